From an optimization exercise on the open Yosys and OpenROAD flow, aimed at small area, a short achievable clock period and few clock cycles; shortcuts taken in it are not production practice.
Only simulation tests tie the RTL to the original design; equivalence was not proved.
Runs are listed by start time; runs that overlapped did not see each other's results, and the first one shown may already differ from the original design.
The series may have gaps, and a smaller design here may also do less where the tests do not look.
Power and IR drop assume default switching activity.

$ cat constraint.sdc
create_clock -name core_clock -period 10.0 [get_ports {clk}]
set_input_delay 2.0000 -clock core_clock [delete_from_list [all_inputs] [get_ports {clk}]]
set_output_delay 2.0000 -clock core_clock [all_outputs]
set_load 0.01 [all_outputs]
$ cat design.v
`default_nettype none
package cpu_pkg;
    typedef enum logic [2:0] {
        op_arith   = 3'd0,   
        op_slt_mul = 3'd1,   
        op_load    = 3'd2,
        op_store   = 3'd3,
        op_beq     = 3'd4,
        op_jump    = 3'd5
    } opcode_e;
    typedef struct packed {
        opcode_e    opcode;   
        logic [3:0] rs;       
        logic [3:0] rt;       
        logic [3:0] rd;       
        logic       func;     
    } inst_t;
    typedef logic signed [16-1:0] word_t;
    typedef struct packed {
        logic       is_dmem;   
        logic [7:0] idx;       
        word_t      data;
    } prog_wr_t;
    typedef struct packed {
        word_t       value;     
        logic [7:0]  idx;       
        logic        taken;     
        logic [11:0] next_pc;
        word_t       st_data;   
    } exec_res_t;
    typedef struct packed {
        logic [32-1:0] addr;   
        word_t                      data;
    } mem_wr_t;
    typedef struct packed {
        logic [11:0] pc;
        logic        we;
        logic [3:0]  rd;
        word_t       value;
    } retire_t;
endpackage
`default_nettype wire
`timescale 1ns/1ps
`default_nettype none
module inst_fetch (
    input  logic        clk,
    input  logic        wr_en,
    input  logic [7:0]  wr_idx,
    input  logic [15:0] wr_val,
    input  logic [7:0]  rd_idx,
    output logic [15:0] rd_val
);
    logic [15:0] imem [0:255];
    always_ff @(posedge clk) begin
        if (wr_en)
            imem[wr_idx] <= wr_val;
    end
    assign rd_val = imem[rd_idx];
endmodule
`default_nettype wire
`timescale 1ns/1ps
`default_nettype none
module reg_file (
    input  logic        clk,
    input  logic        rst_n,
    input  logic [3:0]  rs_idx,
    input  logic [3:0]  rt_idx,
    output logic [15:0] rs_val,
    output logic [15:0] rt_val,
    input  logic        wr_en,
    input  logic [3:0]  wr_idx,
    input  logic [15:0] wr_val
);
    logic [15:0] regs [0:15];
    always_ff @(posedge clk or negedge rst_n) begin
        if (!rst_n) begin
            for (int i = 0; i < 16; i++)
                regs[i] <= '0;
        end else if (wr_en) begin
            regs[wr_idx] <= wr_val;
        end
    end
    assign rs_val = regs[rs_idx];
    assign rt_val = regs[rt_idx];
endmodule
`default_nettype wire
`timescale 1ns/1ps
`default_nettype none
module exec_unit (
    input  logic [15:0] ir,
    input  logic [15:0] a,
    input  logic [15:0] b,
    output logic [15:0] alu,       
    output logic [7:0]  idx,       
    output logic        eq         
);
    logic [15:0] sum, diff;
    logic        lt;
    assign sum  = a + b;
    assign diff = a - b;
    assign lt   = $signed(a) < $signed(b);
    assign eq   = (a == b);
    assign idx  = a[7:0] + {{3{ir[4]}}, ir[4:0]};
    always_comb begin
        if (ir[13])                               
            alu = {15'd0, lt};
        else
            alu = ir[0] ? diff : sum;
    end
endmodule
`default_nettype wire
`timescale 1ns/1ps
`default_nettype none
module data_mem (
    input  logic        clk,
    input  logic        wr_en,
    input  logic [7:0]  wr_idx,
    input  logic [15:0] wr_val,
    input  logic [7:0]  rd_idx,
    output logic [15:0] rd_val
);
    logic [15:0] mem [0:255];
    always_ff @(posedge clk) begin
        if (wr_en)
            mem[wr_idx] <= wr_val;
    end
    assign rd_val = mem[rd_idx];
endmodule
`default_nettype wire
`timescale 1ns/1ps
`default_nettype none
module axi_lite_writer #(
    parameter int DEPTH_LG = 2
) (
    input  logic                       clk,
    input  logic                       rst_n,
    input  logic                       push,
    input  logic [7:0]                 push_idx,
    input  logic [15:0]                push_data,
    output logic                       full,
    output logic                       awvalid,
    input  logic                       awready,
    output logic [32-1:0] awaddr,
    output logic                       wvalid,
    input  logic                       wready,
    output logic [15:0]                wdata,
    output logic [1:0]                 wstrb,
    input  logic                       bvalid,
    output logic                       bready
);
    localparam int DEPTH = 1 << DEPTH_LG;
    logic [7:0]        q_idx  [0:DEPTH-1];
    logic [15:0]       q_data [0:DEPTH-1];
    logic [DEPTH_LG:0] wp, awp, wdp;
    logic [7:0]        aw_idx;
    logic              aw_avail, w_avail, aw_hold, w_hold;
    always_ff @(posedge clk) begin
        if (push) begin
            q_idx[wp[DEPTH_LG-1:0]]  <= push_idx;
            q_data[wp[DEPTH_LG-1:0]] <= push_data;
        end
    end
    assign full = ((wp[DEPTH_LG] != awp[DEPTH_LG]) && (wp[DEPTH_LG-1:0] == awp[DEPTH_LG-1:0])) ||
                  ((wp[DEPTH_LG] != wdp[DEPTH_LG]) && (wp[DEPTH_LG-1:0] == wdp[DEPTH_LG-1:0]));
    assign aw_avail = (awp != wp);
    assign w_avail  = (wdp != wp);
    assign aw_hold  = awvalid && !awready;    
    assign w_hold   = wvalid && !wready;
    always_ff @(posedge clk or negedge rst_n) begin
        if (!rst_n) begin
            wp      <= '0;
            awp     <= '0;
            wdp     <= '0;
            awvalid <= 1'b0;
            wvalid  <= 1'b0;
        end else begin
            if (push)
                wp <= wp + 1'b1;
            if (!aw_hold) begin
                awvalid <= aw_avail;
                if (aw_avail)
                    awp <= awp + 1'b1;
            end
            if (!w_hold) begin
                wvalid <= w_avail;
                if (w_avail)
                    wdp <= wdp + 1'b1;
            end
        end
    end
    always_ff @(posedge clk) begin
        if (!aw_hold)
            aw_idx <= q_idx[awp[DEPTH_LG-1:0]];
        if (!w_hold)
            wdata <= q_data[wdp[DEPTH_LG-1:0]];
    end
    assign awaddr = 32'h0000_1000 + {{(32-9){1'b0}}, aw_idx, 1'b0};
    assign wstrb  = 2'b11;
    assign bready = 1'b1;
endmodule
`default_nettype wire
`timescale 1ns/1ps
`default_nettype none
module core_ctrl (
    input  logic        clk,
    input  logic        rst_n,
    input  logic        run,           
    input  logic        prog_we_i,     
    input  logic        prog_we_d,
    input  logic [7:0]  prog_idx,
    input  logic [15:0] prog_data,
    output logic        st_push,
    output logic [7:0]  st_idx,
    output logic [15:0] st_data,
    input  logic        st_full,
    output logic        retire_valid,
    output logic [32:0] retire
);
    logic [11:0] pc, pc_inc;
    logic [15:0] if_ins;
    logic        if_jump;
    inst_fetch u_imem (
        .clk,
        .wr_en  (prog_we_i),
        .wr_idx (prog_idx),
        .wr_val (prog_data),
        .rd_idx (pc[8:1]),
        .rd_val (if_ins)
    );
    assign if_jump = (if_ins[15:13] == 3'd5);
    assign pc_inc  = pc + 12'd2;
    logic        ex_v;
    logic [15:0] ir;
    logic [11:0] ex_pc;
    logic [2:0]  ex_op;
    logic [3:0]  ex_rs, ex_rt;
    logic        uses_rs, uses_rt, fwd_rs, fwd_rt, hazard, stall, taken, ex_store;
    logic [15:0] rf_rs, rf_rt, a, b, alu;
    logic [7:0]  idx;
    logic        eq;
    logic [11:0] br_target;
    logic        mem_v, mem_we, mem_load, mem_mul, mem_store;
    logic [3:0]  mem_rd;
    logic [11:0] mem_pc;
    logic [15:0] mem_val, mem_a, mem_b, res;
    logic [7:0]  mem_idx;
    assign ex_op    = ir[15:13];
    assign ex_rs    = ir[12:9];
    assign ex_rt    = ir[8:5];
    assign uses_rs  = (ex_op <= 3'd4);
    assign uses_rt  = (ex_op <= 3'd4) && (ex_op != 3'd2);
    assign ex_store = (ex_op == 3'd3);
    reg_file u_rf (
        .clk, .rst_n,
        .rs_idx (ex_rs),
        .rt_idx (ex_rt),
        .rs_val (rf_rs),
        .rt_val (rf_rt),
        .wr_en  (mem_v && mem_we),
        .wr_idx (mem_rd),
        .wr_val (res)
    );
    assign fwd_rs = mem_v && mem_we && (mem_rd == ex_rs);
    assign fwd_rt = mem_v && mem_we && (mem_rd == ex_rt);
    assign a      = fwd_rs ? mem_val : rf_rs;
    assign b      = fwd_rt ? mem_val : rf_rt;
    assign hazard = ex_v && mem_v && (mem_load || mem_mul) &&
                    ((uses_rs && fwd_rs) || (uses_rt && fwd_rt));
    assign stall  = hazard || (ex_v && ex_store && st_full);
    exec_unit u_exec (
        .ir, .a, .b, .alu, .idx, .eq
    );
    assign taken     = ex_v && (ex_op == 3'd4) && eq && !stall;
    assign br_target = ex_pc + 12'd2 + {{6{ir[4]}}, ir[4:0], 1'b0};
    assign st_push = ex_v && ex_store && !stall;
    assign st_idx  = idx;
    assign st_data = b;
    logic [15:0] dm_rd, prod;
    data_mem u_dmem (
        .clk,
        .wr_en  (prog_we_d || (mem_v && mem_store)),
        .wr_idx (prog_we_d ? prog_idx : mem_idx),
        .wr_val (prog_we_d ? prog_data : mem_b),
        .rd_idx (mem_idx),
        .rd_val (dm_rd)
    );
    assign prod = mem_a * mem_b;
    assign res  = mem_load ? dm_rd : (mem_mul ? prod : mem_val);
    always_ff @(posedge clk or negedge rst_n) begin
        if (!rst_n) begin
            pc           <= '0;
            ex_v         <= 1'b0;
            mem_v        <= 1'b0;
            retire_valid <= 1'b0;
        end else begin
            if (taken) begin
                pc   <= br_target;
                ex_v <= 1'b0;                 
            end else if (!stall) begin
                ex_v <= run;
                if (run)
                    pc <= if_jump ? if_ins[11:0] : pc_inc;
            end
            mem_v        <= ex_v && !stall;
            retire_valid <= mem_v;
        end
    end
    always_ff @(posedge clk) begin
        if (!stall) begin
            ir    <= if_ins;
            ex_pc <= pc;
        end
        mem_pc    <= ex_pc;
        mem_we    <= (ex_op <= 3'd2);
        mem_rd    <= (ex_op == 3'd2) ? ex_rt : ir[4:1];
        mem_load  <= (ex_op == 3'd2);
        mem_mul   <= (ex_op == 3'd1) && ir[0];
        mem_store <= ex_store;
        mem_val   <= alu;
        mem_idx   <= idx;
        mem_a     <= a;
        mem_b     <= b;
        retire    <= {mem_pc, mem_we, mem_rd, res};
    end
endmodule
`default_nettype wire
`timescale 1ns/1ps
`default_nettype none
module cpu_top (
    input  logic                       clk,
    input  logic                       rst_n,
    input  logic                       run,
    input  logic                       prog_valid,
    input  cpu_pkg::prog_wr_t          prog,
    output logic                       retire_valid,
    output cpu_pkg::retire_t           retire,
    output logic                       awvalid,
    input  logic                       awready,
    output logic [32-1:0] awaddr,
    output logic                       wvalid,
    input  logic                       wready,
    output cpu_pkg::word_t             wdata,
    output logic [1:0]                 wstrb,
    input  logic                       bvalid,
    output logic                       bready
);
    logic        run_q, prog_v_q;
    logic [24:0] prog_q;
    logic        st_push, st_full;
    logic [7:0]  st_idx;
    logic [15:0] st_data;
    always_ff @(posedge clk or negedge rst_n) begin
        if (!rst_n) begin
            run_q    <= 1'b0;
            prog_v_q <= 1'b0;
        end else begin
            run_q    <= run;
            prog_v_q <= prog_valid;
        end
    end
    always_ff @(posedge clk) begin
        prog_q <= prog;
    end
    core_ctrl u_core (
        .clk, .rst_n,
        .run       (run_q),
        .prog_we_i (prog_v_q && !prog_q[24]),
        .prog_we_d (prog_v_q &&  prog_q[24]),
        .prog_idx  (prog_q[23:16]),
        .prog_data (prog_q[15:0]),
        .st_push, .st_idx, .st_data, .st_full,
        .retire_valid,
        .retire
    );
    axi_lite_writer u_axi_wr (
        .clk, .rst_n,
        .push      (st_push),
        .push_idx  (st_idx),
        .push_data (st_data),
        .full      (st_full),
        .awvalid, .awready, .awaddr,
        .wvalid, .wready, .wdata, .wstrb,
        .bvalid, .bready
    );
endmodule
`default_nettype wire
$ cat config.mk
export PLATFORM = sky130hd
export DESIGN_NAME = cpu_top
export DESIGN_NICKNAME = cpu_top
export VERILOG_FILES = /design/flow/design.v
export SDC_FILE = /design/flow/constraint.sdc
export NUM_CORES = 4
export LEC_CHECK = 0
export CAP_MARGIN = 20
export CORE_MARGIN = 2
export CORE_UTILIZATION = 22
export PLACE_DENSITY = 0.35
export SLEW_MARGIN = 20
$ cat run.sh
#!/bin/bash
# synth_recipe.tcl (not shown) runs the flow's synth.tcl, then flattens the netlist and writes it again
# the make line also repeats each setting of config.mk as NAME=value (left out here)
make -C /OpenROAD-flow-scripts/flow DESIGN_CONFIG=/design/flow/config.mk WORK_HOME=/design/flow/orfs CLKGATE_MAP_FILE= SYNTH_SCRIPT=/design/flow/synth_recipe.tcl finish
==> flow_summary.yaml, run 1 <==
run_status:
  status: "no timing/DRC/antenna violations"
timing:
  finalHoldViolCount: 0
  fin_skew_ns: 0.1197
  tns_ns: 0
  slew_violations: 0
  post-route-period-util_pct: 65.77
  fmax_mhz: 152.0
  rsz0062_at_grt: "no"
  final-setup-viol-count: 0
  slew_headroom_pct: 4.251
  min_period_ns: 6.577
  tightest_slew_ns: 1.428
synth:
  synthCells: 15544
  synth_area_per_cell_um2: 22.05
  synth_ff_type: "edfxtp_1"
  synthXorXnorAreaFrac_pct: 0.2197
  ys_ff_latch: 8758
  synth_warnings: 8
  synth_area_um2: 342800
  synthArstFlopShare_pct: 3.243
  synthMuxAreaShare_pct: 17.69
  synth_edf_count: 8340
  synth_cell_types: 81
  synth_fa_ha_area_share_pct: 0.9029
  synth_comb_area_leader: "multiplexers"
  yosysSeqAreaShare_pct: 75.91
  synth-simple-area-share_pct: 1.850
  synth-compound-area-share_pct: 1.983
die:
  die-area_um2: 1568000
  start_util_pct: 22.05
  core_um2: 1555000
  die_x_mm: 1.252
  io_pins: 119
  std_cell_rows: 458
  die_h_mm: 1.252
final_layout:
  synthToLayoutAreaGrowth_pct: 18.44
  mostFrequentLayoutCells: "edfxtp_1 (8,340), mux4_2 (2,471), clkbuf_16 (962)"
  final_common_cell: "edfxtp_1"
  finish.utilization_pct: 26.12
  drive_gt1_share_pct: 31.82
  nets: 16767
  fin_area_um2: 406000
worst_setup_path:
  worstPathRequired_ns: 11.14
  worst-path-max-fanout: 17
  path_class: "register to register"
  reg2reg_slack_ns: 3.42
  r2r_cells: 20
  slowest_delay_ns: 0.83
  path_delay_family: "adder cells"
  cp-end-kind: "register"
  r2r_start: "u_core.mem_b[1]$_DFF_P_"
  cp-start-kind: "register"
  worstReg2RegEnd: "u_core.u_rf.regs[3][15]$_DFFE_PN0P_"
  worstPathArrival_ns: 7.72
  path_cells: "nand2_1 -> fa_1 -> fa_1 -> inv_1 -> fa_1 -> fa_1 -> inv_1 -> fa_1 -> fa_1 -> xnor2_1 -> xnor2_1 -> xnor2_1 -> xnor2_1 -> xnor2_1 -> xnor2_1 -> nand4_1 -> a311oi_1 -> a21oi_1 -> buf_4 -> mux2_2"
  crit_slowest_cell: "dfxtp_1"
  cp_num_buf_inv: 3
route:
  first_iter_violations: 17224
  wl_met2_mm: 569.2
  highest_layer: "met5"
  drc: 0
  vias: 167285
  via_per_inst: 4.393
  wl_mm: 1207
  route.met3.wl_mm: 53.59
  firstDrtPassIters: 6
  antenna_left: 0
  wl_met1_mm: 561.4
  wl_per_cell_um: 31.70
placement:
  dp_hpwl_mm: 729.6
  io_buffers: 90
  place.gp.congestion: 0.7607
  postPlaceCellArea_um2: 375500
clock_tree:
  clock_sinks: 8758
  cts_resized: 0
  cts_buffers: 953
  cts-root-buf: "clkbuf_16"
  cts_max_level: 6
  cts_hold_buf: 0
  clk_latency_ns: 1.26
  cts_buffer_depth: 5
  tritoncts: "done"
  post-cts-setup-buffers: 0
  clk_pin_slew_ns: 0.06
power:
  vdd_drop_max_mv: 0.2261
  power_switching_mw: 41.73
  p_seq_share_pct: 37.3
  power.density_nw_per_um2: 292.2
  intPower_mw: 76.90
  clkPwrFrac_pct: 29.4
  p_sw_share_pct: 35.17
  power_leakage_nw: 124.5
  p_comb_share_pct: 33.3
global_routing:
  gr-total-overflow: 0
  grt_max_degree: 191
  grt_util_all_layers_pct: 14.94
  grt_pass1_vias: 172093
  grt_pass1_wl_mm: 1617
  antenna_found_initial: 100
worst_hold_path:
  worst_hold_path.endpoint: "u_core.retire[26]$_DFF_P_"
  min_path_type: "register to register"
  hold_depth: 0
  worstHoldStart: "u_core.mem_pc[5]$_DFF_P_"
run:
  drv_cap: 0
-- registers in the layout (all words and copies together), names as in the netlist, 16 cells and up --
| register | flops |
|---|---|
| u_axi_wr.q_idx | 32 |
| u_core.u_dmem.mem | 4096 |
| u_core.u_rf.regs | 256 |
| u_core.mem_a | 16 |
| u_core.retire | 33 |
| u_core.mem_b | 16 |
| prog_q | 25 |
| u_core.mem_val | 16 |
| u_core.u_imem.imem | 4096 |
| u_axi_wr.wdata | 16 |
| u_core.ir | 16 |
| u_axi_wr.q_data | 64 |
-- logic make-up (layout without fill, tap and decap cells) --
logic type                 Yosys count  in the layout
AOI/OAI and AO/OA                  992            992
xor gates and xnor gates            86             86
adders and majority gates          197            197
buffers and inverters             1097           2870
DFF                               8758           8758
muxes                             2945           2945
other                                2             69
and+or+nand+nor                   1467           1467
-- cell type report --
cell class	count	area, um^2
flip-flops and latches	8758	260300
clock buffers	1203	25070
multi-input cells	5714	80750
repair buffers	931	7991
diodes	42	105.1
well taps	20700	25900
fillers	155216	1149000
inverters	180	700.7
clock inverters	556	5160
-- metrics by stage --
stage | setup WS (ns) | cells | hold slack (ns) | total power [mW]
2_1_floorplan | 2.524 | 15569 | 0.3096 | 66.80
3_3_place_gp | 2.943 | 36272 | 0.3173 | 85.66
3_5_place_dp | 3.299 | 36278 | 0.3147 | 85.65
4_1_cts | 3.241 | 38037 | 0.3241 | 120.9
5_1_grt | 3.009 | 38046 | 0.3344 | 123.3
6_report | 3.423 | 38084 | 0.3262 | 118.6
-- how the worst max path moves through the flow --
stage | from | end | cells past startpoint
2_1_floorplan | prog_q[0]$_DFF_P_ | u_core.u_dmem.mem[0][0]$_DFFE_PP_ | 2
3_3_place_gp | u_core.mem_b[1]$_DFF_P_ | u_core.u_rf.regs[12][12]$_DFFE_PN0P_ | 19
3_5_place_dp | u_core.mem_b[1]$_DFF_P_ | u_core.u_rf.regs[13][13]$_DFFE_PN0P_ | 17
4_1_cts | u_core.pc[1]$_DFFE_PN0P_ | u_core.pc[4]$_DFFE_PN0P_ | 12
5_1_grt | u_core.mem_b[1]$_DFF_P_ | u_core.u_rf.regs[7][13]$_DFFE_PN0P_ | 17
6_report | u_core.mem_b[1]$_DFF_P_ | u_core.u_rf.regs[3][15]$_DFFE_PN0P_ | 20
-- Yosys cell counts, types with 38 or more instances --
cell type	instances	share of area [%]
dfxtp_1	134	0.78
clkbuf_1	444	0.49
o22ai_1	67	0.12
and2_1	84	0.15
nand4_1	61	0.11
ha_1	113	0.41
buf_2	237	0.35
buf_4	102	0.22
dfrtp_1	284	2.1
mux4_2	2471	16
inv_1	175	0.19
buf_1	116	0.13
nand2_1	358	0.39
o21ai_0	88	0.13
xnor2_1	57	0.15
nor3_1	51	0.074
nor2_1	729	0.80
a22oi_1	218	0.48
fa_1	84	0.49
edfxtp_1	8340	73
mux2i_1	263	0.77
a21oi_1	261	0.38
a221oi_1	65	0.17
nand3_1	74	0.11
mux2_2	211	0.69
o221ai_1	38	0.097
-- worst reg2reg max path, delay by kind of cell (launching register included) --
family,cells,cell delay (ns)
flip-flops,1,0.83
XOR/XNOR,6,1.27
buffers and inverters,3,0.36
AO/OA/AOI/OAI,2,0.36
multiplexers,1,0.31
adder cells (fa/ha/maj),6,3.00
AND/OR/NAND/NOR,2,0.35
-- power groups by stage --
stage          logic [mW]  registers, mW  clock network, mW
2_1_floorplan        22.3           44.5                  0
3_3_place_gp         40.6           45.1                  0
3_5_place_dp         40.6           45.0                  0
4_1_cts              40.7           44.3               35.9
5_1_grt              41.7           44.3               37.2
6_report             39.5           44.2               34.8
-- layer usage --
metal | up-vias | track usage [%]
li1 | 67355 | -
met1 | 94224 | 21.52
met2 | 4434 | 24.21
met3 | 1268 | 2.005
met4 | 4 | 2.855
met5 | - | 0
Testbench counts, summed over its fixed seeds: cycles 20,294.
==> run 2, diff against run 1 <==
--- a/design.v
+++ b/design.v
@@ -47,15 +47,27 @@
     input  logic        wr_en,
     input  logic [7:0]  wr_idx,
     input  logic [15:0] wr_val,
-    input  logic [7:0]  rd_idx,
+    input  logic [15:0] lo_hot,      
+    input  logic [15:0] hi_hot,      
     output logic [15:0] rd_val
 );
     logic [15:0] imem [0:255];
+    logic [15:0] grp  [0:15];
     always_ff @(posedge clk) begin
-        if (wr_en)
-            imem[wr_idx] <= wr_val;
+        for (int i = 0; i < 256; i++)
+            if (wr_en && wr_idx == 8'(i))
+                imem[i] <= wr_val;
+    end
+    always_comb begin
+        for (int g = 0; g < 16; g++) begin
+            grp[g] = '0;
+            for (int j = 0; j < 16; j++)
+                grp[g] = grp[g] | (imem[16*g + j] & {16{lo_hot[j]}});
+        end
+        rd_val = '0;
+        for (int g = 0; g < 16; g++)
+            rd_val = rd_val | (grp[g] & {16{hi_hot[g]}});
     end
-    assign rd_val = imem[rd_idx];
 endmodule
 `default_nettype wire
 `timescale 1ns/1ps
@@ -63,8 +75,8 @@
 module reg_file (
     input  logic        clk,
     input  logic        rst_n,
-    input  logic [3:0]  rs_idx,
-    input  logic [3:0]  rt_idx,
+    input  logic [15:0] rs_hot,      
+    input  logic [15:0] rt_hot,
     output logic [15:0] rs_val,
     output logic [15:0] rt_val,
     input  logic        wr_en,
@@ -80,8 +92,14 @@
             regs[wr_idx] <= wr_val;
         end
     end
-    assign rs_val = regs[rs_idx];
-    assign rt_val = regs[rt_idx];
+    always_comb begin
+        rs_val = '0;
+        rt_val = '0;
+        for (int i = 0; i < 16; i++) begin
+            rs_val = rs_val | (regs[i] & {16{rs_hot[i]}});
+            rt_val = rt_val | (regs[i] & {16{rt_hot[i]}});
+        end
+    end
 endmodule
 `default_nettype wire
 `timescale 1ns/1ps
@@ -92,45 +110,148 @@
     input  logic [15:0] b,
     output logic [15:0] alu,       
     output logic [7:0]  idx,       
-    output logic        eq         
+    output logic [15:0] lo_hot,    
+    output logic [15:0] hi_hot,    
+    output logic        eq,        
+    output logic [5:0][15:0] mrow
 );
     logic [15:0] sum, diff;
     logic        lt;
-    assign sum  = a + b;
-    assign diff = a - b;
-    assign lt   = $signed(a) < $signed(b);
+    pfx_add u_add (.x(a), .y(b),  .cin(1'b0), .s(sum));
+    pfx_add u_sub (.x(a), .y(~b), .cin(1'b1), .s(diff));
+    assign lt   = (a[15] != b[15]) ? a[15] : diff[15];
     assign eq   = (a == b);
     assign idx  = a[7:0] + {{3{ir[4]}}, ir[4:0]};
     always_comb begin
+        for (int i = 0; i < 16; i++) begin
+            lo_hot[i] = (idx[3:0] == 4'(i));
+            hi_hot[i] = (idx[7:4] == 4'(i));
+        end
+    end
+    always_comb begin
         if (ir[13])                               
             alu = {15'd0, lt};
         else
             alu = ir[0] ? diff : sum;
     end
+    logic [15:0] pp [0:15];
+    logic [15:0] l1 [0:10];
+    logic [15:0] l2 [0:7];
+    always_comb begin
+        for (int j = 0; j < 16; j++)
+            pp[j] = (a << j) & {16{b[j]}};
+        for (int k = 0; k < 5; k++) begin
+            l1[2*k]   = pp[3*k] ^ pp[3*k+1] ^ pp[3*k+2];
+            l1[2*k+1] = ((pp[3*k] & pp[3*k+1]) | (pp[3*k] & pp[3*k+2]) | (pp[3*k+1] & pp[3*k+2])) << 1;
+        end
+        l1[10] = pp[15];
+        for (int k = 0; k < 3; k++) begin
+            l2[2*k]   = l1[3*k] ^ l1[3*k+1] ^ l1[3*k+2];
+            l2[2*k+1] = ((l1[3*k] & l1[3*k+1]) | (l1[3*k] & l1[3*k+2]) | (l1[3*k+1] & l1[3*k+2])) << 1;
+        end
+        l2[6] = l1[9];
+        l2[7] = l1[10];
+        for (int k = 0; k < 2; k++) begin
+            mrow[2*k]   = l2[3*k] ^ l2[3*k+1] ^ l2[3*k+2];
+            mrow[2*k+1] = ((l2[3*k] & l2[3*k+1]) | (l2[3*k] & l2[3*k+2]) | (l2[3*k+1] & l2[3*k+2])) << 1;
+        end
+        mrow[4] = l2[6];
+        mrow[5] = l2[7];
+    end
+endmodule
+module mul_finish (
+    input  logic [5:0][15:0] mrow,
+    output logic [15:0] prod
+);
+    logic [15:0] l4 [0:3];
+    logic [15:0] l5 [0:2];
+    logic [15:0] s6, c6;
+    always_comb begin
+        for (int k = 0; k < 2; k++) begin
+            l4[2*k]   = mrow[3*k] ^ mrow[3*k+1] ^ mrow[3*k+2];
+            l4[2*k+1] = ((mrow[3*k] & mrow[3*k+1]) | (mrow[3*k] & mrow[3*k+2]) | (mrow[3*k+1] & mrow[3*k+2])) << 1;
+        end
+        l5[0] = l4[0] ^ l4[1] ^ l4[2];
+        l5[1] = ((l4[0] & l4[1]) | (l4[0] & l4[2]) | (l4[1] & l4[2])) << 1;
+        l5[2] = l4[3];
+        s6 = l5[0] ^ l5[1] ^ l5[2];
+        c6 = ((l5[0] & l5[1]) | (l5[0] & l5[2]) | (l5[1] & l5[2])) << 1;
+    end
+    assign prod = s6 + c6;
 endmodule
 `default_nettype wire
+module pfx_add (
+    input  logic [15:0] x,
+    input  logic [15:0] y,
+    input  logic        cin,
+    output logic [15:0] s
+);
+    logic [15:0] p;
+    logic [16:0] g [0:5];      
+    logic [16:0] t [0:5];      
+    always_comb begin
+        p       = x ^ y;
+        g[0][0] = cin;
+        t[0][0] = 1'b0;
+        for (int i = 1; i <= 16; i++) begin
+            g[0][i] = x[i-1] & y[i-1];
+            t[0][i] = p[i-1];
+        end
+        for (int k = 1; k <= 5; k++) begin
+            for (int i = 0; i <= 16; i++) begin
+                if (i >= (1 << (k-1))) begin
+                    g[k][i] = g[k-1][i] | (t[k-1][i] & g[k-1][i - (1 << (k-1))]);
+                    t[k][i] = t[k-1][i] & t[k-1][i - (1 << (k-1))];
+                end else begin
+                    g[k][i] = g[k-1][i];
+                    t[k][i] = t[k-1][i];
+                end
+            end
+        end
+        s = p ^ g[5][15:0];
+    end
+endmodule
 `timescale 1ns/1ps
 `default_nettype none
 module data_mem (
     input  logic        clk,
-    input  logic        wr_en,
-    input  logic [7:0]  wr_idx,
-    input  logic [15:0] wr_val,
-    input  logic [7:0]  rd_idx,
+    input  logic        prog_en,
+    input  logic [7:0]  prog_idx,
+    input  logic [15:0] prog_val,
+    input  logic        st_en,
+    input  logic [15:0] lo_hot,      
+    input  logic [15:0] hi_hot,      
+    input  logic [15:0] st_val,
     output logic [15:0] rd_val
 );
     logic [15:0] mem [0:255];
+    logic [15:0] grp [0:15];
     always_ff @(posedge clk) begin
-        if (wr_en)
-            mem[wr_idx] <= wr_val;
+        for (int i = 0; i < 256; i++) begin
+            if (prog_en) begin
+                if (prog_idx == 8'(i))
+                    mem[i] <= prog_val;
+            end else if (st_en && hi_hot[i / 16] && lo_hot[i % 16]) begin
+                mem[i] <= st_val;
+            end
+        end
+    end
+    always_comb begin
+        for (int g = 0; g < 16; g++) begin
+            grp[g] = '0;
+            for (int j = 0; j < 16; j++)
+                grp[g] = grp[g] | (mem[16*g + j] & {16{lo_hot[j]}});
+        end
+        rd_val = '0;
+        for (int g = 0; g < 16; g++)
+            rd_val = rd_val | (grp[g] & {16{hi_hot[g]}});
     end
-    assign rd_val = mem[rd_idx];
 endmodule
 `default_nettype wire
 `timescale 1ns/1ps
 `default_nettype none
 module axi_lite_writer #(
-    parameter int DEPTH_LG = 2
+    parameter int DEPTH_LG = 1
 ) (
     input  logic                       clk,
     input  logic                       rst_n,
@@ -160,8 +281,15 @@
             q_data[wp[DEPTH_LG-1:0]] <= push_data;
         end
     end
-    assign full = ((wp[DEPTH_LG] != awp[DEPTH_LG]) && (wp[DEPTH_LG-1:0] == awp[DEPTH_LG-1:0])) ||
-                  ((wp[DEPTH_LG] != wdp[DEPTH_LG]) && (wp[DEPTH_LG-1:0] == wdp[DEPTH_LG-1:0]));
+    logic [DEPTH_LG:0] wp_nx;
+    assign wp_nx = wp + {{DEPTH_LG{1'b0}}, push};
+    always_ff @(posedge clk or negedge rst_n) begin
+        if (!rst_n)
+            full <= 1'b0;
+        else
+            full <= ((wp_nx[DEPTH_LG] != awp[DEPTH_LG]) && (wp_nx[DEPTH_LG-1:0] == awp[DEPTH_LG-1:0])) ||
+                    ((wp_nx[DEPTH_LG] != wdp[DEPTH_LG]) && (wp_nx[DEPTH_LG-1:0] == wdp[DEPTH_LG-1:0]));
+    end
     assign aw_avail = (awp != wp);
     assign w_avail  = (wdp != wp);
     assign aw_hold  = awvalid && !awready;    
@@ -216,59 +344,110 @@
     output logic        retire_valid,
     output logic [32:0] retire
 );
-    logic [11:0] pc, pc_inc;
+    logic [11:0] pc, pc_inc, pc_nx;
+    logic [15:0] pc_lo, pc_hi;           
     logic [15:0] if_ins;
-    logic        if_jump;
+    logic        if_jump, pc_hold;
     inst_fetch u_imem (
         .clk,
         .wr_en  (prog_we_i),
         .wr_idx (prog_idx),
         .wr_val (prog_data),
-        .rd_idx (pc[8:1]),
+        .lo_hot (pc_lo),
+        .hi_hot (pc_hi),
         .rd_val (if_ins)
     );
     assign if_jump = (if_ins[15:13] == 3'd5);
     assign pc_inc  = pc + 12'd2;
+    logic [15:0] pc_lo_nx, pc_hi_nx;
+    always_comb begin
+        if (taken) begin
+            pc_nx    = br_target;
+            pc_lo_nx = 16'd1 << br_target[4:1];
+            pc_hi_nx = 16'd1 << br_target[8:5];
+        end else if (pc_hold) begin
+            pc_nx    = pc;
+            pc_lo_nx = pc_lo;
+            pc_hi_nx = pc_hi;
+        end else if (if_jump) begin
+            pc_nx    = if_ins[11:0];
+            pc_lo_nx = 16'd1 << if_ins[4:1];
+            pc_hi_nx = 16'd1 << if_ins[8:5];
+        end else begin
+            pc_nx    = pc_inc;
+            pc_lo_nx = 16'd1 << pc_inc[4:1];
+            pc_hi_nx = 16'd1 << pc_inc[8:5];
+        end
+    end
     logic        ex_v;
     logic [15:0] ir;
     logic [11:0] ex_pc;
     logic [2:0]  ex_op;
     logic [3:0]  ex_rs, ex_rt;
-    logic        uses_rs, uses_rt, fwd_rs, fwd_rt, hazard, stall, taken, ex_store;
+    logic        fwd_rs_w, fwd_rt_w;
+    logic        wb_we;
+    logic [3:0]  wb_rd;
+    logic [15:0] wb_val;
+    logic        uses_rs, uses_rt, fwd_rs, fwd_rt, hazard, stall, taken, ex_store, ex_we;
+    logic [3:0]  ex_rd;
+    logic [15:0] rs_hot, rt_hot;
     logic [15:0] rf_rs, rf_rt, a, b, alu;
     logic [7:0]  idx;
+    logic [15:0] ex_lo, ex_hi;
+    logic [5:0][15:0] ex_mrow;
     logic        eq;
     logic [11:0] br_target;
     logic        mem_v, mem_we, mem_load, mem_mul, mem_store;
     logic [3:0]  mem_rd;
     logic [11:0] mem_pc;
-    logic [15:0] mem_val, mem_a, mem_b, res;
-    logic [7:0]  mem_idx;
+    logic [15:0] mem_val, mem_b, res;
+    logic [15:0] mem_lo, mem_hi;
+    logic [5:0][15:0] mem_mrow;
     assign ex_op    = ir[15:13];
     assign ex_rs    = ir[12:9];
     assign ex_rt    = ir[8:5];
     assign uses_rs  = (ex_op <= 3'd4);
     assign uses_rt  = (ex_op <= 3'd4) && (ex_op != 3'd2);
     assign ex_store = (ex_op == 3'd3);
+    assign ex_we    = (ex_op <= 3'd2);
+    assign ex_rd    = (ex_op == 3'd2) ? ex_rt : ir[4:1];
     reg_file u_rf (
         .clk, .rst_n,
-        .rs_idx (ex_rs),
-        .rt_idx (ex_rt),
+        .rs_hot (rs_hot),
+        .rt_hot (rt_hot),
         .rs_val (rf_rs),
         .rt_val (rf_rt),
-        .wr_en  (mem_v && mem_we),
-        .wr_idx (mem_rd),
-        .wr_val (res)
+        .wr_en  (wb_we),                 
+        .wr_idx (wb_rd),
+        .wr_val (wb_val)
     );
-    assign fwd_rs = mem_v && mem_we && (mem_rd == ex_rs);
-    assign fwd_rt = mem_v && mem_we && (mem_rd == ex_rt);
-    assign a      = fwd_rs ? mem_val : rf_rs;
-    assign b      = fwd_rt ? mem_val : rf_rt;
-    assign hazard = ex_v && mem_v && (mem_load || mem_mul) &&
+    logic fwd_rs_if, fwd_rt_if, fwd_rs_w_if, fwd_rt_w_if, fwd_rs_w_ex, fwd_rt_w_ex;
+    assign fwd_rs_if   = ex_v && ex_we && (ex_rd == if_ins[12:9]);
+    assign fwd_rt_if   = ex_v && ex_we && (ex_rd == if_ins[8:5]);
+    assign fwd_rs_w_if = mem_v && mem_we && (mem_rd == if_ins[12:9]);
+    assign fwd_rt_w_if = mem_v && mem_we && (mem_rd == if_ins[8:5]);
+    assign fwd_rs_w_ex = mem_v && mem_we && (mem_rd == ex_rs);
+    assign fwd_rt_w_ex = mem_v && mem_we && (mem_rd == ex_rt);
+    always_ff @(posedge clk) begin
+        if (!stall) begin
+            rs_hot <= 16'd1 << if_ins[12:9];
+            rt_hot <= 16'd1 << if_ins[8:5];
+        end
+        fwd_rs   <= !stall && fwd_rs_if;
+        fwd_rt   <= !stall && fwd_rt_if;
+        fwd_rs_w <= stall ? fwd_rs_w_ex : fwd_rs_w_if;
+        fwd_rt_w <= stall ? fwd_rt_w_ex : fwd_rt_w_if;
+    end
+    assign a      = fwd_rs ? mem_val : (fwd_rs_w ? wb_val : rf_rs);
+    assign b      = fwd_rt ? mem_val : (fwd_rt_w ? wb_val : rf_rt);
+    assign hazard = ex_v && (mem_load || mem_mul) &&
                     ((uses_rs && fwd_rs) || (uses_rt && fwd_rt));
     assign stall  = hazard || (ex_v && ex_store && st_full);
+    assign pc_hold = stall || !run;
     exec_unit u_exec (
-        .ir, .a, .b, .alu, .idx, .eq
+        .ir, .a, .b, .alu, .idx,
+        .lo_hot (ex_lo), .hi_hot (ex_hi),
+        .eq, .mrow (ex_mrow)
     );
     assign taken     = ex_v && (ex_op == 3'd4) && eq && !stall;
     assign br_target = ex_pc + 12'd2 + {{6{ir[4]}}, ir[4:0], 1'b0};
@@ -278,31 +457,40 @@
     logic [15:0] dm_rd, prod;
     data_mem u_dmem (
         .clk,
-        .wr_en  (prog_we_d || (mem_v && mem_store)),
-        .wr_idx (prog_we_d ? prog_idx : mem_idx),
-        .wr_val (prog_we_d ? prog_data : mem_b),
-        .rd_idx (mem_idx),
-        .rd_val (dm_rd)
+        .prog_en  (prog_we_d),
+        .prog_idx (prog_idx),
+        .prog_val (prog_data),
+        .st_en    (mem_v && mem_store),
+        .lo_hot   (mem_lo),
+        .hi_hot   (mem_hi),
+        .st_val   (mem_b),
+        .rd_val   (dm_rd)
+    );
+    mul_finish u_mul (
+        .mrow (mem_mrow),
+        .prod
     );
-    assign prod = mem_a * mem_b;
     assign res  = mem_load ? dm_rd : (mem_mul ? prod : mem_val);
     always_ff @(posedge clk or negedge rst_n) begin
         if (!rst_n) begin
             pc           <= '0;
+            pc_lo        <= 16'd1;
+            pc_hi        <= 16'd1;
             ex_v         <= 1'b0;
             mem_v        <= 1'b0;
             retire_valid <= 1'b0;
+            wb_we        <= 1'b0;
         end else begin
-            if (taken) begin
-                pc   <= br_target;
+            pc    <= pc_nx;
+            pc_lo <= pc_lo_nx;
+            pc_hi <= pc_hi_nx;
+            if (taken)
                 ex_v <= 1'b0;                 
-            end else if (!stall) begin
+            else if (!stall)
                 ex_v <= run;
-                if (run)
-                    pc <= if_jump ? if_ins[11:0] : pc_inc;
-            end
             mem_v        <= ex_v && !stall;
             retire_valid <= mem_v;
+            wb_we        <= mem_v && mem_we;
         end
     end
     always_ff @(posedge clk) begin
@@ -311,16 +499,21 @@
             ex_pc <= pc;
         end
         mem_pc    <= ex_pc;
-        mem_we    <= (ex_op <= 3'd2);
-        mem_rd    <= (ex_op == 3'd2) ? ex_rt : ir[4:1];
+        mem_we    <= ex_we;
+        mem_rd    <= ex_rd;
         mem_load  <= (ex_op == 3'd2);
         mem_mul   <= (ex_op == 3'd1) && ir[0];
         mem_store <= ex_store;
         mem_val   <= alu;
-        mem_idx   <= idx;
-        mem_a     <= a;
+        mem_lo    <= ex_lo;
+        mem_hi    <= ex_hi;
+        mem_mrow  <= ex_mrow;
         mem_b     <= b;
         retire    <= {mem_pc, mem_we, mem_rd, res};
+        if (mem_v && mem_we) begin
+            wb_rd  <= mem_rd;                
+            wb_val <= res;                   
+        end
     end
 endmodule
 `default_nettype wire
--- a/config.mk
+++ b/config.mk
@@ -9,4 +9,5 @@
 export CORE_MARGIN = 2
 export CORE_UTILIZATION = 22
 export PLACE_DENSITY = 0.35
+export SETUP_SLACK_MARGIN = 5
 export SLEW_MARGIN = 20
==> flow_summary.yaml, run 2 <==
run_status:
  status: "no timing/DRC/antenna violations"
route:
  antenna_left: 0
  firstDrtPassIters: 6
  wl_per_cell_um: 36.45
  via_per_inst: 4.893
  wl_mm: 1447
  first_iter_violations: 22575
  drc: 0
  vias: 194198
die:
  io_pins: 119
  std_cell_rows: 448
  die_h_mm: 1.224
  core_um2: 1487000
  die-area_um2: 1499000
  start_util_pct: 22.04
  die_x_mm: 1.224
clock_tree:
  clock_sinks: 8851
  clk_latency_ns: 1.27
  clk_pin_slew_ns: 0.06
  cts_max_level: 6
  cts_hold_buf: 0
  tritoncts: "done"
  cts-root-buf: "clkbuf_16"
  cts_buffer_depth: 5
  cts_buffers: 958
worst_setup_path:
  worst-path-max-fanout: 50
  r2r_cells: 14
  worstPathRequired_ns: 11.10
  reg2reg_slack_ns: 4.87
  cp-end-kind: "register"
  r2r_start: "u_core.pc_lo[9]$_DFFE_PN0P_"
  worstReg2RegEnd: "u_core.pc_lo[7]$_DFFE_PN0P_"
  worstSetupEndpoint: "u_core.pc_lo[7]$_DFFE_PN0P_"
  cp-start-kind: "register"
  critPathLaunch: "u_core.pc_lo[9]$_DFFE_PN0P_"
  path_class: "register to register"
  worstPathArrival_ns: 6.23
synth:
  yosysSeqAreaShare_pct: 80.04
  synth_area_leader_cell: "edfxtp_1"
  yosysTopAreaCellShare_pct: 76.46
  synth_area_per_cell_um2: 18.31
  ys_ff_latch: 8851
  synth_warnings: 21
  synth_ff_type: "edfxtp_1"
  synth_cell_types: 81
  synth.most_common_cell: "edfxtp_1"
  synthCells: 17901
  synthArstFlopShare_pct: 3.559
  synth_area_um2: 327700
  synthTopCellsByCount: "edfxtp_1 (8,344), a22o_1 (1,601), a221oi_1 (1,592), a22oi_1 (1,305), clkbuf_1 (709)"
  yosys-top-cells-area: "edfxtp_1 (76%), a22o_1 (4.3%), a221oi_1 (4.3%)"
  synth_edf_count: 8344
timing:
  slew_violations: 0
  tightest_slew_ns: 1.303
  worst_slack_ns: 4.868
  post-route-period-util_pct: 51.32
  rsz0062_at_grt: "yes"
  slew_headroom_pct: 12.21
  fin_skew_ns: 0.1251
  tns_ns: 0
  min_period_ns: 5.132
  finalHoldViolCount: 0
  fmax_mhz: 194.9
  final-setup-viol-count: 0
placement:
  post-place-ws_ns: 3.452
  dp_hpwl_mm: 841.8
  place.gp.congestion: 0.7958
  io_buffers: 90
global_routing:
  grt_max_degree: 178
  grt_util_all_layers_pct: 18.52
  antenna_found_initial: 108
  grt_pass1_wl_mm: 1893
  gr-total-overflow: 0
  grt_pass1_vias: 189650
final_layout:
  nets: 19266
  multi_input_area_um2: 63430
  final-seq-area_um2: 262500
  fill_cells: 149937
  reg_top3: "u_core.u_dmem.mem: 4096 flops, u_core.u_imem.imem: 4096 flops, u_core.u_rf.regs: 256 flops"
  mostFrequentLayoutCells: "edfxtp_1 (8,344), a22o_1 (1,597), a221oi_1 (1,573)"
  synthToLayoutAreaGrowth_pct: 20.48
  drive_gt1_share_pct: 19.21
  final_common_cell: "edfxtp_1"
power:
  power.density_nw_per_um2: 296.1
  power_leakage_nw: 122.8
  vdd_drop_max_mv: 0.2421
worst_hold_path:
  min_path_type: "register to register"
run:
  drv_cap: 0
[run 2: cell type report]
cell class                      instances  area share (%)
Antenna cell                           35         0.02218
Sequential cell                      8851           66.48
Multi-Input combinational cell       7660           16.06
Tap cell                            19800           6.275
Inverter                              145          0.1436
Clock buffer                         1243           6.470
Clock inverter                        525           1.236
Timing Repair Buffer                 1430           3.306
[run 2: through the flow]
stage	power, mW	utilization (%)	cells	area, um^2	hold WS [ns]
final	116.9	26.56	39689	394800	0.3245
after global routing	120.6	26.56	39662	394800	0.3351
after CTS	117.7	26.52	39633	394300	0.3274
after detailed placement	80.53	24.31	37740	361300	0.3144
after global placement	80.65	24.30	37735	361200	0.3165
after floorplan	61.08	-	17926	327800	0.3096
[run 2: critical path: stages, from the launching register on]
cell      delay (ns)
dfrtp_4         0.49
buf_12          0.16
buf_4           0.21
buf_12          0.22
a22o_1          0.33
a221oi_1        0.30
nand4_1         0.68
a22oi_1         0.58
and4_2          0.54
o211ai_1        0.16
nor4bb_2        0.39
a211oi_2        0.08
buf_4           0.17
a21boi_2        0.19
a32o_1          0.28
[run 2: worst min-delay path by stage]
stage                        startpoint                   endpoint  slack [ns]  depth (start not counted)
2_1_floorplan  u_core.mem_pc[0]$_DFF_P_  u_core.retire[21]$_DFF_P_        0.31                          0
3_3_place_gp   u_core.mem_pc[7]$_DFF_P_  u_core.retire[28]$_DFF_P_        0.32                          0
3_5_place_dp   u_core.mem_pc[6]$_DFF_P_  u_core.retire[27]$_DFF_P_        0.31                          0
4_1_cts        u_core.mem_pc[6]$_DFF_P_  u_core.retire[27]$_DFF_P_        0.33                          0
5_1_grt        u_core.mem_pc[7]$_DFF_P_  u_core.retire[28]$_DFF_P_        0.34                          0
6_report       u_core.mem_pc[6]$_DFF_P_  u_core.retire[27]$_DFF_P_        0.32                          0
[run 2: cell families after synthesis]
logic type / count (synthesis) / synth area share [%]
adders and majority gates: 188 / 0.9194
other: 2 / 0.002292
buffers and inverters: 1417 / 1.917
AOI/OAI and AO/OA: 5236 / 12.92
and+or+nand+nor: 1748 / 2.722
DFF: 8851 / 80.04
xor gates and xnor gates: 106 / 0.2833
muxes: 353 / 1.201
[run 2: power by group]
| group | switching [mW] | total [mW] | internal [mW] | leakage [nW] |
|---|---|---|---|---|
| clock | 15.5 | 35.2 | 19.7 | 14.9 |
| combinational | 26.5 | 36.9 | 10.4 | 26.7 |
| sequential | 1.38 | 44.8 | 43.5 | 81.3 |
| total | 43.4 | 117 | 73.5 | 123 |
[run 2: what timing repair did]
| item | CTS | global route |
|---|---|---|
| resized for setup | 233 | 57 |
| pin swaps | 59 | 19 |
| setup endpoints to repair | 125 | 40 |
| gates cloned | 13 | 4 |
| setup buffers | 112 | 17 |
[run 2: layer usage]
metal | up-vias | wire (um) | share of wire (%) | GRT usage [%]
met2 | 6846 | 685000 | 47 | 30.61
met4 | 12 | 36880 | 2.5 | 4.219
met3 | 1468 | 75650 | 5.2 | 2.366
met1 | 107741 | 649000 | 45 | 25.89
li1 | 78131 | - | - | -
met5 | - | 66 | 0.0046 | 0
Testbench counts for the RTL of run 2, summed over its fixed seeds: cycles 20,369.
==> run 3, diff against run 2 <==
==> flow/run.sh (new file) <==
#!/bin/bash
set -euo pipefail
MARGIN=${MARGIN:-7}
sed -E "s/SETUP_SLACK_MARGIN=[-0-9.]+/SETUP_SLACK_MARGIN=${MARGIN}/" standard.sh > standard_margin.sh
grep -q "SETUP_SLACK_MARGIN=${MARGIN}" standard_margin.sh
bash standard_margin.sh > standard_margin.log 2>&1
==> standard.sh (new file) <==
#!/bin/bash
# synth_recipe.tcl (not shown) runs the flow's synth.tcl, then flattens the netlist and writes it again
# the make line also repeats each setting of config.mk as NAME=value (left out here)
make -C /OpenROAD-flow-scripts/flow DESIGN_CONFIG=/design/flow/config.mk WORK_HOME=/design/flow/orfs CLKGATE_MAP_FILE= SYNTH_SCRIPT=/design/flow/synth_recipe.tcl "${@:-finish}"
--- a/config.mk
+++ b/config.mk
@@ -11,3 +11,4 @@
 export PLACE_DENSITY = 0.35
 export SETUP_SLACK_MARGIN = 5
 export SLEW_MARGIN = 20
+export TNS_END_PERCENT = 5
removed: run.sh
==> flow_summary.yaml, run 3 <==
worst_setup_path:
  cpMostUsedCell: "nand4_1"
  worstSetupEndpoint: "u_core.pc_lo[6]$_DFFE_PN0P_"
  slowest_delay_ns: 0.67
  reg2reg_slack_ns: 5.35
  critPathLaunch: "u_core.pc_lo[10]$_DFFE_PN0P_"
  r2r_cells: 13
  cp-start-kind: "register"
  path_cells: "buf_12 -> buf_16 -> a22o_1 -> a221oi_1 -> nand4_1 -> a22oi_2 -> nand4_1 -> or3_4 -> nor3_2 -> mux2i_2 -> buf_4 -> a21oi_4 -> a32o_1"
  crit_slowest_cell: "or3_4"
  worstReg2RegEnd: "u_core.pc_lo[6]$_DFFE_PN0P_"
  path_delay_family: "simple AND/OR/NAND/NOR gates"
  cp.depth: 13
  worstPathRequired_ns: 11.17
  worst-path-max-fanout: 22
  worstPathArrival_ns: 5.82
  path_class: "register to register"
  cp_num_buf_inv: 3
  cp-end-kind: "register"
  r2r_start: "u_core.pc_lo[10]$_DFFE_PN0P_"
placement:
  post-place-ws_ns: 3.174
  place.gp.congestion: 0.7878
  dp_hpwl_mm: 838.8
  io_buffers: 90
clock_tree:
  cts_buffers: 943
  clk_latency_ns: 1.29
  cts_max_level: 6
  cts-root-buf: "clkbuf_16"
  tritoncts: "done"
  clk_pin_slew_ns: 0.06
  clock_sinks: 8851
  cts_buffer_depth: 5
  cts_hold_buf: 0
die:
  die_h_mm: 1.224
  std_cell_rows: 448
  core_um2: 1487000
  io_pins: 119
  start_util_pct: 22.04
  die-area_um2: 1499000
  die_x_mm: 1.224
global_routing:
  grt_pass1_wl_mm: 2016
  antenna_found_initial: 107
  grt_pass1_vias: 193301
  gr-total-overflow: 0
  grt_util_all_layers_pct: 19.96
  grt_max_degree: 168
synth:
  synthTopCellsByCount: "edfxtp_1 (8,344), a22o_1 (1,601), a221oi_1 (1,592), a22oi_1 (1,305), clkbuf_1 (709)"
  synth_edf_count: 8344
  yosys-top-cells-area: "edfxtp_1 (76%), a22o_1 (4.3%), a221oi_1 (4.3%)"
  yosysTopAreaCellShare_pct: 76.46
  ys_ff_latch: 8851
  synth_area_leader_cell: "edfxtp_1"
  synthCells: 17901
  synth_ff_type: "edfxtp_1"
  yosysSeqAreaShare_pct: 80.04
  synth_area_per_cell_um2: 18.31
  synth_area_um2: 327700
  synth_cell_types: 81
  synthArstFlopShare_pct: 3.559
  synth_warnings: 21
  synth.most_common_cell: "edfxtp_1"
route:
  wl_mm: 1567
  route.met3.wl_mm: 90.63
  wl_met1_mm: 690.4
  highest_layer: "met5"
  first_iter_violations: 25769
  wl_per_cell_um: 38.78
  firstDrtPassIters: 6
  antenna_left: 0
  via_per_inst: 4.987
  vias: 201469
  wl_met2_mm: 738.9
  drc: 0
run_status:
  status: "no timing/DRC/antenna violations"
timing:
  fmax_mhz: 214.8
  slew_headroom_pct: 12.16
  hold_slack_ns: 0.3252
  fin_skew_ns: 0.1033
  tightest_slew_ns: 1.304
  final-setup-viol-count: 0
  rsz0062_at_grt: "yes"
  slew_violations: 0
  min_period_ns: 4.655
  finalHoldViolCount: 0
  post-route-period-util_pct: 46.55
  worst_slack_ns: 5.345
  tns_ns: 0
final_layout:
  final_common_cell: "edfxtp_1"
  drive_gt1_share_pct: 25.64
  synthToLayoutAreaGrowth_pct: 26.04
  reg_top3: "u_core.u_dmem.mem: 4096 flops, u_core.u_imem.imem: 4096 flops, u_core.u_rf.regs: 256 flops"
  nets: 19970
  mostFrequentLayoutCells: "edfxtp_1 (8,344), a22o_1 (1,582), a221oi_1 (1,311)"
power:
  vdd_drop_max_mv: 0.3095
  power.density_nw_per_um2: 306.4
  power_leakage_nw: 130.5
worst_hold_path:
  hold_depth: 0
  min_path_type: "register to register"
run:
  drv_cap: 0
run 3: changes by cell type in the layout (fill, tap and decap cells not counted), moves of 49 or more:
| cell | previous run | this run |
|---|---|---|
| bufbuf_16 | 11 | 109 |
| clkdlybuf4s50_1 | 89 | 29 |
| a22oi_2 | 32 | 81 |
| nor2_4 | 66 | 121 |
| a221oi_1 | 1573 | 1311 |
| buf_6 | 39 | 223 |
| buf_12 | 98 | 215 |
| buf_4 | 1164 | 1266 |
| a22oi_1 | 1273 | 1224 |
| a221oi_2 | 26 | 263 |
| buf_16 | 16 | 173 |
| buf_8 | 8 | 82 |
| o21ai_0 | 160 | 109 |
run 3: power by group:
| part | switching, mW | leakage, nW | internal (mW) |
|---|---|---|---|
| Combinational | 30.7 | 34.5 | 15.7 |
| Sequential | 1.52 | 81.3 | 43.4 |
| Clock | 15.7 | 14.8 | 19.6 |
run 3: per-layer routing:
layer | vias to the layer above | track usage, %
met1 | 112060 | 27.92
met4 | 28 | 4.996
met5 | - | 0
met2 | 7944 | 32.84
met3 | 1653 | 2.450
li1 | 79784 | -
run 3: cell type report:
cell class	count	area [um^2]
fill	148314	1074000
sequential	8851	262500
multi-input combinational	7685	68380
timing repair buffer	2124	26360
clock buffer	1200	25120
tap	19800	24770
clock inverter	545	5142
inverter	145	585.6
antenna	45	112.6
run 3: worst register-to-register path, delay by kind of cell, from the launching register on:
family	cells	cell delay [ns]
AOI/OAI and AO/OA	5	1.71
muxes	1	0.09
DFF	1	0.57
buffers and inverters	3	0.55
and+or+nand+nor	4	1.65
run 3: how the worst min path moves through the flow:
stage                                    from                        end  slack, ns
floorplan            u_core.mem_pc[0]$_DFF_P_  u_core.retire[21]$_DFF_P_       0.31
global placement     u_core.mem_pc[7]$_DFF_P_  u_core.retire[28]$_DFF_P_       0.32
detailed placement  u_core.mem_pc[10]$_DFF_P_  u_core.retire[31]$_DFF_P_       0.32
CTS                 u_core.mem_pc[10]$_DFF_P_  u_core.retire[31]$_DFF_P_       0.33
global route        u_core.mem_pc[10]$_DFF_P_  u_core.retire[31]$_DFF_P_       0.33
finish              u_core.mem_pc[10]$_DFF_P_  u_core.retire[31]$_DFF_P_       0.33
run 3: per-stage QoR:
step | area (um^2) | utilization, % | power [mW] | instances
after floorplan | 328000 | - | 61.05 | 17926
after global placement | 361100 | 24.29 | 80.69 | 37671
after detailed placement | 361300 | 24.30 | 80.66 | 37678
after CTS | 410400 | 27.61 | 125.3 | 40217
after global routing | 412900 | 27.78 | 129.7 | 40358
final | 413000 | 27.78 | 126.6 | 40395
run 3: kinds of logic (layout without fill, tap and decap cells):
| family | count (synthesis) | after routing | synth area share, % |
|---|---|---|---|
| AND/OR/NAND/NOR | 1748 | 1753 | 2.722 |
| buffers and inverters | 1417 | 4014 | 1.917 |
| AO/OA/AOI/OAI | 5236 | 5239 | 12.92 |
| adder cells (fa/ha/maj) | 188 | 188 | 0.9194 |
| multiplexers | 353 | 372 | 1.201 |
| flip-flops | 8851 | 8851 | 80.04 |
| other | 2 | 72 | 0.002292 |
| XOR/XNOR | 106 | 106 | 0.2833 |
run 3: repair_timing:
item,CTS,global route
cloned,156,15
endpoints found under the setup margin,12115,9879
pin swaps,457,220
setup buffers,638,113
gates resized for setup,1883,482
==> run 4, diff against run 3 <==
==> run.sh (new file) <==
#!/bin/bash
# synth_recipe.tcl (not shown) runs the flow's synth.tcl, then flattens the netlist and writes it again
# the make line also repeats each setting of config.mk as NAME=value (left out here)
make -C /OpenROAD-flow-scripts/flow DESIGN_CONFIG=/design/flow/config.mk WORK_HOME=/design/flow/orfs CLKGATE_MAP_FILE= SYNTH_SCRIPT=/design/flow/synth_recipe.tcl finish
--- a/config.mk
+++ b/config.mk
@@ -8,7 +8,8 @@
 export CAP_MARGIN = 20
 export CORE_MARGIN = 2
 export CORE_UTILIZATION = 22
+export CTS_CLUSTER_DIAMETER = 80
+export CTS_CLUSTER_SIZE = 20
 export PLACE_DENSITY = 0.35
 export SETUP_SLACK_MARGIN = 5
 export SLEW_MARGIN = 20
-export TNS_END_PERCENT = 5
removed: flow/run.sh
removed: standard.sh
==> flow_summary.yaml, run 4 <==
global_routing:
  grt_pass1_wl_mm: 1879
  gr-total-overflow: 0
  grt_util_all_layers_pct: 18.41
  grt_pass1_vias: 185804
  antenna_found_initial: 107
  grt_max_degree: 178
worst_setup_path:
  critPathLaunch: "u_core.pc_lo[7]$_DFFE_PN0P_"
  r2r_start: "u_core.pc_lo[7]$_DFFE_PN0P_"
  reg2reg_slack_ns: 4.94
  worstPathArrival_ns: 6.07
  worstReg2RegEnd: "u_core.rs_hot[2]$_SDFFCE_PN0N_"
  r2r_cells: 11
  worstPathRequired_ns: 11.01
  worstSetupEndpoint: "u_core.rs_hot[2]$_SDFFCE_PN0N_"
  cp-end-kind: "register"
  path_class: "register to register"
  worst-path-max-fanout: 65
  cp-start-kind: "register"
placement:
  io_buffers: 90
  place.gp.congestion: 0.7958
  post-place-ws_ns: 3.452
  dp_hpwl_mm: 841.8
  postPlaceCellArea_um2: 361300
  placedCellCount: 37740
die:
  die_h_mm: 1.224
  die_x_mm: 1.224
  die-area_um2: 1499000
  start_util_pct: 22.04
  io_pins: 119
  std_cell_rows: 448
  core_um2: 1487000
clock_tree:
  cts_hold_buf: 0
  cts_max_level: 6
  clk_pin_slew_ns: 0.09
  tritoncts: "done"
  cts_buffer_depth: 5
  cts-root-buf: "clkbuf_16"
  clk_latency_ns: 1.21
  cts_buffers: 576
  clock_sinks: 8851
synth:
  yosysSeqAreaShare_pct: 80.04
  synth_area_um2: 327700
  synth_ff_type: "edfxtp_1"
  synth_edf_count: 8344
  yosysTopAreaCellShare_pct: 76.46
  synth_area_leader_cell: "edfxtp_1"
  synthCells: 17901
  yosys-top-cells-area: "edfxtp_1 (76%), a22o_1 (4.3%), a221oi_1 (4.3%)"
  synth.most_common_cell: "edfxtp_1"
  synthArstFlopShare_pct: 3.559
  ys_ff_latch: 8851
  synth_warnings: 21
  synth_cell_types: 81
  synth_area_per_cell_um2: 18.31
  synthTopCellsByCount: "edfxtp_1 (8,344), a22o_1 (1,601), a221oi_1 (1,592), a22oi_1 (1,305), clkbuf_1 (709)"
timing:
  fin_skew_ns: 0.09939
  hold_slack_ns: 0.3307
  tightest_slew_ns: 1.301
  final-setup-viol-count: 0
  post-route-period-util_pct: 50.59
  fmax_mhz: 197.7
  min_period_ns: 5.059
  rsz0062_at_grt: "yes"
  worst_slack_ns: 4.941
  slew_headroom_pct: 13.30
  finalHoldViolCount: 0
  tns_ns: 0
  slew_violations: 0
power:
  p_sw_share_pct: 38.78
  power.total_mw: 107.2
  p_seq_share_pct: 41.7
  vdd_drop_max_mv: 0.2163
  p_comb_share_pct: 34.3
  power_switching_mw: 41.58
  power_leakage_nw: 116.6
  power.density_nw_per_um2: 280.4
  clkPwrFrac_pct: 23.9
  intPower_mw: 65.64
route:
  antenna_left: 0
  vias: 191330
  wl_mm: 1438
  drc: 0
  firstDrtPassIters: 6
  via_per_inst: 4.928
  wl_per_cell_um: 37.04
  first_iter_violations: 23032
final_layout:
  synthToLayoutAreaGrowth_pct: 16.69
  final_common_cell: "edfxtp_1"
  mostFrequentLayoutCells: "edfxtp_1 (8,344), a22o_1 (1,597), a221oi_1 (1,571)"
  finish.utilization_pct: 25.72
  nets: 18880
  fin_cells: 38826
  fin_area_um2: 382400
  drive_gt1_share_pct: 17.40
  reg_top3: "u_core.u_dmem.mem: 4096 flops, u_core.u_imem.imem: 4096 flops, u_core.u_rf.regs: 256 flops"
  fill_cells: 150613
worst_hold_path:
  min_path_type: "register to register"
run_status:
  status: "no timing/DRC/antenna violations"
run:
  drv_cap: 0
run 4: cell counts after synthesis:
Identical to the previous run, type by type.
run 4: cell families (layout without fill, tap and decap cells):
kind of cell	after synthesis	in the layout	synth area share [%]
mux	353	353	1.201
simple gates	1748	1748	2.722
other cells	2	83	0.002292
buf+inv	1417	2459	1.917
xor+xnor	106	106	0.2833
fa+ha+maj	188	188	0.9194
compound gates	5236	5238	12.92
flops	8851	8851	80.04
run 4: how the worst min path moves through the flow:
stage                                 to  cells after the start                 startpoint
4_1_cts        u_core.retire[31]$_DFF_P_                      0  u_core.mem_pc[10]$_DFF_P_
3_3_place_gp   u_core.retire[28]$_DFF_P_                      0   u_core.mem_pc[7]$_DFF_P_
2_1_floorplan  u_core.retire[21]$_DFF_P_                      0   u_core.mem_pc[0]$_DFF_P_
6_report       u_core.retire[27]$_DFF_P_                      0   u_core.mem_pc[6]$_DFF_P_
3_5_place_dp   u_core.retire[27]$_DFF_P_                      0   u_core.mem_pc[6]$_DFF_P_
5_1_grt        u_core.retire[31]$_DFF_P_                      0  u_core.mem_pc[10]$_DFF_P_
run 4: power by group through the flow:
stage,Clock (mW),Sequential [mW],Combinational (mW)
global route,27.5,44.9,38.3
floorplan,0,45.0,16.1
finish,25.7,44.8,36.8
detailed placement,0,46.0,34.6
CTS,26.3,44.8,36.8
global placement,0,46.0,34.7
run 4: repair_timing:
item | 4_1_cts | 5_1_grt
gates cloned | 13 | 2
pin swaps | 51 | 33
setup buffers | 110 | 17
endpoints found under the setup margin | 126 | 47
gates resized for setup | 227 | 70
run 4: final cells by class:
type,count,area (um^2),share of cell area (%)
clock inverters,218,2955,0.7728
flip-flops and latches,8851,262500,68.64
repair buffers,1426,13000,3.400
diodes,56,140.1,0.03665
multi-input cells,7660,63450,16.59
inverters,145,566.8,0.1482
well taps,19800,24770,6.479
clock buffers,670,15030,3.931
run 4: worst max-delay path: stages, from the launching register on:
cell,delay (ns)
dfrtp_4,0.58
buf_4,0.18
buf_12,0.17
a22o_1,0.36
a221oi_1,0.23
nand3_1,0.12
o21ai_1,0.77
nand4_1,0.39
nor2_1,0.72
nand4_4,0.51
or2_1,0.44
nor2_1,0.12
run 4: metal layers:
metal | global-route usage [%] | part of all wire, % | vias up
met2 | 30.57 | 48 | 6514
li1 | - | - | 76770
met3 | 2.169 | 5.2 | 1163
met5 | 0 | 0.0020 | -
met4 | 3.925 | 2.4 | 6
met1 | 25.85 | 45 | 106877
==> run 5, diff against run 4 <==
==> flow/run.sh (new file) <==
#!/bin/bash
set -euo pipefail
MARGIN=${MARGIN:-7}
sed -E "s/SETUP_SLACK_MARGIN=[-0-9.]+/SETUP_SLACK_MARGIN=${MARGIN}/" standard.sh > standard_margin.sh
grep -q "SETUP_SLACK_MARGIN=${MARGIN}" standard_margin.sh
bash standard_margin.sh > standard_margin.log 2>&1
==> standard.sh (new file) <==
#!/bin/bash
# synth_recipe.tcl (not shown) runs the flow's synth.tcl, then flattens the netlist and writes it again
# the make line also repeats each setting of config.mk as NAME=value (left out here)
make -C /OpenROAD-flow-scripts/flow DESIGN_CONFIG=/design/flow/config.mk WORK_HOME=/design/flow/orfs CLKGATE_MAP_FILE= SYNTH_SCRIPT=/design/flow/synth_recipe.tcl "${@:-finish}"
--- a/config.mk
+++ b/config.mk
@@ -13,3 +13,4 @@
 export PLACE_DENSITY = 0.35
 export SETUP_SLACK_MARGIN = 5
 export SLEW_MARGIN = 20
+export TNS_END_PERCENT = 5
removed: run.sh
==> flow_summary.yaml, run 5 <==
route:
  drc: 0
  via_per_inst: 5.028
  wl_per_cell_um: 39.51
  first_iter_violations: 25954
  wl_mm: 1564
  firstDrtPassIters: 6
  antenna_left: 0
  vias: 199006
timing:
  min_period_ns: 4.688
  post-route-period-util_pct: 46.88
  worst_slack_ns: 5.312
  final-setup-viol-count: 0
  slew_headroom_pct: 11.46
  tns_ns: 0
  finalHoldViolCount: 0
  tightest_slew_ns: 1.320
  fmax_mhz: 213.3
  rsz0062_at_grt: "yes"
  fin_skew_ns: 0.1001
  slew_violations: 0
worst_setup_path:
  cp-start-kind: "register"
  path_class: "register to register"
  crit_slowest_cell: "nand4_1"
  worst-path-max-fanout: 20
  cpMostUsedCell: "buf_12"
  worstPathRequired_ns: 11.09
  cp-end-kind: "register"
  reg2reg_slack_ns: 5.31
  path_cells: "buf_12 -> buf_12 -> buf_8 -> a22o_1 -> a221oi_2 -> nand4_1 -> a221oi_2 -> nand4_4 -> buf_12 -> buf_8 -> a31oi_1 -> a211oi_2 -> buf_4 -> o21bai_4 -> o31ai_2"
  worstPathArrival_ns: 5.78
  slowest_delay_ns: 0.75
global_routing:
  gr-total-overflow: 0
  grt_util_all_layers_pct: 19.88
  antenna_found_initial: 106
  grt_max_degree: 168
  grt_pass1_wl_mm: 2005
  grt_pass1_vias: 189744
clock_tree:
  clk_latency_ns: 1.24
  cts_buffer_depth: 5
  clock_sinks: 8851
  tritoncts: "done"
  cts_max_level: 6
  cts_buffers: 573
  clk_pin_slew_ns: 0.09
  cts-root-buf: "clkbuf_16"
final_layout:
  fin_area_um2: 401000
  nets: 19641
  mostFrequentLayoutCells: "edfxtp_1 (8,344), a22o_1 (1,586), a221oi_1 (1,318)"
  finish.utilization_pct: 26.98
  drive_gt1_share_pct: 24.14
  reg_top3: "u_core.u_dmem.mem: 4096 flops, u_core.u_imem.imem: 4096 flops, u_core.u_rf.regs: 256 flops"
  final_common_cell: "edfxtp_1"
  synthToLayoutAreaGrowth_pct: 22.38
  fill_cells: 149174
power:
  vdd_drop_max_mv: 0.3034
  power_leakage_nw: 124.7
  power.total_mw: 117.2
  power.density_nw_per_um2: 292.3
synth:
  synth_cell_types: 81
  synth_area_um2: 327700
  synthArstFlopShare_pct: 3.559
  yosys-top-cells-area: "edfxtp_1 (76%), a22o_1 (4.3%), a221oi_1 (4.3%)"
  ys_ff_latch: 8851
  synth_ff_type: "edfxtp_1"
  yosysTopAreaCellShare_pct: 76.46
  synthTopCellsByCount: "edfxtp_1 (8,344), a22o_1 (1,601), a221oi_1 (1,592), a22oi_1 (1,305), clkbuf_1 (709)"
  synth_edf_count: 8344
  synth_area_leader_cell: "edfxtp_1"
  yosysSeqAreaShare_pct: 80.04
  synth.most_common_cell: "edfxtp_1"
  synth_area_per_cell_um2: 18.31
  synthCells: 17901
  synth_warnings: 21
placement:
  io_buffers: 90
  place.gp.congestion: 0.7878
  postPlaceCellArea_um2: 361300
  post-place-ws_ns: 3.174
  dp_hpwl_mm: 838.8
die:
  start_util_pct: 22.04
  io_pins: 119
  die_h_mm: 1.224
  std_cell_rows: 448
  die-area_um2: 1499000
  core_um2: 1487000
  die_x_mm: 1.224
worst_hold_path:
  min_path_type: "register to register"
run_status:
  status: "no timing/DRC/antenna violations"
run:
  drv_cap: 0
## run 5: cell counts after synthesis
No cell type changed its count.
## run 5: critical path, delay by kind of cell (launching register included)
kind | cells | cell delay [ns]
AO/OA/AOI/OAI | 7 | 1.93
buffers and inverters | 6 | 1.09
flip-flops | 1 | 0.50
AND/OR/NAND/NOR | 2 | 0.89
## run 5: layer usage
metal  track usage [%]  up-vias  wire [um]
met5                 0        -         50
met4             4.422        8      41610
met3             2.182     1347      85760
met2             33.02     7692     742900
met1             27.94   111418     693700
li1                  -    78541          -
## run 5: per-stage QoR
step           hold slack (ns)  cells
2_1_floorplan           0.3096  17926
3_3_place_gp            0.3212  37671
3_5_place_dp            0.3154  37678
4_1_cts                 0.2808  39390
5_1_grt                 0.2886  39548
6_report                0.2741  39580
## run 5: path summary, 6_finish.rpt
check | depth (start not counted) | end | start
setup / recovery | 15 | u_core.pc_lo[8]$_DFFE_PN0P_ | u_core.pc_lo[0]$_DFFE_PN1P_
hold / removal | 0 | u_core.retire[27]$_DFF_P_ | u_core.mem_pc[6]$_DFF_P_
setup reg to reg | 15 | u_core.pc_lo[8]$_DFFE_PN0P_ | u_core.pc_lo[0]$_DFFE_PN1P_
hold reg to reg | 0 | u_core.retire[27]$_DFF_P_ | u_core.mem_pc[6]$_DFF_P_
max in group asynchronous | 2 | u_core.pc_lo[14]$_DFFE_PN0P_ | rst_n
min in group asynchronous | 1 | u_core.u_rf.regs[6][10]$_DFFE_PN0P_ | rst_n
## run 5: report_power, final
group	internal [mW]	switching [mW]	leakage, nW
Combinational	16.0	30.7	34.7
Clock	11.9	13.8	8.65
Sequential	43.4	1.52	81.3
## run 5: what timing repair did
action                                  in CTS  in global routing
cloned                                     151                 15
setup buffers                              663                136
pin swaps                                  427                232
endpoints found under the setup margin   12311              10269
hold endpoints to repair                     0                  0
hold buffers                                 0                  0
gates resized for setup                   1862                533
## run 5: cell type report
type	instances	area, um^2	share of cell area [%]
clock inverters	205	2651	0.6611
clock buffers	693	15200	3.789
inverters	145	595.6	0.1485
flip-flops and latches	8851	262500	65.47
diodes	36	90.09	0.02246
well taps	19800	24770	6.177
repair buffers	2168	26850	6.695
multi-input cells	7682	68330	17.04
## run 5: cells by family (layout without fill, tap and decap cells)
kind of cell	Yosys count	after routing	share of synthesized area, %
other	2	63	0.002292
AND/OR/NAND/NOR	1748	1751	2.722
adder cells (fa/ha/maj)	188	188	0.9194
multiplexers	353	371	1.201
buffers and inverters	1417	3211	1.917
XOR/XNOR	106	106	0.2833
AO/OA/AOI/OAI	5236	5239	12.92
flip-flops	8851	8851	80.04
==> run 6, diff against run 5 <==
--- a/config.mk
+++ b/config.mk
@@ -7,10 +7,10 @@
 export LEC_CHECK = 0
 export CAP_MARGIN = 20
 export CORE_MARGIN = 2
-export CORE_UTILIZATION = 22
+export CORE_UTILIZATION = 30
 export CTS_CLUSTER_DIAMETER = 80
 export CTS_CLUSTER_SIZE = 20
-export PLACE_DENSITY = 0.35
+export PLACE_DENSITY = 0.45
 export SETUP_SLACK_MARGIN = 5
 export SLEW_MARGIN = 20
 export TNS_END_PERCENT = 5
==> flow_summary.yaml, run 6 <==
timing:
  slew_violations: 0
  post-route-period-util_pct: 45.83
  fmax_mhz: 218.2
  fin_skew_ns: 0.07788
  finalHoldViolCount: 0
  slew_headroom_pct: 13.63
  tightest_slew_ns: 1.296
  tns_ns: 0
  rsz0062_at_grt: "yes"
  min_period_ns: 4.583
  final-setup-viol-count: 0
synth:
  synth_area_per_cell_um2: 18.31
  ys_ff_latch: 8851
  yosysSeqAreaShare_pct: 80.04
  synth_ff_type: "edfxtp_1"
  synth_cell_types: 81
  yosysTopAreaCellShare_pct: 76.46
  synthTopCellsByCount: "edfxtp_1 (8,344), a22o_1 (1,601), a221oi_1 (1,592), a22oi_1 (1,305), clkbuf_1 (709)"
  synth_area_leader_cell: "edfxtp_1"
  synth.most_common_cell: "edfxtp_1"
  synthArstFlopShare_pct: 3.559
  synth_area_um2: 327700
  synth_edf_count: 8344
  yosys-top-cells-area: "edfxtp_1 (76%), a22o_1 (4.3%), a221oi_1 (4.3%)"
  synth_warnings: 21
  synthCells: 17901
worst_setup_path:
  cp-end-kind: "register"
  cp-start-kind: "register"
  worstPathRequired_ns: 11.02
  worstPathArrival_ns: 5.60
  r2r_cells: 15
  worst-path-max-fanout: 19
  path_class: "register to register"
die:
  core_um2: 1088000
  std_cell_rows: 383
  die-area_um2: 1101000
  die_x_mm: 1.049
  start_util_pct: 30.11
  io_pins: 119
  die_h_mm: 1.049
power:
  power_leakage_nw: 122.1
  power.density_nw_per_um2: 288.1
  power.total_mw: 112.2
  vdd_drop_max_mv: 0.2574
final_layout:
  nets: 19460
  mostFrequentLayoutCells: "edfxtp_1 (8,344), a22o_1 (1,587), a221oi_1 (1,361)"
  synthToLayoutAreaGrowth_pct: 18.80
  fin_cells: 33916
  final_common_cell: "edfxtp_1"
  reg_top3: "u_core.u_dmem.mem: 4096 flops, u_core.u_imem.imem: 4096 flops, u_core.u_rf.regs: 256 flops"
  drive_gt1_share_pct: 23.00
clock_tree:
  cts_hold_buf: 0
  cts-root-buf: "clkbuf_16"
  cts_max_level: 6
  tritoncts: "done"
  clk_latency_ns: 1.11
  cts_buffers: 548
  clk_pin_slew_ns: 0.09
  cts_buffer_depth: 5
  clock_sinks: 8851
global_routing:
  antenna_found_initial: 89
  grt_util_all_layers_pct: 24.00
  gr-total-overflow: 0
  grt_pass1_wl_mm: 1809
  grt_pass1_vias: 187502
  grt_max_degree: 195
route:
  vias: 200160
  first_iter_violations: 29965
  wl_per_cell_um: 41.01
  wl_mm: 1391
  drc: 0
  firstDrtPassIters: 7
  antenna_left: 0
  via_per_inst: 5.902
run_status:
  status: "no timing/DRC/antenna violations"
worst_hold_path:
  hold_depth: 0
  min_path_type: "register to register"
placement:
  placedCellCount: 32285
  place.gp.congestion: 0.8327
  dp_hpwl_mm: 741.1
  io_buffers: 90
run:
  drv_cap: 0
==> run 6: power by group <==
part	total, mW	internal (mW)	switching (mW)
combinational	44.0	15.2	28.9
clock	23.4	10.6	12.8
sequential	44.7	43.4	1.34
total	112	69.1	43.0
==> run 6: cells by family after synthesis <==
group | share of synthesized area [%]
flip-flops | 80.04
AO/OA/AOI/OAI | 12.92
AND/OR/NAND/NOR | 2.722
buffers and inverters | 1.917
multiplexers | 1.201
adder cells (fa/ha/maj) | 0.9194
XOR/XNOR | 0.2833
other | 0.002292
==> run 6: routing by layer <==
metal  global-route usage [%]  vias up  wire length [um]
met3                    3.943     1869            115100
met2                    38.88    10332            648400
met5                        0        -               230
met1                    32.59   109959            561900
met4                    8.775       34             65350
li1                         -    77966                 -
==> run 6: per-stage QoR <==
stage	worst slack [ns]	utilization (%)	instance area, um^2	hold WS (ns)
2_1_floorplan	5.991	-	328000	0.3096
3_3_place_gp	3.665	32.52	353900	0.3191
3_5_place_dp	3.671	32.53	354000	0.3143
4_1_cts	5.555	35.46	385900	0.3137
5_1_grt	5.345	35.77	389200	0.3266
6_report	5.417	35.77	389300	0.3150
==> run 6: path summary, 6_finish.rpt <==
kind / start / endpoint / slack, ns
max: u_core.pc_lo[3]$_DFFE_PN0P_ / u_core.pc_lo[2]$_DFFE_PN0P_ / 5.42
min: u_core.mem_pc[1]$_DFF_P_ / u_core.retire[22]$_DFF_P_ / 0.31
max reg2reg: u_core.pc_lo[3]$_DFFE_PN0P_ / u_core.pc_lo[2]$_DFFE_PN0P_ / 5.42
min reg2reg: u_core.mem_pc[1]$_DFF_P_ / u_core.retire[22]$_DFF_P_ / 0.31
max in group asynchronous: rst_n / u_core.pc_lo[2]$_DFFE_PN0P_ / 7.78
min in group asynchronous: rst_n / u_core.u_rf.regs[3][12]$_DFFE_PN0P_ / 0.86
==> run 6: cell type report <==
type | count | area, um^2
repair buffers | 2027 | 24460
diodes | 38 | 95.09
inverters | 145 | 600.6
multi-input cells | 7667 | 68060
flip-flops and latches | 8851 | 262500
clock buffers | 667 | 14590
clock inverters | 84 | 905.9
well taps | 14437 | 18060
fillers | 101342 | 699000
==> run 6: repair_timing <==
item / 4_1_cts / 5_1_grt
gates cloned: 127 / 14
endpoints found under the setup margin: 9321 / 8734
resized for setup: 1893 / 404
pin swaps: 481 / 276
setup buffers: 566 / 133
==> run 6: critical path, cell delays in order, from the launching register on <==
cell and delay (ns):
dfrtp_4 0.66, buf_16 0.23, buf_16 0.17, buf_16 0.19, buf_4 0.28, a221oi_1 0.34, nand4_1 0.51, a22oi_2 0.50
and4_4 0.40, o211ai_1 0.13, nor4bb_2 0.36, a211oi_2 0.06, buf_4 0.17, buf_6 0.12, a21oi_4 0.17, a32o_1 0.19
==> run 7, diff against run 6 <==
==> config.mk (replaced) <==
export PLATFORM = sky130hd
export DESIGN_NAME = cpu_top
export DESIGN_NICKNAME = cpu_top
export VERILOG_FILES = /design/flow/design.v
export SDC_FILE = /design/flow/constraint.sdc
export NUM_CORES = 4
export LEC_CHECK = 0
export CAP_MARGIN = 20
export CORE_MARGIN = 2
export CORE_UTILIZATION = 22
export CTS_BUF_LIST = sky130_fd_sc_hd__clkbuf_8
export CTS_CLUSTER_DIAMETER = 60
export CTS_CLUSTER_SIZE = 15
export PLACE_DENSITY = 0.35
export SETUP_SLACK_MARGIN = 5
export SLEW_MARGIN = 20
export TNS_END_PERCENT = 0
==> flow_summary.yaml, run 7 <==
run_status:
  status: "no timing/DRC/antenna violations"
final_layout:
  final_common_cell: "edfxtp_1"
  mostFrequentLayoutCells: "edfxtp_1 (8,344), a22o_1 (1,596), a221oi_1 (1,517)"
  drive_gt1_share_pct: 19.87
  synthToLayoutAreaGrowth_pct: 16.72
  reg_top3: "u_core.u_dmem.mem: 4096 flops, u_core.u_imem.imem: 4096 flops, u_core.u_rf.regs: 256 flops"
  fill_cells: 150700
  finish.utilization_pct: 25.73
  fin_cells: 39270
  nets: 19253
  fin_area_um2: 382500
worst_hold_path:
  min_path_type: "register to register"
synth:
  synth_area_leader_cell: "edfxtp_1"
  yosys-top-cells-area: "edfxtp_1 (76%), a22o_1 (4.3%), a221oi_1 (4.3%)"
  synth.most_common_cell: "edfxtp_1"
  ys_ff_latch: 8851
  synth_area_um2: 327700
  synthTopCellsByCount: "edfxtp_1 (8,344), a22o_1 (1,601), a221oi_1 (1,592), a22oi_1 (1,305), clkbuf_1 (709)"
  synth_warnings: 21
  synth_area_per_cell_um2: 18.31
  yosysSeqAreaShare_pct: 80.04
  synth_edf_count: 8344
  synthCells: 17901
  yosysTopAreaCellShare_pct: 76.46
  synthArstFlopShare_pct: 3.559
  synth_cell_types: 81
  synth_ff_type: "edfxtp_1"
power:
  power.density_nw_per_um2: 276.2
  power_leakage_nw: 117.1
  power.total_mw: 105.6
  vdd_drop_max_mv: 0.2371
clock_tree:
  tritoncts: "done"
  cts_buffers: 745
  clock_sinks: 8851
  cts_max_level: 6
  cts-root-buf: "clkbuf_8"
  cts_buffer_depth: 5
  clk_latency_ns: 1.52
  clk_pin_slew_ns: 0.10
timing:
  worst_slack_ns: 5.161
  fin_skew_ns: 0.1631
  fmax_mhz: 206.6
  tightest_slew_ns: 1.316
  finalHoldViolCount: 0
  slew_violations: 0
  post-route-period-util_pct: 48.39
  final-setup-viol-count: 0
  slew_headroom_pct: 11.34
  rsz0062_at_grt: "yes"
  hold_slack_ns: 0.3050
  tns_ns: 0
  min_period_ns: 4.839
die:
  start_util_pct: 22.04
  std_cell_rows: 448
  die_x_mm: 1.224
  io_pins: 119
  die-area_um2: 1499000
  core_um2: 1487000
  die_h_mm: 1.224
placement:
  post-place-ws_ns: 3.254
  place.gp.congestion: 0.7942
  dp_hpwl_mm: 855.7
  postPlaceCellArea_um2: 361600
  io_buffers: 90
  placedCellCount: 37763
global_routing:
  antenna_found_initial: 103
  gr-usage-met3_pct: 2.427
  grt_pass1_vias: 187861
  grt_pass1_wl_mm: 1912
  top_usage_layer: "met2"
  grt_util_all_layers_pct: 18.80
  met1_usage_pct: 26.00
  gr-total-overflow: 0
  grt_max_degree: 186
  use_met2_pct: 31.12
run:
  drv_cap: 0
route:
  firstDrtPassIters: 6
  wl_per_cell_um: 37.64
  first_iter_violations: 22755
  drc: 0
  vias: 194069
  via_per_inst: 4.942
  wl_mm: 1478
  antenna_left: 0
worst_setup_path:
  worst-path-max-fanout: 35
  cp-start-kind: "register"
  path_class: "register to register"
  worstPathRequired_ns: 11.36
  cp-end-kind: "register"
  worstPathArrival_ns: 6.19
## run 7: cell counts after synthesis
Identical to the previous run, type by type.
## run 7: what timing repair did
action,4_1_cts,5_1_grt
hold buffers,0,0
gates cloned,15,17
pin swaps,98,131
setup buffers,198,89
resized for setup,443,305
endpoints found under the setup margin,10066,10177
## run 7: power by group
group          internal [mW]  switching (mW)  total, mW  leakage [nW]
registers               43.4            1.44       44.8          81.3
logic                   11.6            27.6       39.1          28.5
clock network           8.23            13.4       21.7          7.42
total                   63.2            42.5        106           117
## run 7: layout make-up
cell class	count	area, um^2	share of cell area [%]
Antenna cell	37	92.59	0.02421
Clock buffer	760	10460	2.735
Clock inverter	387	3423	0.8950
Inverter	145	579.3	0.1515
Multi-Input combinational cell	7659	64730	16.92
Sequential cell	8851	262500	68.63
Tap cell	19800	24770	6.477
Timing Repair Buffer	1631	15930	4.165
## run 7: critical path, cell delays in order (launching register included)
cell       delay, ns
dfrtp_4         0.53
buf_12          0.16
buf_4           0.26
buf_12          0.23
a22oi_1         0.27
nand4_1         0.17
o31ai_1         0.98
o2111ai_1       0.21
buf_4           0.27
nor4_4          0.28
buf_12          0.18
inv_2           0.08
a21oi_2         0.34
and2_2          0.32
o22ai_1         0.14
o211ai_1        0.12
## run 7: worst paths after layout
path | from | endpoint | slack (ns) | cells past startpoint
min reg2reg | u_core.mem_pc[2]$_DFF_P_ | u_core.retire[23]$_DFF_P_ | 0.31 | 0
max | u_core.pc_lo[7]$_DFFE_PN0P_ | u_core.pc_hi[2]$_DFFE_PN0P_ | 5.16 | 15
max in group asynchronous | rst_n | u_core.pc_lo[12]$_DFFE_PN0P_ | 7.91 | 2
min in group asynchronous | rst_n | u_core.u_rf.regs[6][12]$_DFFE_PN0P_ | 0.58 | 1
min | u_core.mem_pc[2]$_DFF_P_ | u_core.retire[23]$_DFF_P_ | 0.31 | 0
max reg2reg | u_core.pc_lo[7]$_DFFE_PN0P_ | u_core.pc_hi[2]$_DFFE_PN0P_ | 5.16 | 15
## run 7: kinds of logic after synthesis
group,share of synthesized area (%)
other,0.002292
flip-flops,80.04
XOR/XNOR,0.2833
adder cells (fa/ha/maj),0.9194
buffers and inverters,1.917
AO/OA/AOI/OAI,12.92
AND/OR/NAND/NOR,2.722
multiplexers,1.201
## run 7: layer usage
metal  vias up  share of wire, %
met5         -            0.0061
met4        14               3.1
met3      1539               5.3
met2      6740                47
met1    108371                44
li1      77405                 -
==> run 8, diff against run 7 <==
--- a/design.v
+++ b/design.v
@@ -543,16 +543,14 @@
     logic [7:0]  st_idx;
     logic [15:0] st_data;
     always_ff @(posedge clk or negedge rst_n) begin
-        if (!rst_n) begin
-            run_q    <= 1'b0;
-            prog_v_q <= 1'b0;
-        end else begin
-            run_q    <= run;
-            prog_v_q <= prog_valid;
-        end
+        if (!rst_n)
+            run_q <= 1'b0;
+        else
+            run_q <= run;
     end
     always_ff @(posedge clk) begin
-        prog_q <= prog;
+        prog_v_q <= prog_valid;
+        prog_q   <= prog;
     end
     core_ctrl u_core (
         .clk, .rst_n,
==> config.mk (replaced) <==
export PLATFORM = sky130hd
export DESIGN_NAME = cpu_top
export DESIGN_NICKNAME = cpu_top
export VERILOG_FILES = /design/flow/design.v
export SDC_FILE = /design/flow/constraint.sdc
export NUM_CORES = 4
export LEC_CHECK = 0
export CAP_MARGIN = 20
export CORE_MARGIN = 2
export CORE_UTILIZATION = 30
export CTS_CLUSTER_DIAMETER = 80
export CTS_CLUSTER_SIZE = 20
export PLACE_DENSITY = 0.45
export SETUP_SLACK_MARGIN = 5
export SLEW_MARGIN = 20
export TNS_END_PERCENT = 5
==> flow_summary.yaml, run 8 <==
run_status:
  status: "no timing/DRC/antenna violations"
synth:
  synth_area_per_cell_um2: 18.32
  synth_cell_types: 86
  synth_fa_ha_area_share_pct: 0.9177
  synth_ff_type: "edfxtp_1"
  synth_comb_area_leader: "compound AO/OA/AOI/OAI gates"
  synth-compound-area-share_pct: 12.87
  yosys-top-cells-area: "edfxtp_1 (76%), a22o_1 (4.1%), a221oi_1 (4.1%)"
  synth_area_um2: 328300
  synth_area_leader_cell: "edfxtp_1"
  yosysSeqAreaShare_pct: 79.89
  ys_ff_latch: 8851
  synth_edf_count: 8344
  synthCells: 17916
  synth_warnings: 21
  synth.most_common_cell: "edfxtp_1"
  synthTopCellsByCount: "edfxtp_1 (8,344), a22o_1 (1,549), a221oi_1 (1,524), a22oi_1 (1,411), clkbuf_1 (630)"
  synthXorXnorAreaFrac_pct: 0.2721
  synthArstFlopShare_pct: 3.548
  synthMuxAreaShare_pct: 1.199
  synth-simple-area-share_pct: 2.763
  yosysTopAreaCellShare_pct: 76.32
die:
  io_pins: 119
  core_um2: 1092000
  std_cell_rows: 384
  start_util_pct: 30.06
  die-area_um2: 1103000
  die_h_mm: 1.050
  die_x_mm: 1.050
timing:
  post-route-period-util_pct: 46.91
  rsz0062_at_grt: "yes"
  fmax_mhz: 213.2
  slew_headroom_pct: 8.990
  fin_skew_ns: 0.08869
  tns_ns: 0
  min_period_ns: 4.691
  finalHoldViolCount: 0
  tightest_slew_ns: 1.365
  final-setup-viol-count: 0
  worst_slack_ns: 5.309
  hold_slack_ns: 0.3099
  slew_violations: 0
final_layout:
  reg_top3: "u_core.u_dmem.mem: 4096 flops, u_core.u_imem.imem: 4096 flops, u_core.u_rf.regs: 256 flops"
  mostFrequentLayoutCells: "edfxtp_1 (8,344), a22o_1 (1,538), a22oi_1 (1,350)"
  finish.utilization_pct: 35.72
  synthToLayoutAreaGrowth_pct: 18.83
  drive_gt1_share_pct: 23.07
  nets: 19558
  final_common_cell: "edfxtp_1"
power:
  power.density_nw_per_um2: 289.3
  power_leakage_nw: 122.5
  vdd_drop_max_mv: 0.4110
  power.total_mw: 112.9
route:
  drc: 0
  wl_mm: 1389
  vias: 200452
  first_iter_violations: 28606
  via_per_inst: 5.891
  antenna_left: 0
  wl_per_cell_um: 40.83
  firstDrtPassIters: 8
global_routing:
  grt_pass1_vias: 188162
  grt_util_all_layers_pct: 24.05
  antenna_found_initial: 78
  grt_max_degree: 176
  gr-total-overflow: 0
  grt_pass1_wl_mm: 1811
clock_tree:
  clock_sinks: 8851
  cts_hold_buf: 0
  cts-root-buf: "clkbuf_16"
  clk_pin_slew_ns: 0.09
  clk_latency_ns: 1.10
  cts_buffers: 545
  tritoncts: "done"
  cts_buffer_depth: 5
  cts_max_level: 6
worst_setup_path:
  path_class: "register to register"
  reg2reg_slack_ns: 5.31
  r2r_start: "u_core.rt_hot[1]$_DFFE_PN_"
  critPathLaunch: "u_core.rt_hot[1]$_DFFE_PN_"
  cp-end-kind: "register"
  worstPathArrival_ns: 5.66
  worstPathRequired_ns: 10.97
  cp-start-kind: "register"
  worst-path-max-fanout: 14
placement:
  post-place-ws_ns: 3.552
  io_buffers: 90
  place.gp.congestion: 0.8418
  dp_hpwl_mm: 746.3
worst_hold_path:
  worstHoldStart: "u_core.mem_pc[4]$_DFF_P_"
  min_path_type: "register to register"
run:
  drv_cap: 0
[run 8: final cells by class]
type | count | area (um^2)
Antenna cell | 30 | 75.07
Multi-Input combinational cell | 7697 | 68160
Clock inverter | 74 | 872.1
Clock buffer | 655 | 14410
Tap cell | 14475 | 18110
Timing Repair Buffer | 2107 | 25430
Inverter | 136 | 554.3
Sequential cell | 8851 | 262500
Fill cell | 101763 | 702000
[run 8: path summary, 6_finish.rpt]
path,to,depth (start not counted)
min in group asynchronous,u_axi_wr.awvalid$_DFFE_PN0N_,1
max in group asynchronous,u_core.pc_hi[6]$_DFFE_PN0P_,3
min reg2reg,u_core.retire[25]$_DFF_P_,0
max,u_core.mem_val[15]$_SDFF_PP0_,22
max reg2reg,u_core.mem_val[15]$_SDFF_PP0_,22
min,u_core.retire[25]$_DFF_P_,0
[run 8: cells by family after synthesis]
kind of cell             Yosys count
AO/OA/AOI/OAI                   5240
XOR/XNOR                         102
adder cells (fa/ha/maj)          188
buffers and inverters           1411
flip-flops                      8851
multiplexers                     354
other                              2
AND/OR/NAND/NOR                 1768
[run 8: power breakdown]
part,internal [mW],leakage (nW),switching [mW]
logic,16.0,33.8,28.9
clock network,10.5,7.44,12.7
registers,43.4,81.3,1.36
total,69.9,123,42.9
[run 8: timing repair]
item                         CTS  global route
gates resized for setup     1421           812
setup buffers                551           217
setup endpoints to repair  10935         10520
cloned                       145            13
pin swaps                    339           300
[run 8: critical path, cell delays in order (launching register included)]
cell and delay (ns):
edfxtp_1 0.45, buf_12 0.17, buf_4 0.15, a22o_1 0.20
a221oi_1 0.20, nand4_1 0.31, mux2i_1 0.38, o21ai_2 0.17
buf_4 0.28, inv_1 0.09, ha_1 0.28, nor2_1 0.08
a2bb2oi_2 0.16, nand4_1 0.18, nand3_2 0.13, nand2_2 0.07
o31a_1 0.26, o21bai_1 0.17, a21oi_2 0.09, fa_2 0.45
a21oi_2 0.13, nand2_1 0.07, nor3_2 0.11
[run 8: per-stage QoR]
step | cells | area, um^2
6_report | 34025 | 390100
5_1_grt | 33997 | 390100
4_1_cts | 33762 | 385300
3_5_place_dp | 32337 | 354100
3_3_place_gp | 32334 | 354100
2_1_floorplan | 17941 | 328900
[run 8: routing by layer]
layer	GRT usage (%)	share of wire [%]	up-vias
met3	4.431	8.2	2113
met1	31.78	40	109521
met2	38.63	46	10657
met4	10.94	5.6	28
met5	0.02991	0.025	-
li1	-	-	78133
Testbench counts for the RTL of run 8, summed over its fixed seeds: cycles 20,369.

-- what the ideal ports hide --
The flow's constraints put no driver on any port. The routed layouts listed below were extracted and timed again, unchanged, in two steps. Step 1, drivers: a clkbuf_16 drives clk and a buf_2 each remaining input, both assumed. Step 2 moves the port delays by t, midway between the first and last clock arrival at a register: inputs arrive t later, outputs are due t later. That takes back most of the time a late clock gives input paths. Slacks: no drivers / after step 1 / after step 2; pairs: no drivers / after step 1.
| run | t (ns) | slack for setup (ns) | hold WS [ns] | worst register clock-pin slew, ns |
|---|---|---|---|---|
| run 1 | 1.371 | 3.423 / 3.423 / 3.423 | 0.326 / 0.326 / 0.326 | 0.07 / 0.07 |
| run 2 | 1.374 | 4.868 / 4.868 / 4.868 | 0.325 / 0.325 / 0.325 | 0.08 / 0.08 |
| run 3 | 1.408 | 5.345 / 5.345 / 5.345 | 0.325 / 0.325 / 0.325 | 0.07 / 0.07 |
| run 4 | 1.328 | 4.941 / 4.941 / 4.941 | 0.331 / 0.331 / 0.331 | 0.09 / 0.09 |
| run 5 | 1.359 | 5.312 / 5.312 / 5.312 | 0.274 / 0.274 / 0.274 | 0.09 / 0.09 |
| run 6 | 1.232 | 5.417 / 5.417 / 5.417 | 0.315 / 0.315 / 0.315 | 0.10 / 0.10 |
| run 7 | 1.618 | 5.161 / 5.161 / 5.161 | 0.305 / 0.305 / 0.305 | 0.11 / 0.11 |
| run 8 | 1.200 | 5.309 / 5.309 / 5.309 | 0.310 / 0.310 / 0.310 | 0.10 / 0.10 |
After both steps every run listed still meets setup and hold.
